Context: an optimization exercise on an open-source flow, tuned for small area, a short achievable clock period and few clock cycles per item. The choices shown serve that exercise and are no tape-out recipe.
Only simulation tests tie the RTL to the original design; equivalence was not proved.
Order is by start time. A run may have started before the one above it ended, and the first run may already hold edits.
The series may have gaps, and a smaller design here may also do less where the tests do not look.

`run.sh`:
```
#!/bin/bash
# synth_recipe.tcl (not shown) runs the flow's synth.tcl, then flattens the netlist and writes it again
# the make line also repeats each setting of config.mk as NAME=value (left out here)
make -C /OpenROAD-flow-scripts/flow DESIGN_CONFIG=/design/flow/config.mk WORK_HOME=/design/flow/orfs CLKGATE_MAP_FILE= SYNTH_SCRIPT=/design/flow/synth_recipe.tcl finish
```
`config.mk`:
```
export PLATFORM = sky130hd
export DESIGN_NAME = aes256_cbc_dec
export DESIGN_NICKNAME = aes256_cbc_dec
export VERILOG_FILES = /design/flow/design.v
export SDC_FILE = /design/flow/constraint.sdc
export NUM_CORES = 4
export LEC_CHECK = 0
export CAP_MARGIN = 20
export CORE_MARGIN = 2
export CORE_UTILIZATION = 40
export SLEW_MARGIN = 20
```
`constraint.sdc`:
```
create_clock -name core_clock -period 10.0 [get_ports {clk}]
set_input_delay 2.0000 -clock core_clock [delete_from_list [all_inputs] [get_ports {clk}]]
set_output_delay 2.0000 -clock core_clock [all_outputs]
set_load 0.01 [all_outputs]
```
`design.v`:
```
package aes_data_pkg;
    typedef logic [128-1:0] aes_block_t;
    typedef logic [8-1:0]  aes_byte_t;
    typedef logic [3:0]                 round_idx_t;
    function automatic logic [7:0] tw_in(input logic [7:0] b);
        tw_in[0] = ~(b[1]);
        tw_in[1] = b[1] ^ b[4] ^ b[5];
        tw_in[2] = ~(b[2] ^ b[4] ^ b[5]);
        tw_in[3] = b[0] ^ b[1] ^ b[2] ^ b[4];
        tw_in[4] = ~(b[3] ^ b[4] ^ b[5]);
        tw_in[5] = b[1] ^ b[2] ^ b[3] ^ b[4] ^ b[5] ^ b[7];
        tw_in[6] = ~(b[0] ^ b[1] ^ b[2] ^ b[4] ^ b[5] ^ b[7]);
        tw_in[7] = b[1] ^ b[2] ^ b[6] ^ b[7];
    endfunction
    function automatic logic [7:0] tw_out(input logic [7:0] b);
        tw_out[0] = b[0] ^ b[1] ^ b[2] ^ b[3] ^ b[6];
        tw_out[1] = b[4] ^ b[6] ^ b[7];
        tw_out[2] = b[1] ^ b[3] ^ b[6];
        tw_out[3] = b[1] ^ b[3];
        tw_out[4] = b[1] ^ b[5] ^ b[7];
        tw_out[5] = b[2] ^ b[3] ^ b[6];
        tw_out[6] = b[1] ^ b[2] ^ b[3] ^ b[4];
        tw_out[7] = b[2] ^ b[3] ^ b[6] ^ b[7];
    endfunction
    function automatic logic [7:0] tw_key(input logic [7:0] b);
        tw_key[0] = b[0] ^ b[1] ^ b[5] ^ b[6] ^ b[7];
        tw_key[1] = b[1] ^ b[6] ^ b[7];
        tw_key[2] = b[1] ^ b[2] ^ b[5] ^ b[6] ^ b[7];
        tw_key[3] = b[1] ^ b[3] ^ b[6] ^ b[7];
        tw_key[4] = b[1] ^ b[2] ^ b[3] ^ b[5] ^ b[7];
        tw_key[5] = b[1] ^ b[4] ^ b[5] ^ b[6];
        tw_key[6] = b[2] ^ b[3];
        tw_key[7] = b[5] ^ b[7];
    endfunction
    function automatic logic [3:0] gf16_mul(input logic [3:0] a, input logic [3:0] b);
        logic [6:0] p;
        p[0] = a[0] & b[0];
        p[1] = (a[1] & b[0]) ^ (a[0] & b[1]);
        p[2] = (a[2] & b[0]) ^ (a[1] & b[1]) ^ (a[0] & b[2]);
        p[3] = (a[3] & b[0]) ^ (a[2] & b[1]) ^ (a[1] & b[2]) ^ (a[0] & b[3]);
        p[4] = (a[3] & b[1]) ^ (a[2] & b[2]) ^ (a[1] & b[3]);
        p[5] = (a[3] & b[2]) ^ (a[2] & b[3]);
        p[6] = a[3] & b[3];
        gf16_mul = {p[3] ^ p[6], p[2] ^ p[5] ^ p[6], p[1] ^ p[4] ^ p[5], p[0] ^ p[4]};
    endfunction
    function automatic logic [3:0] gf16_inv(input logic [3:0] a);
        case (a)
            4'd0: gf16_inv = 4'd0;
            4'd1: gf16_inv = 4'd1;
            4'd2: gf16_inv = 4'd9;
            4'd3: gf16_inv = 4'd14;
            4'd4: gf16_inv = 4'd13;
            4'd5: gf16_inv = 4'd11;
            4'd6: gf16_inv = 4'd7;
            4'd7: gf16_inv = 4'd6;
            4'd8: gf16_inv = 4'd15;
            4'd9: gf16_inv = 4'd2;
            4'd10: gf16_inv = 4'd12;
            4'd11: gf16_inv = 4'd5;
            4'd12: gf16_inv = 4'd10;
            4'd13: gf16_inv = 4'd4;
            4'd14: gf16_inv = 4'd3;
            4'd15: gf16_inv = 4'd8;
            default: gf16_inv = 4'd0;
        endcase
    endfunction
    function automatic logic [7:0] tw_inv(input logic [7:0] t);
        logic [3:0] a1;
        logic [3:0] a0;
        logic [3:0] d;
        logic [3:0] di;
        a1 = t[7:4];
        a0 = t[3:0];
        d = gf16_mul(a1, a0);
        d[0] = d[0] ^ a1[2] ^ a0[0] ^ a0[2];
        d[1] = d[1] ^ a1[1] ^ a1[2] ^ a1[3] ^ a0[2];
        d[2] = d[2] ^ a1[1] ^ a0[1] ^ a0[3];
        d[3] = d[3] ^ a1[0] ^ a1[2] ^ a1[3] ^ a0[3];
        di = gf16_inv(d);
        tw_inv = {gf16_mul(a1, di), gf16_mul(a1 ^ a0, di)};
    endfunction
    function automatic logic [7:0] xtime(input logic [7:0] b);
        xtime = {b[6:0], 1'b0} ^ (b[7] ? 8'h1b : 8'h00);
    endfunction
    function automatic logic [31:0] inv_mix_col(input logic [31:0] col);
        logic [7:0] a0;
        logic [7:0] a1;
        logic [7:0] a2;
        logic [7:0] a3;
        logic [7:0] u;
        logic [7:0] v;
        logic [7:0] s;
        a0 = col[31:24];
        a1 = col[23:16];
        a2 = col[15:8];
        a3 = col[7:0];
        u = xtime(xtime(a0 ^ a2));
        v = xtime(xtime(a1 ^ a3));
        a0 = a0 ^ u;
        a1 = a1 ^ v;
        a2 = a2 ^ u;
        a3 = a3 ^ v;
        s = a0 ^ a1 ^ a2 ^ a3;
        inv_mix_col = {a0 ^ s ^ xtime(a0 ^ a1), a1 ^ s ^ xtime(a1 ^ a2),
                       a2 ^ s ^ xtime(a2 ^ a3), a3 ^ s ^ xtime(a3 ^ a0)};
    endfunction
endpackage
package aes_ctrl_pkg;
    typedef enum logic [1:0] {
        LOAD_KEYS,
        LOAD_IV,
        CIPHER
    } load_state_t;
    localparam logic [3:0] U0_FIRST = 4'd13;
    localparam logic [3:0] U0_LAST  = 4'd7;
    localparam logic [3:0] U1_FIRST = 4'd6;
endpackage
module aes_load_port (
    input  logic                     clk,
    input  logic                     resetn,
    input  logic                     in_req_i,
    input  aes_data_pkg::aes_block_t in_data_i,
    output logic                     in_ack_o,
    output logic                     word_valid_o,
    output aes_data_pkg::aes_block_t word_o,
    input  logic                     word_take_i
);
    logic req_q;
    always_ff @(posedge clk or negedge resetn) begin
        if (!resetn) begin
            req_q    <= 1'b0;
            in_ack_o <= 1'b0;
        end else begin
            req_q    <= in_req_i;
            in_ack_o <= word_take_i | (in_ack_o & in_req_i);
        end
    end
    always_ff @(posedge clk) begin
        word_o <= in_data_i;
    end
    assign word_valid_o = req_q && !in_ack_o;
endmodule
module aes_inv_round_a (
    input  aes_data_pkg::aes_block_t state_i,
    input  aes_data_pkg::aes_block_t round_key_i,
    output aes_data_pkg::aes_block_t state_o
);
    for (genvar i = 0; i < 16; i++) begin : g_byte
        assign state_o[127 - 8 * i -: 8] = aes_data_pkg::tw_inv(state_i[127 - 8 * i -: 8])
                                         ^ round_key_i[127 - 8 * i -: 8];
    end
endmodule
module aes_inv_round_b (
    input  aes_data_pkg::aes_block_t state_i,
    output aes_data_pkg::aes_block_t add_o,
    output aes_data_pkg::aes_block_t state_o
);
    aes_data_pkg::aes_block_t mix;
    for (genvar i = 0; i < 16; i++) begin : g_byte
        assign add_o[127 - 8 * i -: 8] = aes_data_pkg::tw_out(state_i[127 - 8 * i -: 8]);
    end
    for (genvar c = 0; c < 4; c++) begin : g_col
        assign mix[127 - 32 * c -: 32] = aes_data_pkg::inv_mix_col(add_o[127 - 32 * c -: 32]);
        for (genvar r = 0; r < 4; r++) begin : g_row
            assign state_o[127 - 8 * (r + 4 * c) -: 8] =
                aes_data_pkg::tw_in(mix[127 - 8 * (r + 4 * ((c + 4 - r) % 4)) -: 8]);
        end
    end
endmodule
module aes_inv_entry (
    input  aes_data_pkg::aes_block_t cipher_i,
    input  aes_data_pkg::aes_block_t key_i,
    output aes_data_pkg::aes_block_t state_o
);
    aes_data_pkg::aes_block_t s;
    assign s = cipher_i ^ key_i;
    for (genvar c = 0; c < 4; c++) begin : g_col
        for (genvar r = 0; r < 4; r++) begin : g_row
            assign state_o[127 - 8 * (r + 4 * c) -: 8] =
                aes_data_pkg::tw_in(s[127 - 8 * (r + 4 * ((c + 4 - r) % 4)) -: 8]);
        end
    end
endmodule
module aes_dec_core (
    input  logic                     clk,
    input  logic                     resetn,
    input  logic                     word_valid_i,
    input  aes_data_pkg::aes_block_t word_i,
    output logic                     word_take_o,
    output logic                     plain_valid_o,
    output aes_data_pkg::aes_block_t plain_o,
    input  logic                     out_full_i
);
    aes_ctrl_pkg::load_state_t load_state;
    logic [3:0] key_cnt;
    aes_data_pkg::aes_block_t round_keys [14];
    aes_data_pkg::aes_block_t key14;
    aes_data_pkg::aes_block_t key_tw;
    aes_data_pkg::aes_block_t prev_cipher;
    aes_data_pkg::aes_block_t t0_q, z0_q, t1_q, z1_q;
    aes_data_pkg::aes_block_t c_t0_q, c_z0_q, c_t1_q, c_z1_q;
    logic       v_t0_q, v_z0_q, v_t1_q, v_z1_q;
    logic [3:0] r_t0_q, r_z0_q, r_t1_q, r_z1_q;
    aes_data_pkg::aes_block_t key_u0, key_u1;
    aes_data_pkg::aes_block_t a_out0, a_out1;
    aes_data_pkg::aes_block_t add0, add1;
    aes_data_pkg::aes_block_t b_out0, b_out1;
    aes_data_pkg::aes_block_t entry_state;
    logic stall;
    logic loop0, leave0, loop1, done1;
    logic enter;
    for (genvar i = 0; i < 16; i++) begin : g_key_tw
        assign key_tw[127 - 8 * i -: 8] = aes_data_pkg::tw_key(word_i[127 - 8 * i -: 8]);
    end
    assign done1  = v_z1_q && (r_z1_q == 4'd0);
    assign stall  = done1 && out_full_i;
    assign loop0  = v_z0_q && (r_z0_q != aes_ctrl_pkg::U0_LAST);
    assign leave0 = v_z0_q && (r_z0_q == aes_ctrl_pkg::U0_LAST);
    assign loop1  = v_z1_q && (r_z1_q != 4'd0);
    assign enter       = (load_state == aes_ctrl_pkg::CIPHER) && word_valid_i && !loop0 && !stall;
    assign word_take_o = ((load_state != aes_ctrl_pkg::CIPHER) && word_valid_i) || enter;
    assign plain_valid_o = done1 && !out_full_i;
    assign plain_o       = add1 ^ c_z1_q;
    always_comb begin
        case (r_t0_q)
            4'd13:   key_u0 = round_keys[13];
            4'd12:   key_u0 = round_keys[12];
            4'd11:   key_u0 = round_keys[11];
            4'd10:   key_u0 = round_keys[10];
            4'd9:    key_u0 = round_keys[9];
            4'd8:    key_u0 = round_keys[8];
            default: key_u0 = round_keys[7];
        endcase
        case (r_t1_q)
            4'd6:    key_u1 = round_keys[6];
            4'd5:    key_u1 = round_keys[5];
            4'd4:    key_u1 = round_keys[4];
            4'd3:    key_u1 = round_keys[3];
            4'd2:    key_u1 = round_keys[2];
            4'd1:    key_u1 = round_keys[1];
            default: key_u1 = round_keys[0];
        endcase
    end
    aes_inv_round_a u0_a (.state_i(t0_q), .round_key_i(key_u0), .state_o(a_out0));
    aes_inv_round_b u0_b (.state_i(z0_q), .add_o(add0), .state_o(b_out0));
    aes_inv_round_a u1_a (.state_i(t1_q), .round_key_i(key_u1), .state_o(a_out1));
    aes_inv_round_b u1_b (.state_i(z1_q), .add_o(add1), .state_o(b_out1));
    aes_inv_entry   u_in (.cipher_i(word_i), .key_i(key14), .state_o(entry_state));
    always_ff @(posedge clk or negedge resetn) begin
        if (!resetn) begin
            load_state <= aes_ctrl_pkg::LOAD_KEYS;
            key_cnt    <= 4'd0;
            v_t0_q     <= 1'b0;
            v_z0_q     <= 1'b0;
            v_t1_q     <= 1'b0;
            v_z1_q     <= 1'b0;
            r_t0_q     <= 4'd0;
            r_z0_q     <= 4'd0;
            r_t1_q     <= 4'd0;
            r_z1_q     <= 4'd0;
        end else begin
            if (word_valid_i) begin
                case (load_state)
                    aes_ctrl_pkg::LOAD_KEYS: begin
                        if (key_cnt == 4'd14) begin
                            load_state <= aes_ctrl_pkg::LOAD_IV;
                        end else begin
                            key_cnt <= key_cnt + 4'd1;
                        end
                    end
                    aes_ctrl_pkg::LOAD_IV: begin
                        load_state <= aes_ctrl_pkg::CIPHER;
                    end
                    default: ;
                endcase
            end
            if (!stall) begin
                v_z0_q <= v_t0_q;
                r_z0_q <= r_t0_q;
                v_z1_q <= v_t1_q;
                r_z1_q <= r_t1_q;
                v_t0_q <= loop0 || enter;
                r_t0_q <= loop0 ? r_z0_q - 4'd1 : aes_ctrl_pkg::U0_FIRST;
                v_t1_q <= leave0 || loop1;
                r_t1_q <= leave0 ? aes_ctrl_pkg::U1_FIRST : r_z1_q - 4'd1;
            end
        end
    end
    for (genvar k = 0; k < 14; k++) begin : g_key
        always_ff @(posedge clk) begin
            if (word_valid_i && load_state == aes_ctrl_pkg::LOAD_KEYS && key_cnt == k) begin
                round_keys[k] <= key_tw;
            end
        end
    end
    always_ff @(posedge clk) begin
        if (word_valid_i && load_state == aes_ctrl_pkg::LOAD_KEYS && key_cnt == 4'd14) begin
            key14 <= word_i;
        end
        if ((word_valid_i && load_state == aes_ctrl_pkg::LOAD_IV) || enter) begin
            prev_cipher <= word_i;
        end
        if (!stall) begin
            z0_q   <= a_out0;
            c_z0_q <= c_t0_q;
            z1_q   <= a_out1;
            c_z1_q <= c_t1_q;
            t0_q   <= loop0 ? b_out0 : entry_state;
            c_t0_q <= loop0 ? c_z0_q : prev_cipher;
            t1_q   <= leave0 ? b_out0 : b_out1;
            c_t1_q <= leave0 ? c_z0_q : c_z1_q;
        end
    end
endmodule
module aes_plain_port (
    input  logic                     clk,
    input  logic                     resetn,
    input  logic                     plain_valid_i,
    input  aes_data_pkg::aes_block_t plain_i,
    output logic                     full_o,
    output logic                     out_req_o,
    output aes_data_pkg::aes_block_t out_data_o,
    input  logic                     out_ack_i
);
    always_ff @(posedge clk or negedge resetn) begin
        if (!resetn) begin
            out_req_o <= 1'b0;
            full_o    <= 1'b0;
        end else begin
            if (out_req_o) begin
                if (out_ack_i) begin
                    out_req_o <= 1'b0;
                    full_o    <= 1'b0;
                end
            end else begin
                if (plain_valid_i) begin
                    full_o <= 1'b1;
                end
                if ((full_o || plain_valid_i) && !out_ack_i) begin
                    out_req_o <= 1'b1;
                end
            end
        end
    end
    always_ff @(posedge clk) begin
        if (plain_valid_i) begin
            out_data_o <= plain_i;
        end
    end
endmodule
module aes256_cbc_dec (
    input  logic                     clk,
    input  logic                     resetn,
    input  logic                     in_req_i,
    input  aes_data_pkg::aes_block_t in_data_i,
    output logic                     in_ack_o,
    output logic                     out_req_o,
    output aes_data_pkg::aes_block_t out_data_o,
    input  logic                     out_ack_i
);
    logic       word_valid;
    aes_data_pkg::aes_block_t word_data;
    logic       word_take;
    logic       plain_valid;
    aes_data_pkg::aes_block_t plain_data;
    logic       out_full;
    aes_load_port aes_load_port_inst (
        .clk          (clk),
        .resetn       (resetn),
        .in_req_i     (in_req_i),
        .in_data_i    (in_data_i),
        .in_ack_o     (in_ack_o),
        .word_valid_o (word_valid),
        .word_o       (word_data),
        .word_take_i  (word_take)
    );
    aes_dec_core aes_dec_core_inst (
        .clk           (clk),
        .resetn        (resetn),
        .word_valid_i  (word_valid),
        .word_i        (word_data),
        .word_take_o   (word_take),
        .plain_valid_o (plain_valid),
        .plain_o       (plain_data),
        .out_full_i    (out_full)
    );
    aes_plain_port aes_plain_port_inst (
        .clk           (clk),
        .resetn        (resetn),
        .plain_valid_i (plain_valid),
        .plain_i       (plain_data),
        .full_o        (out_full),
        .out_req_o     (out_req_o),
        .out_data_o    (out_data_o),
        .out_ack_i     (out_ack_i)
    );
endmodule
```
==> qor.yml, run 1 <==
grt:
  grt_pass1_wl_mm: 768.7
  grt_overflow_total: 0
  grt_max_degree: 148
  antenna_found_initial: 27
  grt_pass1_vias: 106900
  track_usage: 0.2228
cells_and_area:
  syn_to_final_growth_pct: 12.20
  fin_nets: 14730
  nFillCells: 41370
  drive_above_1_share: 0.08274
synth:
  synth-simple-area-share: 0.06798
  ys_ff_latch: 3358
  synthTopCellsByCount: "edfxtp_1, xnor2_1, nand2_1"
  synth.area.top_cells: "edfxtp_1, xnor2_1, xnor3_1"
  synth_top_area_frac: 0.5191
  synth_top_cell_by_area: "edfxtp_1"
  synth_compound_area_frac: 0.05180
  synth.most_common_cell: "edfxtp_1"
  synth_nets: 14500
  synth-adder-area-share: 0.02650
  synthArstFlopShare: 0.008934
  ys_seq_area_frac: 0.5370
  syn_area_per_cell_um2: 13.24
  synth_area_um2: 185100
  yosysWarnings: 7
  synthMuxAreaShare: 0.03771
  synth_cell_types: 66
  synth_comb_area_leader: "XOR/XNOR gates"
  synth_ff_type: "edfxtp_1"
  synthCells: 13980
  synth_xor_area_frac: 0.2615
  synth_edf_count: 3200
sta:
  fin_ws_ns: 5.034
  period_share: 0.4966
  rsz0062_at_grt: "no"
  maxSlewViolCount: 0
  max_slew.worst_pin.slew_ns: 1.111
  slew_headroom: 0.2596
  hold_violations: 0
  fmax_mhz: 201.4
  fin_crit_ns: 4.966
  finalSetupViolations: 0
  tns_ns: 0
  skew_ns: 0.09831
status:
  run_status: "no timing/DRC/antenna violations"
floorplanning:
  fp.dieW_um: 684.3
  dieHeight_um: 684.3
  dieArea_um2: 468200
  start_util: 0.4020
  core-area_um2: 460500
  rows: 249
  ios: 262
critical_path:
  slowest_delay_ns: 0.86
  path_cells: "ha_1 > xor2_1 > xnor3_1 > xnor2_1 > inv_1 > ha_1 > mux2_2 > mux2i_1 > nand2_1 > xor2_1 > xnor3_1 > xnor2_1"
  startpoint: "aes_dec_core_inst.t1_q[110]$_DFFE_PN_"
  crit_slowest_cell: "edfxtp_1"
  crit_required_ns: 10.69
  path_max_fanout: 12
  critPathTopFamily: "XOR/XNOR gates"
  reg2reg_to: "aes_dec_core_inst.z1_q[105]$_DFFE_PN_"
  path_depth: 12
  rrSetupSlack_ns: 5.03
  rr_worst_depth: 12
  path_class: "reg -> reg"
  startpoint_type: "register"
  endpoint: "aes_dec_core_inst.z1_q[105]$_DFFE_PN_"
  worstSetupEndpointType: "register"
  critical_path_buf_inv_count: 1
  cp_data_arrival_time_ns: 5.65
  rr_startpoint: "aes_dec_core_inst.t1_q[110]$_DFFE_PN_"
clock_network:
  postCtsResizedCells: 0
  cts_max_level: 5
  cts_tree: "built"
  clk_latency_ns: 1.01
  clock_path_buffers: 4
  cts-root-buf: "clkbuf_16"
  numCtsBuffers: 365
  post_cts_buffers: 0
  cts_sinks: 3358
  ctsHoldBuffers: 0
  clk_pin_slew_ns: 0.07
routing:
  wl_per_cell_um: 25.97
  dr.pass1.iters: 7
  drtIter0Drc: 10890
  ant_nets: 0
  viasPerCell: 5.296
  drt_wl_total_mm: 536.7
  dr_total_vias: 109500
  drc: 0
placement:
  port_buffers: 261
  pre_cts_slack_ns: 5.004
  dp_hpwl_mm: 364.4
  place_congestion: 0.9234
min_path:
  hp-class: "reg -> reg"
run:
  maxCapViolations: 0
## flip-flops by register name, summed over array words and instances (netlist names), 2 cells and up
| register | flops |
|---|---|
| aes_dec_core_inst.c_z0_q | 128 |
| aes_dec_core_inst.r_z0_q | 4 |
| aes_load_port_inst.word_o | 128 |
| aes_dec_core_inst.c_t0_q | 128 |
| aes_dec_core_inst.r_z1_q | 4 |
| aes_dec_core_inst.z0_q | 128 |
| aes_dec_core_inst.c_z1_q | 128 |
| aes_dec_core_inst.load_state | 2 |
| aes_dec_core_inst.z1_q | 128 |
| aes_dec_core_inst.t1_q | 128 |
| aes_dec_core_inst.prev_cipher | 128 |
| aes_plain_port_inst.out_data_o | 128 |
| aes_dec_core_inst.key14 | 128 |
| aes_dec_core_inst.key_cnt | 4 |
| aes_dec_core_inst.t0_q | 128 |
| aes_dec_core_inst.r_t1_q | 4 |
| aes_dec_core_inst.round_keys | 1792 |
| aes_dec_core_inst.r_t0_q | 4 |
| aes_dec_core_inst.c_t1_q | 128 |
## cell families (layout without fill, tap and decap cells)
group                      after synthesis  after routing
and+or+nand+nor                       3023           3023
adders and majority gates              392            392
AOI/OAI and AO/OA                     1380           1380
buffers and inverters                  838           1363
DFF                                   3358           3358
muxes                                  648            648
other                                    0             16
xor gates and xnor gates              4340           4340
## worst min-delay path by stage
| stage | startpoint | endpoint | cells after the start |
|---|---|---|---|
| global placement | aes_dec_core_inst.c_t0_q[105]$_DFFE_PN_ | aes_dec_core_inst.c_z0_q[105]$_DFFE_PN_ | 0 |
| detailed placement | aes_dec_core_inst.c_t0_q[10]$_DFFE_PN_ | aes_dec_core_inst.c_z0_q[10]$_DFFE_PN_ | 0 |
| floorplan | aes_dec_core_inst.c_t0_q[0]$_DFFE_PN_ | aes_dec_core_inst.c_z0_q[0]$_DFFE_PN_ | 0 |
| CTS | aes_dec_core_inst.c_t0_q[124]$_DFFE_PN_ | aes_dec_core_inst.c_z0_q[124]$_DFFE_PN_ | 0 |
| global route | aes_dec_core_inst.c_t0_q[126]$_DFFE_PN_ | aes_dec_core_inst.c_z0_q[126]$_DFFE_PN_ | 0 |
| finish | aes_dec_core_inst.c_t0_q[124]$_DFFE_PN_ | aes_dec_core_inst.c_z0_q[124]$_DFFE_PN_ | 0 |
## per-stage QoR
step	hold WS, ns	instances	utilization	cell area (um^2)
finish	0.3760	20670	0.4510	207700
global route	0.3661	20660	0.4510	207700
CTS	0.3588	20650	0.4503	207300
detailed placement	0.4045	19990	0.4239	195200
global placement	0.4000	19980	0.4237	195100
floorplan	0.4003	13980	-	185100
## area by class of cell
class | instances | area [um^2] | area share
well taps | 6149 | 7694 | 0.03704
clock buffers | 443 | 9580 | 0.04613
inverters | 223 | 844.6 | 0.004066
clock inverters | 222 | 2560 | 0.01233
flip-flops and latches | 3358 | 99410 | 0.4786
diodes | 16 | 40.04 | 0.0001928
repair buffers | 475 | 4502 | 0.02168
multi-input cells | 9783 | 83060 | 0.3999
## placed cells by master, fill, tap and decap left out, types with 30 or more instances in the layout
master              n
nand3_1           241
clkinv_1           75
nand2_1          2049
nor2b_1           117
bufinv_16          43
nor3_1             42
xnor2_1          2488
dfrtp_1            30
xor2_1           1026
clkdlybuf4s50_1   261
xnor3_1           555
dfxtp_1           128
mux2_2            202
nor2_1            340
buf_4             189
clkbuf_16         367
a221oi_1          129
a22oi_1           466
clkinv_2           47
a21o_1             31
ha_1              392
a21oi_1           245
clkbuf_1           64
mux2i_1           423
inv_1             222
a222oi_1          128
nand4_1            36
xnor2_2            97
edfxtp_1         3200
xor2_2             42
xor3_1             88
o21ai_0           278
nand2b_1           77
## routing by layer
| layer | vias up | GRT usage | wire [um] |
|---|---|---|---|
| li1 | 49960 | - | - |
| met1 | 55110 | 0.3089 | 232200 |
| met2 | 3681 | 0.3629 | 251700 |
| met3 | 695 | 0.03092 | 34610 |
| met4 | 2 | 0.06942 | 18190 |
| met5 | - | 0 | 20 |
Testbench counts, summed over its fixed seeds: cycles 3,056, items 320.
Power of run 1 is left out: the tool's default activity adds up to more than one toggle a clock period on the data nets, which glitch-free logic cannot reach.
==> inputs of run 2 (changes only) <==
--- a/design.v
+++ b/design.v
@@ -79,6 +79,24 @@
         di = gf16_inv(d);
         tw_inv = {gf16_mul(a1, di), gf16_mul(a1 ^ a0, di)};
     endfunction
+    function automatic logic [11:0] tw_inv_p1(input logic [7:0] t);
+        logic [3:0] a1;
+        logic [3:0] a0;
+        logic [3:0] d;
+        a1 = t[7:4];
+        a0 = t[3:0];
+        d = gf16_mul(a1, a0);
+        d[0] = d[0] ^ a1[2] ^ a0[0] ^ a0[2];
+        d[1] = d[1] ^ a1[1] ^ a1[2] ^ a1[3] ^ a0[2];
+        d[2] = d[2] ^ a1[1] ^ a0[1] ^ a0[3];
+        d[3] = d[3] ^ a1[0] ^ a1[2] ^ a1[3] ^ a0[3];
+        tw_inv_p1 = {a1, a1 ^ a0, d};
+    endfunction
+    function automatic logic [7:0] tw_inv_p2(input logic [11:0] p);
+        logic [3:0] di;
+        di = gf16_inv(p[3:0]);
+        tw_inv_p2 = {gf16_mul(p[11:8], di), gf16_mul(p[7:4], di)};
+    endfunction
     function automatic logic [7:0] xtime(input logic [7:0] b);
         xtime = {b[6:0], 1'b0} ^ (b[7] ? 8'h1b : 8'h00);
     endfunction
@@ -125,45 +143,45 @@
     output aes_data_pkg::aes_block_t word_o,
     input  logic                     word_take_i
 );
-    logic req_q;
     always_ff @(posedge clk or negedge resetn) begin
         if (!resetn) begin
-            req_q    <= 1'b0;
             in_ack_o <= 1'b0;
         end else begin
-            req_q    <= in_req_i;
             in_ack_o <= word_take_i | (in_ack_o & in_req_i);
         end
     end
-    always_ff @(posedge clk) begin
-        word_o <= in_data_i;
-    end
-    assign word_valid_o = req_q && !in_ack_o;
+    assign word_valid_o = in_req_i && !in_ack_o;
+    assign word_o       = in_data_i;
 endmodule
-module aes_inv_round_a (
+module aes_inv_round_s1 (
     input  aes_data_pkg::aes_block_t state_i,
+    output logic [191:0]             state_o
+);
+    for (genvar i = 0; i < 16; i++) begin : g_byte
+        assign state_o[191 - 12 * i -: 12] = aes_data_pkg::tw_inv_p1(aes_data_pkg::tw_in(state_i[127 - 8 * i -: 8]));
+    end
+endmodule
+module aes_inv_round_s2 (
+    input  logic [191:0]             state_i,
     input  aes_data_pkg::aes_block_t round_key_i,
     output aes_data_pkg::aes_block_t state_o
 );
     for (genvar i = 0; i < 16; i++) begin : g_byte
-        assign state_o[127 - 8 * i -: 8] = aes_data_pkg::tw_inv(state_i[127 - 8 * i -: 8])
-                                         ^ round_key_i[127 - 8 * i -: 8];
+        assign state_o[127 - 8 * i -: 8] =
+            aes_data_pkg::tw_out(aes_data_pkg::tw_inv_p2(state_i[191 - 12 * i -: 12]))
+            ^ round_key_i[127 - 8 * i -: 8];
     end
 endmodule
-module aes_inv_round_b (
+module aes_inv_round_s3 (
     input  aes_data_pkg::aes_block_t state_i,
-    output aes_data_pkg::aes_block_t add_o,
     output aes_data_pkg::aes_block_t state_o
 );
     aes_data_pkg::aes_block_t mix;
-    for (genvar i = 0; i < 16; i++) begin : g_byte
-        assign add_o[127 - 8 * i -: 8] = aes_data_pkg::tw_out(state_i[127 - 8 * i -: 8]);
-    end
     for (genvar c = 0; c < 4; c++) begin : g_col
-        assign mix[127 - 32 * c -: 32] = aes_data_pkg::inv_mix_col(add_o[127 - 32 * c -: 32]);
+        assign mix[127 - 32 * c -: 32] = aes_data_pkg::inv_mix_col(state_i[127 - 32 * c -: 32]);
         for (genvar r = 0; r < 4; r++) begin : g_row
             assign state_o[127 - 8 * (r + 4 * c) -: 8] =
-                aes_data_pkg::tw_in(mix[127 - 8 * (r + 4 * ((c + 4 - r) % 4)) -: 8]);
+                mix[127 - 8 * (r + 4 * ((c + 4 - r) % 4)) -: 8];
         end
     end
 endmodule
@@ -177,7 +195,7 @@
     for (genvar c = 0; c < 4; c++) begin : g_col
         for (genvar r = 0; r < 4; r++) begin : g_row
             assign state_o[127 - 8 * (r + 4 * c) -: 8] =
-                aes_data_pkg::tw_in(s[127 - 8 * (r + 4 * ((c + 4 - r) % 4)) -: 8]);
+                s[127 - 8 * (r + 4 * ((c + 4 - r) % 4)) -: 8];
         end
     end
 endmodule
@@ -193,25 +211,21 @@
 );
     aes_ctrl_pkg::load_state_t load_state;
     logic [3:0] key_cnt;
-    aes_data_pkg::aes_block_t round_keys [14];
-    aes_data_pkg::aes_block_t key14;
-    aes_data_pkg::aes_block_t key_tw;
+    aes_data_pkg::aes_block_t round_keys [15];
     aes_data_pkg::aes_block_t prev_cipher;
-    aes_data_pkg::aes_block_t t0_q, z0_q, t1_q, z1_q;
-    aes_data_pkg::aes_block_t c_t0_q, c_z0_q, c_t1_q, c_z1_q;
-    logic       v_t0_q, v_z0_q, v_t1_q, v_z1_q;
-    logic [3:0] r_t0_q, r_z0_q, r_t1_q, r_z1_q;
+    aes_data_pkg::aes_block_t x0_q, z0_q, x1_q, z1_q;
+    logic [191:0]             y0_q, y1_q;
+    aes_data_pkg::aes_block_t c_x0_q, c_y0_q, c_z0_q, c_x1_q, c_y1_q, c_z1_q;
+    logic       v_x0_q, v_y0_q, v_z0_q, v_x1_q, v_y1_q, v_z1_q;
+    logic [3:0] r_x0_q, r_y0_q, r_z0_q, r_x1_q, r_y1_q, r_z1_q;
     aes_data_pkg::aes_block_t key_u0, key_u1;
-    aes_data_pkg::aes_block_t a_out0, a_out1;
-    aes_data_pkg::aes_block_t add0, add1;
-    aes_data_pkg::aes_block_t b_out0, b_out1;
+    logic [191:0]             s1_out0, s1_out1;
+    aes_data_pkg::aes_block_t s2_out0, s2_out1;
+    aes_data_pkg::aes_block_t s3_out0, s3_out1;
     aes_data_pkg::aes_block_t entry_state;
     logic stall;
     logic loop0, leave0, loop1, done1;
     logic enter;
-    for (genvar i = 0; i < 16; i++) begin : g_key_tw
-        assign key_tw[127 - 8 * i -: 8] = aes_data_pkg::tw_key(word_i[127 - 8 * i -: 8]);
-    end
     assign done1  = v_z1_q && (r_z1_q == 4'd0);
     assign stall  = done1 && out_full_i;
     assign loop0  = v_z0_q && (r_z0_q != aes_ctrl_pkg::U0_LAST);
@@ -220,9 +234,9 @@
     assign enter       = (load_state == aes_ctrl_pkg::CIPHER) && word_valid_i && !loop0 && !stall;
     assign word_take_o = ((load_state != aes_ctrl_pkg::CIPHER) && word_valid_i) || enter;
     assign plain_valid_o = done1 && !out_full_i;
-    assign plain_o       = add1 ^ c_z1_q;
+    assign plain_o       = z1_q ^ c_z1_q;
     always_comb begin
-        case (r_t0_q)
+        case (r_y0_q)
             4'd13:   key_u0 = round_keys[13];
             4'd12:   key_u0 = round_keys[12];
             4'd11:   key_u0 = round_keys[11];
@@ -231,7 +245,7 @@
             4'd8:    key_u0 = round_keys[8];
             default: key_u0 = round_keys[7];
         endcase
-        case (r_t1_q)
+        case (r_y1_q)
             4'd6:    key_u1 = round_keys[6];
             4'd5:    key_u1 = round_keys[5];
             4'd4:    key_u1 = round_keys[4];
@@ -241,22 +255,28 @@
             default: key_u1 = round_keys[0];
         endcase
     end
-    aes_inv_round_a u0_a (.state_i(t0_q), .round_key_i(key_u0), .state_o(a_out0));
-    aes_inv_round_b u0_b (.state_i(z0_q), .add_o(add0), .state_o(b_out0));
-    aes_inv_round_a u1_a (.state_i(t1_q), .round_key_i(key_u1), .state_o(a_out1));
-    aes_inv_round_b u1_b (.state_i(z1_q), .add_o(add1), .state_o(b_out1));
-    aes_inv_entry   u_in (.cipher_i(word_i), .key_i(key14), .state_o(entry_state));
+    aes_inv_round_s1 u0_s1 (.state_i(x0_q), .state_o(s1_out0));
+    aes_inv_round_s2 u0_s2 (.state_i(y0_q), .round_key_i(key_u0), .state_o(s2_out0));
+    aes_inv_round_s3 u0_s3 (.state_i(z0_q), .state_o(s3_out0));
+    aes_inv_round_s1 u1_s1 (.state_i(x1_q), .state_o(s1_out1));
+    aes_inv_round_s2 u1_s2 (.state_i(y1_q), .round_key_i(key_u1), .state_o(s2_out1));
+    aes_inv_round_s3 u1_s3 (.state_i(z1_q), .state_o(s3_out1));
+    aes_inv_entry    u_in  (.cipher_i(word_i), .key_i(round_keys[14]), .state_o(entry_state));
     always_ff @(posedge clk or negedge resetn) begin
         if (!resetn) begin
             load_state <= aes_ctrl_pkg::LOAD_KEYS;
             key_cnt    <= 4'd0;
-            v_t0_q     <= 1'b0;
+            v_x0_q     <= 1'b0;
+            v_y0_q     <= 1'b0;
             v_z0_q     <= 1'b0;
-            v_t1_q     <= 1'b0;
+            v_x1_q     <= 1'b0;
+            v_y1_q     <= 1'b0;
             v_z1_q     <= 1'b0;
-            r_t0_q     <= 4'd0;
+            r_x0_q     <= 4'd0;
+            r_y0_q     <= 4'd0;
             r_z0_q     <= 4'd0;
-            r_t1_q     <= 4'd0;
+            r_x1_q     <= 4'd0;
+            r_y1_q     <= 4'd0;
             r_z1_q     <= 4'd0;
         end else begin
             if (word_valid_i) begin
@@ -275,40 +295,45 @@
                 endcase
             end
             if (!stall) begin
-                v_z0_q <= v_t0_q;
-                r_z0_q <= r_t0_q;
-                v_z1_q <= v_t1_q;
-                r_z1_q <= r_t1_q;
-                v_t0_q <= loop0 || enter;
-                r_t0_q <= loop0 ? r_z0_q - 4'd1 : aes_ctrl_pkg::U0_FIRST;
-                v_t1_q <= leave0 || loop1;
-                r_t1_q <= leave0 ? aes_ctrl_pkg::U1_FIRST : r_z1_q - 4'd1;
+                v_y0_q <= v_x0_q;
+                r_y0_q <= r_x0_q;
+                v_z0_q <= v_y0_q;
+                r_z0_q <= r_y0_q;
+                v_y1_q <= v_x1_q;
+                r_y1_q <= r_x1_q;
+                v_z1_q <= v_y1_q;
+                r_z1_q <= r_y1_q;
+                v_x0_q <= loop0 || enter;
+                r_x0_q <= loop0 ? r_z0_q - 4'd1 : aes_ctrl_pkg::U0_FIRST;
+                v_x1_q <= leave0 || loop1;
+                r_x1_q <= leave0 ? aes_ctrl_pkg::U1_FIRST : r_z1_q - 4'd1;
             end
         end
     end
-    for (genvar k = 0; k < 14; k++) begin : g_key
+    for (genvar k = 0; k < 15; k++) begin : g_key
         always_ff @(posedge clk) begin
             if (word_valid_i && load_state == aes_ctrl_pkg::LOAD_KEYS && key_cnt == k) begin
-                round_keys[k] <= key_tw;
+                round_keys[k] <= word_i;
             end
         end
     end
     always_ff @(posedge clk) begin
-        if (word_valid_i && load_state == aes_ctrl_pkg::LOAD_KEYS && key_cnt == 4'd14) begin
-            key14 <= word_i;
-        end
         if ((word_valid_i && load_state == aes_ctrl_pkg::LOAD_IV) || enter) begin
             prev_cipher <= word_i;
         end
         if (!stall) begin
-            z0_q   <= a_out0;
-            c_z0_q <= c_t0_q;
-            z1_q   <= a_out1;
-            c_z1_q <= c_t1_q;
-            t0_q   <= loop0 ? b_out0 : entry_state;
-            c_t0_q <= loop0 ? c_z0_q : prev_cipher;
-            t1_q   <= leave0 ? b_out0 : b_out1;
-            c_t1_q <= leave0 ? c_z0_q : c_z1_q;
+            y0_q   <= s1_out0;
+            c_y0_q <= c_x0_q;
+            z0_q   <= s2_out0;
+            c_z0_q <= c_y0_q;
+            y1_q   <= s1_out1;
+            c_y1_q <= c_x1_q;
+            z1_q   <= s2_out1;
+            c_z1_q <= c_y1_q;
+            x0_q   <= loop0 ? s3_out0 : entry_state;
+            c_x0_q <= loop0 ? c_z0_q : prev_cipher;
+            x1_q   <= leave0 ? s3_out0 : s3_out1;
+            c_x1_q <= leave0 ? c_z0_q : c_z1_q;
         end
     end
 endmodule
==> run 2 against run 1 <==
  * Die area rose by 7.8%
  * Design area rose by 7.5%
  * Flip-flop and latch count rose by 649
  * Synthesized cell count rose by 12%
  * Count of clock-buffer cells in the layout rose by 40
  * First-iteration DRC count rose by 33%
  * Maximum frequency rose by 3.6%
  * Area after synthesis rose by 7.9%
  * Sequential share of layout area rose by 5.3 points
  * Non-clock buffer count rose by 51
  * Largest cell class unchanged
==> qor.yml, run 2 <==
cells_and_area:
  final_cell_mix: "edfxtp_1, xnor2_1, nand2_1, xor2_1, o21ai_0"
  reg_top3: "aes_dec_core_inst.round_keys (1920), aes_dec_core_inst.y0_q (192), aes_dec_core_inst.y1_q (192)"
  syn_to_final_growth_pct: 11.85
  layout_commonest_cell: "edfxtp_1"
  regMostFlops: "aes_dec_core_inst.round_keys"
  largest_reg_flops: 1920
  fin_nets: 16230
  drive_above_1_share: 0.07112
routing:
  viasPerCell: 5.327
  dr.pass1.iters: 8
  ant_nets: 0
  dr_total_vias: 121300
  wl_per_cell_um: 24.96
  drc: 0
  drtIter0Drc: 14530
  drt_wl_total_mm: 568.5
synth:
  synth_ff_type: "edfxtp_1"
  synth_area_um2: 199700
  synthArstFlopShare: 0.009733
  syn_area_per_cell_um2: 12.77
  ys_seq_area_frac: 0.5952
  yosysWarnings: 8
  synth_nets: 16090
  synth.most_common_cell: "edfxtp_1"
  synth_top_area_frac: 0.5775
  synth_top_cell_by_area: "edfxtp_1"
  synthCells: 15630
  ys_ff_latch: 4007
  synthTopCellsByCount: "edfxtp_1, xnor2_1, nand2_1"
  synth_cell_types: 97
  synth.area.top_cells: "edfxtp_1, xnor2_1, xor2_1"
  synth_edf_count: 3840
floorplanning:
  fp.dieW_um: 710.5
  rows: 259
  ios: 262
  core-area_um2: 497400
  dieArea_um2: 504900
  dieHeight_um: 710.5
  start_util: 0.4014
clock_network:
  clk_latency_ns: 1.07
  numCtsBuffers: 403
  clk_pin_slew_ns: 0.06
  cts_tree: "built"
  cts_sinks: 4007
  ctsHoldBuffers: 0
  clock_path_buffers: 4
  cts-root-buf: "clkbuf_16"
  postCtsResizedCells: 0
  post_cts_buffers: 0
  cts_max_level: 5
critical_path:
  path_class: "in -> reg"
  rrSetupSlack_ns: 5.29
  cp_data_arrival_time_ns: 5.39
  worstSetupEndpointType: "register"
  rr_worst_depth: 11
  startpoint_type: "primary input"
  crit_required_ns: 10.60
  path_max_fanout: 53
  rr_startpoint: "aes_dec_core_inst.r_z1_q[0]$_DFFE_PN0N_"
sta:
  slew_headroom: 0.1359
  period_share: 0.4794
  hold_violations: 0
  maxSlewViolCount: 0
  rsz0062_at_grt: "no"
  fin_crit_ns: 4.794
  fmax_mhz: 208.6
  finalSetupViolations: 0
  hold_ws_ns: 0.3914
  max_slew.worst_pin.slew_ns: 1.292
  skew_ns: 0.09651
placement:
  port_buffers: 261
  dp_hpwl_mm: 385.7
  place_congestion: 0.8772
grt:
  grt_pass1_vias: 113600
  antenna_found_initial: 79
  grt_overflow_total: 0
  track_usage: 0.2190
  grt_max_degree: 154
  grt_pass1_wl_mm: 813.2
run:
  maxCapViolations: 0
min_path:
  hp-class: "reg -> reg"
  worstHoldStart: "aes_dec_core_inst.c_y1_q[16]$_DFFE_PN_"
  min_to: "aes_dec_core_inst.c_z1_q[16]$_DFFE_PN_"
  whs_path_depth: 0
status:
  run_status: "no timing/DRC/antenna violations"
## run 2: worst max-delay path: stages
cell and delay [ns]:
clkdlybuf4s50_1 0.64, nand2_1 0.20, nor3_1 0.42, buf_4 0.24, nand2_1 0.21, nor2_4 0.74
buf_4 0.84
## run 2: logic make-up (layout without fill, tap and decap cells)
group,count (synthesis),after routing,share of synthesized area
xor gates and xnor gates,4244,4244,0.1946
other,0,20,0
AOI/OAI and AO/OA,1965,1965,0.06616
adders and majority gates,348,348,0.02155
muxes,507,507,0.02830
DFF,4007,4007,0.5952
and+or+nand+nor,3490,3490,0.07314
buffers and inverters,1072,1539,0.02103
## run 2: area by class of cell
cell class / count / area, um^2
Fill cell: 44640 / 274100
Sequential cell: 4007 / 118800
Multi-Input combinational cell: 10550 / 76890
Clock buffer: 483 / 10540
Tap cell: 6655 / 8327
Timing Repair Buffer: 526 / 4865
Clock inverter: 252 / 2779
Inverter: 278 / 1051
Antenna cell: 20 / 50.05
## run 2: per-stage QoR
step | instance area (um^2) | instances | setup TNS [ns] | util | setup slack [ns]
after global routing | 223300 | 22760 | 0 | 0.4489 | 5.006
after floorplan | 199700 | 15630 | -1076.32 | - | -2.103
after detailed placement | 210000 | 22020 | 0 | 0.4221 | 4.283
after CTS | 223300 | 22750 | 0 | 0.4489 | 5.325
after global placement | 210000 | 22020 | 0 | 0.4221 | 4.252
final | 223400 | 22780 | 0 | 0.4490 | 5.206
## run 2: per-layer routing
metal / GRT usage / wire (um) / vias up
li1: - / - / 55750
met1: 0.3217 / 251200 / 60230
met2: 0.3333 / 253100 / 4618
met3: 0.03874 / 47820 / 713
met4: 0.05943 / 16230 / 16
met5: 0 / 114 / -
## run 2: how the worst max path moves through the flow
stage	startpoint	endpoint	slack, ns	cells after the start
after detailed placement	in_req_i	aes_dec_core_inst.round_keys[9][12]$_DFFE_PP_	4.28	7
after global placement	in_req_i	aes_dec_core_inst.round_keys[9][6]$_DFFE_PP_	4.25	7
after global routing	aes_dec_core_inst.r_z1_q[0]$_DFFE_PN0N_	register	5.01	11
after floorplan	in_req_i	aes_dec_core_inst.round_keys[0][0]$_DFFE_PP_	-2.10	4
final	in_req_i	aes_dec_core_inst.round_keys[9][13]$_DFFE_PP_	5.21	7
after CTS	aes_dec_core_inst.r_z1_q[0]$_DFFE_PN0N_	register	5.32	11
Testbench counts for the RTL of run 2, summed over its fixed seeds: cycles 3,048, items 320.
Power of run 2 is left out for the same reason.
==> inputs of run 3 (changes only) <==
--- a/design.v
+++ b/design.v
@@ -44,25 +44,10 @@
         gf16_mul = {p[3] ^ p[6], p[2] ^ p[5] ^ p[6], p[1] ^ p[4] ^ p[5], p[0] ^ p[4]};
     endfunction
     function automatic logic [3:0] gf16_inv(input logic [3:0] a);
-        case (a)
-            4'd0: gf16_inv = 4'd0;
-            4'd1: gf16_inv = 4'd1;
-            4'd2: gf16_inv = 4'd9;
-            4'd3: gf16_inv = 4'd14;
-            4'd4: gf16_inv = 4'd13;
-            4'd5: gf16_inv = 4'd11;
-            4'd6: gf16_inv = 4'd7;
-            4'd7: gf16_inv = 4'd6;
-            4'd8: gf16_inv = 4'd15;
-            4'd9: gf16_inv = 4'd2;
-            4'd10: gf16_inv = 4'd12;
-            4'd11: gf16_inv = 4'd5;
-            4'd12: gf16_inv = 4'd10;
-            4'd13: gf16_inv = 4'd4;
-            4'd14: gf16_inv = 4'd3;
-            4'd15: gf16_inv = 4'd8;
-            default: gf16_inv = 4'd0;
-        endcase
+        gf16_inv[0] = (a[0]) ^ (a[1]) ^ (a[2]) ^ (a[0] & a[2]) ^ (a[1] & a[2]) ^ (a[0] & a[1] & a[2]) ^ (a[3]) ^ (a[1] & a[2] & a[3]);
+        gf16_inv[1] = (a[0] & a[1]) ^ (a[0] & a[2]) ^ (a[1] & a[2]) ^ (a[3]) ^ (a[1] & a[3]) ^ (a[0] & a[1] & a[3]);
+        gf16_inv[2] = (a[0] & a[1]) ^ (a[2]) ^ (a[0] & a[2]) ^ (a[3]) ^ (a[0] & a[3]) ^ (a[0] & a[2] & a[3]);
+        gf16_inv[3] = (a[1]) ^ (a[2]) ^ (a[3]) ^ (a[0] & a[3]) ^ (a[1] & a[3]) ^ (a[2] & a[3]) ^ (a[1] & a[2] & a[3]);
     endfunction
     function automatic logic [7:0] tw_inv(input logic [7:0] t);
         logic [3:0] a1;
@@ -207,7 +192,8 @@
     output logic                     word_take_o,
     output logic                     plain_valid_o,
     output aes_data_pkg::aes_block_t plain_o,
-    input  logic                     out_full_i
+    input  logic                     out_full_i,
+    input  logic                     out_full_next_i
 );
     aes_ctrl_pkg::load_state_t load_state;
     logic [3:0] key_cnt;
@@ -225,12 +211,9 @@
     aes_data_pkg::aes_block_t entry_state;
     logic stall;
     logic loop0, leave0, loop1, done1;
+    logic done1_next;
     logic enter;
-    assign done1  = v_z1_q && (r_z1_q == 4'd0);
-    assign stall  = done1 && out_full_i;
-    assign loop0  = v_z0_q && (r_z0_q != aes_ctrl_pkg::U0_LAST);
-    assign leave0 = v_z0_q && (r_z0_q == aes_ctrl_pkg::U0_LAST);
-    assign loop1  = v_z1_q && (r_z1_q != 4'd0);
+    assign done1_next = stall ? done1 : (v_y1_q && (r_y1_q == 4'd0));
     assign enter       = (load_state == aes_ctrl_pkg::CIPHER) && word_valid_i && !loop0 && !stall;
     assign word_take_o = ((load_state != aes_ctrl_pkg::CIPHER) && word_valid_i) || enter;
     assign plain_valid_o = done1 && !out_full_i;
@@ -278,7 +261,13 @@
             r_x1_q     <= 4'd0;
             r_y1_q     <= 4'd0;
             r_z1_q     <= 4'd0;
+            stall      <= 1'b0;
+            loop0      <= 1'b0;
+            leave0     <= 1'b0;
+            loop1      <= 1'b0;
+            done1      <= 1'b0;
         end else begin
+            stall <= done1_next && out_full_next_i;
             if (word_valid_i) begin
                 case (load_state)
                     aes_ctrl_pkg::LOAD_KEYS: begin
@@ -295,6 +284,10 @@
                 endcase
             end
             if (!stall) begin
+                loop0  <= v_y0_q && (r_y0_q != aes_ctrl_pkg::U0_LAST);
+                leave0 <= v_y0_q && (r_y0_q == aes_ctrl_pkg::U0_LAST);
+                loop1  <= v_y1_q && (r_y1_q != 4'd0);
+                done1  <= v_y1_q && (r_y1_q == 4'd0);
                 v_y0_q <= v_x0_q;
                 r_y0_q <= r_x0_q;
                 v_z0_q <= v_y0_q;
@@ -343,10 +336,12 @@
     input  logic                     plain_valid_i,
     input  aes_data_pkg::aes_block_t plain_i,
     output logic                     full_o,
+    output logic                     full_next_o,
     output logic                     out_req_o,
     output aes_data_pkg::aes_block_t out_data_o,
     input  logic                     out_ack_i
 );
+    assign full_next_o = (out_req_o && out_ack_i) ? 1'b0 : (full_o || plain_valid_i);
     always_ff @(posedge clk or negedge resetn) begin
         if (!resetn) begin
             out_req_o <= 1'b0;
@@ -389,6 +384,7 @@
     logic       plain_valid;
     aes_data_pkg::aes_block_t plain_data;
     logic       out_full;
+    logic       out_full_next;
     aes_load_port aes_load_port_inst (
         .clk          (clk),
         .resetn       (resetn),
@@ -407,7 +403,8 @@
         .word_take_o   (word_take),
         .plain_valid_o (plain_valid),
         .plain_o       (plain_data),
-        .out_full_i    (out_full)
+        .out_full_i    (out_full),
+        .out_full_next_i (out_full_next)
     );
     aes_plain_port aes_plain_port_inst (
         .clk           (clk),
@@ -415,6 +412,7 @@
         .plain_valid_i (plain_valid),
         .plain_i       (plain_data),
         .full_o        (out_full),
+        .full_next_o   (out_full_next),
         .out_req_o     (out_req_o),
         .out_data_o    (out_data_o),
         .out_ack_i     (out_ack_i)
==> flow/run.sh (new file) <==
#!/bin/bash
# The standard layout, unchanged except that timing repair (after CTS and
# after global routing) aims for a setup margin of 6.2 ns at the design's
# 10 ns clock, i.e. it keeps optimising paths longer than 3.8 ns. The clock,
# constraints, synthesis, floorplan, power grid and port buffering are the
# standard flow's. The make output goes to standard_flow.log here; ORFS keeps
# each step's own log under orfs/logs/.
set -euo pipefail
cd "$(dirname "$0")/.."
bash standard.sh SETUP_SLACK_MARGIN=6.2 finish > standard_flow.log 2>&1
==> standard.sh (new file) <==
#!/bin/bash
# synth_recipe.tcl (not shown) runs the flow's synth.tcl, then flattens the netlist and writes it again
# the make line also repeats each setting of config.mk as NAME=value (left out here)
make -C /OpenROAD-flow-scripts/flow DESIGN_CONFIG=/design/flow/config.mk WORK_HOME=/design/flow/orfs CLKGATE_MAP_FILE= SYNTH_SCRIPT=/design/flow/synth_recipe.tcl "${@:-finish}"
removed: run.sh
==> run 3 against run 2 <==
  * Worst setup slack improved by 1.0 ns
  * Critical path depth up 1
  * Global-route usage about the same
  * Maximum frequency up 27%
  * Non-clock buffer count is 61 higher
  * Largest cell class unchanged
==> qor.yml, run 3 <==
status:
  run_status: "no timing/DRC/antenna violations"
placement:
  placed_area_um2: 202900
  dp_hpwl_mm: 376.9
  place_congestion: 0.8735
  port_buffers: 261
  post-place-cells: 20560
clock_network:
  clk_pin_slew_ns: 0.06
  cts_sinks: 3882
  clk_latency_ns: 1.01
  ctsHoldBuffers: 0
  cts_tree: "built"
  cts-root-buf: "clkbuf_16"
  clock_path_buffers: 4
  cts_max_level: 5
  numCtsBuffers: 403
cells_and_area:
  layout_commonest_cell: "edfxtp_1"
  final_cell_mix: "edfxtp_1, xnor2_1, nand2_1, xor2_1, o21ai_0"
  fin_nets: 15000
  fin_cells: 21400
  largest_reg_flops: 1920
  syn_to_final_growth_pct: 13.47
  nFillCells: 42530
  reg_top3: "aes_dec_core_inst.round_keys (1920), aes_dec_core_inst.y0_q (192), aes_dec_core_inst.y1_q (192)"
  regMostFlops: "aes_dec_core_inst.round_keys"
  drive_above_1_share: 0.1051
  design_area_um2: 218100
sta:
  fin_crit_ns: 3.789
  tns_ns: 0
  max_slew.worst_pin.slew_ns: 1.343
  finalSetupViolations: 0
  skew_ns: 0.05611
  hold_violations: 0
  rsz0062_at_grt: "yes"
  slew_headroom: 0.1049
  fmax_mhz: 263.9
  period_share: 0.3789
  maxSlewViolCount: 0
floorplanning:
  core-area_um2: 478600
  start_util: 0.4015
  dieArea_um2: 486000
  rows: 254
  dieHeight_um: 697.1
  ios: 262
  fp.dieW_um: 697.1
grt:
  antenna_found_initial: 71
  track_usage: 0.2190
  grt_max_degree: 185
  grt_pass1_vias: 108800
  grt_pass1_wl_mm: 783.6
  grt_overflow_total: 0
synth:
  synthCells: 14180
  synth_cell_types: 98
  synth_ff_type: "edfxtp_1"
  synthArstFlopShare: 0.01082
  yosysWarnings: 8
  syn_area_per_cell_um2: 13.56
  ys_ff_latch: 3882
  synth_top_cell_by_area: "edfxtp_1"
  synth.area.top_cells: "edfxtp_1, xnor2_1, xor2_1"
  synthTopCellsByCount: "edfxtp_1, xnor2_1, nand2_1"
  synth.most_common_cell: "edfxtp_1"
  synth_nets: 14540
  synth_area_um2: 192200
  synth_edf_count: 3840
  synth_top_area_frac: 0.6000
  ys_seq_area_frac: 0.6055
critical_path:
  worstSetupEndpointType: "register"
  rr_startpoint: "aes_dec_core_inst.y0_q[48]$_DFFE_PN_"
  crit_required_ns: 10.62
  startpoint: "in_req_i"
  critPathTopFamily: "buffers and inverters"
  slowest_delay_ns: 0.49
  crit_slowest_cell: "clkdlybuf4s50_1"
  path_max_fanout: 39
  path_class: "in -> reg"
  path_cells: "clkdlybuf4s50_1 > nand2b_1 > nor3_4 > buf_12 > nand2_2 > nor2_4 > buf_6 > buf_8"
  startpoint_type: "primary input"
  cp_data_arrival_time_ns: 4.41
  critical_path_buf_inv_count: 4
routing:
  viasPerCell: 5.361
  drc: 0
  dr.pass1.iters: 6
  wl_per_cell_um: 25.73
  drtIter0Drc: 13410
  drt_wl_total_mm: 550.6
  dr_total_vias: 114700
  ant_nets: 0
min_path:
  worstHoldStart: "aes_dec_core_inst.c_y0_q[107]$_DFFE_PN_"
  hp-class: "reg -> reg"
run:
  maxCapViolations: 0
[run 3: cell types whose count changed after synthesis, sizes merged, moves of 98 or more]
cell    previous run  this run
a222oi           130        32
clkbuf           573       368
dfxtp            128         0
ha               328       198
mux2             128       324
mux2i            355       211
nand2           2320      1466
nand3            364       132
xor2            1248      1150
[run 3: kinds of logic (layout without fill, tap and decap cells)]
kind of cell / Yosys count / in the layout / share of synthesized area
xor gates and xnor gates: 4186 / 4186 / 0.2035
DFF: 3882 / 3882 / 0.6055
and+or+nand+nor: 2573 / 2576 / 0.05892
AOI/OAI and AO/OA: 1925 / 1927 / 0.06796
buffers and inverters: 836 / 1633 / 0.01717
muxes: 538 / 538 / 0.03033
adders and majority gates: 237 / 237 / 0.01659
other: 0 / 18 / 0
[run 3: layout make-up]
cell class,instances,area [um^2],area share
clock buffers,488,10550,0.04839
clock inverters,257,2604,0.01194
well taps,6400,8008,0.03672
diodes,18,45.04,0.0002066
multi-input cells,9464,73810,0.3385
flip-flops and latches,3882,116400,0.5337
inverters,301,1134,0.005198
repair buffers,587,5524,0.02533
[run 3: worst paths after layout]
path	end	cells after the start	slack, ns
min in group asynchronous	aes_plain_port_inst.full_o$_DFFE_PN0P_	2	1.10
hold / removal	aes_dec_core_inst.c_z0_q[107]$_DFFE_PN_	0	0.39
max in group asynchronous	aes_dec_core_inst.leave0$_DFFE_PN0N_	2	8.16
hold reg to reg	aes_dec_core_inst.c_z0_q[107]$_DFFE_PN_	0	0.39
setup reg to reg	aes_dec_core_inst.z0_q[39]$_DFFE_PN_	11	6.29
setup / recovery	aes_dec_core_inst.round_keys[5][108]$_DFFE_PP_	8	6.21
[run 3: per-layer routing]
metal | GRT usage | share of wire
met1 | 0.3175 | 0.44
met2 | 0.3435 | 0.45
met3 | 0.03817 | 0.082
met4 | 0.05022 | 0.025
met5 | 0 | 0.00044
[run 3: timing repair]
action                                   CTS  global route
cloned                                     4             4
endpoints found under the setup margin  1764           878
gates resized for setup                  267           136
pin swaps                                 10            29
setup buffers                             12            50
[run 3: metrics by stage]
stage | util | setup WS (ns) | hold slack, ns
2_1_floorplan | - | -16.01 | 0.4003
3_3_place_gp | 0.4240 | 4.051 | 0.4002
4_1_cts | 0.4528 | 6.144 | 0.3983
5_1_grt | 0.4555 | 6.174 | 0.3904
6_report | 0.4556 | 6.211 | 0.3863
3_5_place_dp | 0.4240 | 4.036 | 0.4045
[run 3: worst register-to-register path, cell delays in order, from the launching register on]
cell      delay (ns)
edfxtp_1        0.45
inv_1           0.11
fa_1            0.53
xnor2_2         0.28
xor2_2          0.16
buf_4           0.18
nand2_1         0.08
xnor2_1         0.20
xnor2_1         0.17
xnor3_2         0.51
xnor3_2         0.58
xnor2_1         0.19
Testbench counts for the RTL of run 3, summed over its fixed seeds: cycles 3,048, items 320.
Power of run 3 is left out for the same reason.
==> inputs of run 4 (changes only) <==
==> flow/run.sh (replaced) <==
#!/bin/bash
# The standard layout, unchanged except that timing repair (after CTS and
# after global routing) aims for a setup margin of 6.6 ns at the design's
# 10 ns clock, i.e. it keeps optimising paths longer than 3.4 ns. The clock,
# constraints, synthesis, floorplan, power grid and port buffering are the
# standard flow's. The make output goes to standard_flow.log here; ORFS keeps
# each step's own log under orfs/logs/.
set -euo pipefail
cd "$(dirname "$0")/.."
bash standard.sh SETUP_SLACK_MARGIN=6.6 finish > standard_flow.log 2>&1
--- a/config.mk
+++ b/config.mk
@@ -8,4 +8,6 @@
 export CAP_MARGIN = 20
 export CORE_MARGIN = 2
 export CORE_UTILIZATION = 40
+export CTS_CLUSTER_DIAMETER = 80
+export CTS_CLUSTER_SIZE = 28
 export SLEW_MARGIN = 20
==> run 4 against run 3 <==
  * Critical path depth decreased by 7
  * Maximum frequency grew 4.7%
  * Still clean on timing, DRC and antenna
  * Critical path type is now reg -> out
  * Design area increased by 0.38%
  * Non-clock buffer count grew 418
  * First-iteration DRC count up 8.8%
  * Highest routed layer unchanged
  * Clock skew grew 0.015 ns
  * Routed wire length is 2.6% higher
==> qor.yml, run 4 <==
status:
  run_status: "no timing/DRC/antenna violations"
cells_and_area:
  final_cell_mix: "edfxtp_1, xnor2_1, nand2_1, xor2_1, buf_4"
  syn_to_final_growth_pct: 13.91
  fin_nets: 15210
  largest_reg_flops: 1920
  layout_commonest_cell: "edfxtp_1"
  drive_above_1_share: 0.1517
  regMostFlops: "aes_dec_core_inst.round_keys"
  reg_top3: "aes_dec_core_inst.round_keys (1920), aes_dec_core_inst.y0_q (192), aes_dec_core_inst.y1_q (192)"
routing:
  dr.pass1.iters: 6
  dr_total_vias: 116000
  drt_wl_total_mm: 564.9
  viasPerCell: 5.423
  ant_nets: 0
  drtIter0Drc: 14590
  drc: 0
  wl_per_cell_um: 26.41
clock_network:
  clk_latency_ns: 1.01
  numCtsBuffers: 194
  cts-root-buf: "clkbuf_16"
  clk_pin_slew_ns: 0.10
  cts_tree: "built"
  cts_sinks: 3882
  cts_max_level: 4
  clock_path_buffers: 4
  ctsHoldBuffers: 0
sta:
  fmax_mhz: 276.3
  fin_crit_ns: 3.620
  max_slew.worst_pin.slew_ns: 1.239
  maxSlewViolCount: 0
  period_share: 0.3620
  skew_ns: 0.07067
  finalSetupViolations: 0
  tns_ns: 0
  rsz0062_at_grt: "yes"
  slew_headroom: 0.1742
  hold_ws_ns: 0.3921
  hold_violations: 0
synth:
  syn_area_per_cell_um2: 13.56
  synth_compound_area_frac: 0.06796
  synth_comb_area_leader: "XOR/XNOR gates"
  synthArstFlopShare: 0.01082
  synth_top_area_frac: 0.6000
  synth-simple-area-share: 0.05892
  synth_cell_types: 98
  synth_xor_area_frac: 0.2035
  synth_ff_type: "edfxtp_1"
  synth.most_common_cell: "edfxtp_1"
  synth_nets: 14540
  synth_top_cell_by_area: "edfxtp_1"
  ys_seq_area_frac: 0.6055
  synthMuxAreaShare: 0.03033
  synth-adder-area-share: 0.01659
  synth_area_um2: 192200
  yosysWarnings: 8
  synthCells: 14180
  synthTopCellsByCount: "edfxtp_1, xnor2_1, nand2_1"
  synth.area.top_cells: "edfxtp_1, xnor2_1, xor2_1"
  ys_ff_latch: 3882
  synth_edf_count: 3840
floorplanning:
  dieArea_um2: 486000
  core-area_um2: 478600
  fp.dieW_um: 697.1
  rows: 254
  ios: 262
  dieHeight_um: 697.1
  start_util: 0.4015
grt:
  grt_overflow_total: 0
  track_usage: 0.2220
  antenna_found_initial: 80
  grt_max_degree: 185
  grt_pass1_vias: 108100
  grt_pass1_wl_mm: 791.1
critical_path:
  critical_path_buf_inv_count: 1
  worstSetupEndpointType: "primary output"
  slowest_delay_ns: 0.47
  startpoint_type: "register"
  path_class: "reg -> out"
  path_cells: "buf_6"
  cp_data_arrival_time_ns: 1.62
  path_max_fanout: 1
  crit_slowest_cell: "edfxtp_1"
  crit_required_ns: 8.00
  critPathTopFamily: "flip-flops"
min_path:
  hp-class: "reg -> reg"
run:
  maxCapViolations: 0
placement:
  place_congestion: 0.8735
  port_buffers: 261
  dp_hpwl_mm: 376.9
run 4: cell counts after synthesis:
No cell type changed its count.
run 4: cell families (layout without fill, tap and decap cells):
logic type / after synthesis / count (layout)
buffers and inverters: 836 / 1622
XOR/XNOR: 4186 / 4186
multiplexers: 538 / 538
AO/OA/AOI/OAI: 1925 / 1927
flip-flops: 3882 / 3882
AND/OR/NAND/NOR: 2573 / 2576
adder cells (fa/ha/maj): 237 / 237
other: 0 / 23
run 4: layout make-up:
type                    count  area [um^2]
fillers                 42370       259700
flip-flops and latches   3882       116400
multi-input cells        9464        77420
repair buffers           1005         9448
well taps                6400         8008
clock buffers             228         5066
clock inverters            88         1381
inverters                 301         1135
diodes                     23        57.56
run 4: final timing paths:
kind / startpoint / endpoint / slack (ns) / depth (start not counted)
worst min register to register: aes_dec_core_inst.c_y0_q[49]$_DFFE_PN_ / aes_dec_core_inst.c_z0_q[49]$_DFFE_PN_ / 0.39 / 0
max in group asynchronous: resetn / aes_dec_core_inst.loop0$_DFFE_PN0N_ / 8.21 / 2
worst max register to register: aes_dec_core_inst.y0_q[25]$_DFFE_PN_ / aes_dec_core_inst.z0_q[21]$_DFFE_PN_ / 6.53 / 11
worst max-delay path: aes_plain_port_inst.out_data_o[121]$_DFFE_PP_ / out_data_o[121] / 6.38 / 1
min in group asynchronous: resetn / aes_plain_port_inst.full_o$_DFFE_PN0P_ / 1.12 / 2
worst min-delay path: aes_dec_core_inst.c_y0_q[49]$_DFFE_PN_ / aes_dec_core_inst.c_z0_q[49]$_DFFE_PN_ / 0.39 / 0
run 4: timing repair:
action	in CTS	in global routing
setup buffers	228	225
endpoints found under the hold margin	0	0
pin swaps	120	215
resized for setup	1039	435
gates cloned	22	14
setup endpoints to repair	2425	1758
run 4: metrics by stage:
step                      instances  worst slack [ns]  utilization  area [um^2]
final                         21390             6.380       0.4574       218900
after global routing          21370             6.300       0.4573       218800
after CTS                     21130             6.298       0.4473       214100
after detailed placement      20560             4.036       0.4240       202900
after global placement        20560             4.051       0.4240       202900
after floorplan               14180            -16.01            -       192200
run 4: metal layers:
metal | vias up | global-route usage | share of wire
met2 | 4264 | 0.3516 | 0.46
met5 | - | 0 | 0.00042
met1 | 59060 | 0.3239 | 0.43
met3 | 554 | 0.03391 | 0.085
li1 | 52090 | - | -
met4 | 38 | 0.04620 | 0.024
Power of run 4 is left out for the same reason.
==> inputs of run 5 (changes only) <==
==> flow/run.sh (replaced) <==
#!/bin/bash
# The standard layout, unchanged except that timing repair (after CTS and
# after global routing) aims for a setup margin of 6.35 ns at the design's
# 10 ns clock, i.e. it keeps optimising paths longer than 3.65 ns. The clock,
# constraints, synthesis, floorplan, power grid and port buffering are the
# standard flow's. The make output goes to standard_flow.log here; ORFS keeps
# each step's own log under orfs/logs/.
set -euo pipefail
cd "$(dirname "$0")/.."
bash standard.sh SETUP_SLACK_MARGIN=6.35 finish > standard_flow.log 2>&1
==> run 5 against run 4 <==
  * Still clean on timing, DRC and antenna
  * First-iteration DRC count decreased by 3.4%
  * Cell count decreased by 1.5%
  * Routed wire length decreased by 2.3%
  * Non-clock buffer count decreased by 307
  * Area after synthesis unchanged
  * Sequential share of layout area increased by 1.5 points
  * Synthesized cell count unchanged
  * Via count decreased by 1.7%
  * Critical path type is now in -> reg
  * Largest cell class unchanged
==> qor.yml, run 5 <==
critical_path:
  rr_startpoint: "aes_dec_core_inst.z1_q[46]$_DFFE_PN_"
  worstSetupEndpointType: "register"
  cp_data_arrival_time_ns: 4.27
  path_cells: "clkdlybuf4s50_1 > nand2b_1 > nor3_4 > buf_12 > nand2_2 > nor2_4 > buf_12 > clkbuf_8"
  startpoint: "in_req_i"
  critPathTopFamily: "buffers and inverters"
  crit_slowest_cell: "clkdlybuf4s50_1"
  startpoint_type: "primary input"
  path_class: "in -> reg"
  path_max_fanout: 53
  critical_path_buf_inv_count: 4
  crit_required_ns: 10.61
  cp_common_cell: "buf_12"
  slowest_delay_ns: 0.50
clock_network:
  ctsHoldBuffers: 0
  clk_latency_ns: 0.99
  clock_path_buffers: 4
  cts_sinks: 3882
  numCtsBuffers: 194
  clk_pin_slew_ns: 0.10
  cts_max_level: 4
  cts_tree: "built"
  cts-root-buf: "clkbuf_16"
run:
  maxCapViolations: 0
synth:
  syn_area_per_cell_um2: 13.56
  synthTopCellsByCount: "edfxtp_1, xnor2_1, nand2_1"
  ys_seq_area_frac: 0.6055
  synth_area_um2: 192200
  synthCells: 14180
  synth_edf_count: 3840
  yosysWarnings: 8
  synth_top_area_frac: 0.6000
  synth.area.top_cells: "edfxtp_1, xnor2_1, xor2_1"
  synthArstFlopShare: 0.01082
  synth.most_common_cell: "edfxtp_1"
  synth_top_cell_by_area: "edfxtp_1"
  ys_ff_latch: 3882
  synth_ff_type: "edfxtp_1"
  synth_nets: 14540
  synth_cell_types: 98
grt:
  grt_pass1_wl_mm: 780.9
  track_usage: 0.2189
  antenna_found_initial: 76
  grt_overflow_total: 0
  grt_pass1_vias: 106800
  grt_max_degree: 185
routing:
  drt_wl_total_mm: 552.1
  wl_per_cell_um: 26.19
  drc: 0
  ant_nets: 0
  dr.pass1.iters: 8
  dr_total_vias: 114100
  drtIter0Drc: 14100
  viasPerCell: 5.411
sta:
  skew_ns: 0.06770
  period_share: 0.3660
  max_slew.worst_pin.slew_ns: 1.206
  rsz0062_at_grt: "yes"
  hold_violations: 0
  fmax_mhz: 273.2
  finalSetupViolations: 0
  slew_headroom: 0.1957
  maxSlewViolCount: 0
  tns_ns: 0
  fin_crit_ns: 3.660
cells_and_area:
  utilization: 0.4451
  regMostFlops: "aes_dec_core_inst.round_keys"
  fin_cells: 21080
  syn_to_final_growth_pct: 10.84
  reg_top3: "aes_dec_core_inst.round_keys (1920), aes_dec_core_inst.y0_q (192), aes_dec_core_inst.y1_q (192)"
  final_cell_mix: "edfxtp_1, xnor2_1, nand2_1, xor2_1, o21ai_0"
  largest_reg_flops: 1920
  drive_above_1_share: 0.1083
  layout_commonest_cell: "edfxtp_1"
  design_area_um2: 213000
  fin_nets: 14900
status:
  run_status: "no timing/DRC/antenna violations"
floorplanning:
  fp.dieW_um: 697.1
  core-area_um2: 478600
  ios: 262
  rows: 254
  dieHeight_um: 697.1
  dieArea_um2: 486000
  start_util: 0.4015
placement:
  place_congestion: 0.8735
  dp_hpwl_mm: 376.9
  post-place-cells: 20560
  port_buffers: 261
  placed_area_um2: 202900
min_path:
  hp-class: "reg -> reg"
  worstHoldStart: "aes_dec_core_inst.c_y0_q[49]$_DFFE_PN_"
-- run 5: cell types whose count changed in the layout (fill, tap and decap cells not counted), moves of 21 or more --
cell,change
buf_4,-249
xnor2_1,+151
xnor2_2,-129
xor2_1,+70
xor2_2,-46
buf_12,-27
buf_2,-25
xor2_4,-24
clkdlybuf4s15_1,+21
inv_1,+21
inv_2,-21
xnor2_4,-21
-- run 5: area by class of cell --
type	instances	area, um^2
Sequential cell	3882	116400
Timing Repair Buffer	698	6420
Inverter	301	1134
Multi-Input combinational cell	9465	74580
Clock buffer	228	5066
Clock inverter	88	1381
Fill cell	42910	265600
Antenna cell	18	45.04
Tap cell	6400	8008
-- run 5: cells by family (layout without fill, tap and decap cells) --
kind of cell,Yosys count,after routing,synth area share
buffers and inverters,836,1315,0.01717
adders and majority gates,237,237,0.01659
DFF,3882,3882,0.6055
xor gates and xnor gates,4186,4187,0.2035
AOI/OAI and AO/OA,1925,1927,0.06796
and+or+nand+nor,2573,2576,0.05892
muxes,538,538,0.03033
other,0,18,0
-- run 5: worst paths after layout --
path	to	slack (ns)	depth (start not counted)
worst min register to register	aes_dec_core_inst.c_z0_q[49]$_DFFE_PN_	0.40	0
worst min-delay path	aes_dec_core_inst.c_z0_q[49]$_DFFE_PN_	0.40	0
max in group asynchronous	aes_dec_core_inst.loop0$_DFFE_PN0N_	8.19	2
worst max-delay path	aes_dec_core_inst.round_keys[6][27]$_DFFE_PP_	6.34	8
min in group asynchronous	aes_plain_port_inst.full_o$_DFFE_PN0P_	1.13	2
worst max register to register	aes_dec_core_inst.x1_q[69]$_DFFE_PN_	6.36	7
-- run 5: per-layer routing --
metal | vias to the layer above | global-route usage | part of all wire
met1 | 58000 | 0.3211 | 0.44
li1 | 51490 | - | -
met5 | - | 0 | 0.00050
met4 | 46 | 0.04421 | 0.023
met3 | 544 | 0.03220 | 0.080
met2 | 3978 | 0.3463 | 0.46
-- run 5: what timing repair did --
action,4_1_cts,5_1_grt
resized for setup,700,199
setup buffers,40,123
endpoints found under the setup margin,2203,1234
pin swaps,32,53
cloned,12,6
-- run 5: metrics by stage --
stage / hold WS, ns / worst slack, ns
2_1_floorplan: 0.4003 / -16.01
3_3_place_gp: 0.4002 / 4.051
3_5_place_dp: 0.4045 / 4.036
4_1_cts: 0.3902 / 6.298
5_1_grt: 0.4032 / 6.300
6_report: 0.3961 / 6.340
Power of run 5 is left out for the same reason.
==> inputs of run 6 (changes only) <==
--- a/design.v
+++ b/design.v
@@ -305,13 +305,13 @@
     end
     for (genvar k = 0; k < 15; k++) begin : g_key
         always_ff @(posedge clk) begin
-            if (word_valid_i && load_state == aes_ctrl_pkg::LOAD_KEYS && key_cnt == k) begin
+            if (load_state == aes_ctrl_pkg::LOAD_KEYS && key_cnt == k) begin
                 round_keys[k] <= word_i;
             end
         end
     end
     always_ff @(posedge clk) begin
-        if ((word_valid_i && load_state == aes_ctrl_pkg::LOAD_IV) || enter) begin
+        if (load_state == aes_ctrl_pkg::LOAD_IV || enter) begin
             prev_cipher <= word_i;
         end
         if (!stall) begin
==> flow/run.sh (replaced) <==
#!/bin/bash
# The standard layout, unchanged except that timing repair (after CTS and
# after global routing) aims for a setup margin of 6.6 ns at the design's
# 10 ns clock, i.e. it keeps optimising paths longer than 3.4 ns. The clock,
# constraints, synthesis, floorplan, power grid and port buffering are the
# standard flow's. The make output goes to standard_flow.log here; ORFS keeps
# each step's own log under orfs/logs/.
set -euo pipefail
cd "$(dirname "$0")/.."
bash standard.sh SETUP_SLACK_MARGIN=6.6 finish > standard_flow.log 2>&1
==> run 6 against run 5 <==
  * First-iteration DRC count decreased by 2.4%
  * Flip-flop and latch count stayed put
  * Cell count grew 2.2%
  * Count of clock-buffer cells in the layout fell by 20
  * Worst setup slack improved by 0.020 ns
  * Core utilization rose by 0.85 points
  * Via count rose by 3.2%
  * Maximum frequency increased by 0.56%
  * Area after synthesis increased by 0.85%
  * Non-clock buffer count grew 283
  * Global-route usage up 0.63 points
  * Synthesized cell count up 1.4%
  * Highest routed layer unchanged
==> qor.yml, run 6 <==
status:
  run_status: "no timing/DRC/antenna violations"
floorplanning:
  rows: 255
  ios: 262
  start_util: 0.4017
  fp.dieW_um: 700.1
  core-area_um2: 482400
  dieHeight_um: 700.1
  dieArea_um2: 490100
clock_network:
  clock_path_buffers: 4
  numCtsBuffers: 194
  clk_latency_ns: 0.99
  cts-root-buf: "clkbuf_16"
  clk_pin_slew_ns: 0.12
  cts_max_level: 4
  cts_tree: "built"
  ctsHoldBuffers: 0
  cts_sinks: 3882
placement:
  post-place-cells: 20740
  dp_hpwl_mm: 380.5
  place_congestion: 0.8888
  port_buffers: 261
critical_path:
  rr_worst_depth: 4
  path_max_fanout: 1
  crit_slowest_cell: "edfxtp_1"
  crit_required_ns: 8.00
  worstSetupEndpointType: "primary output"
  path_class: "reg -> out"
  slowest_delay_ns: 0.47
  critPathTopFamily: "flip-flops"
  path_depth: 1
  startpoint_type: "register"
  path_cells: "buf_2"
  critical_path_buf_inv_count: 1
  cp_data_arrival_time_ns: 1.64
synth:
  synth.area.top_cells: "edfxtp_1, xnor2_1, xor2_1"
  ys_seq_area_frac: 0.6004
  synth_top_cell_by_area: "edfxtp_1"
  syn_area_per_cell_um2: 13.48
  synthTopCellsByCount: "edfxtp_1, xnor2_1, nand2_1"
  ys_ff_latch: 3882
  synthArstFlopShare: 0.01082
  synthCells: 14380
  synth.most_common_cell: "edfxtp_1"
  synth_nets: 14740
  synth_cell_types: 98
  synth_top_area_frac: 0.5950
  yosysWarnings: 8
  synth_area_um2: 193800
  synth_edf_count: 3840
  synth_ff_type: "edfxtp_1"
cells_and_area:
  fin_nets: 15340
  utilization: 0.4536
  layout_commonest_cell: "edfxtp_1"
  reg_top3: "aes_dec_core_inst.round_keys (1920), aes_dec_core_inst.y0_q (192), aes_dec_core_inst.y1_q (192)"
  regMostFlops: "aes_dec_core_inst.round_keys"
  largest_reg_flops: 1920
  final_cell_mix: "edfxtp_1, xnor2_1, nand2_1, xor2_1, buf_4"
  syn_to_final_growth_pct: 12.91
  fin_cells: 21540
  drive_above_1_share: 0.1467
sta:
  finalSetupViolations: 0
  slew_headroom: 0.1709
  hold_violations: 0
  fin_crit_ns: 3.640
  fmax_mhz: 274.8
  maxSlewViolCount: 0
  rsz0062_at_grt: "yes"
  tns_ns: 0
  max_slew.worst_pin.slew_ns: 1.244
  period_share: 0.3640
  skew_ns: 0.07033
routing:
  drtIter0Drc: 13760
  wl_per_cell_um: 26.71
  drc: 0
  ant_nets: 0
  viasPerCell: 5.465
  dr.pass1.iters: 8
  drt_wl_total_mm: 575.1
  dr_total_vias: 117700
grt:
  track_usage: 0.2252
  grt_max_degree: 183
  antenna_found_initial: 82
  grt_overflow_total: 0
  grt_pass1_wl_mm: 803.8
  grt_pass1_vias: 110000
run:
  maxCapViolations: 0
min_path:
  whs_path_depth: 0
  hp-class: "reg -> reg"
## run 6: cell types whose count changed after synthesis, moves of 69 or more
cell | previous run | this run
a21oi_1 | 342 | 514
a221o_1 | 96 | 16
nand2_1 | 1466 | 1347
nand4_1 | 100 | 31
nor2_1 | 429 | 567
o21ai_0 | 512 | 422
xnor2_1 | 2855 | 2744
## run 6: what timing repair did
item,CTS,global route
gates cloned,13,9
setup buffers,178,272
endpoints found under the hold margin,0,0
pin swaps,81,195
resized for setup,906,392
setup endpoints to repair,990,1049
## run 6: worst register-to-register path, delay by kind of cell, from the launching register on
kind | cells | cell delay [ns]
buffers and inverters | 2 | 1.47
DFF | 1 | 0.73
and+or+nand+nor | 2 | 0.78
## run 6: logic make-up (layout without fill, tap and decap cells)
| kind of cell | after synthesis | in the layout | synth area share |
|---|---|---|---|
| xor+xnor | 4147 | 4150 | 0.2029 |
| fa+ha+maj | 234 | 234 | 0.01629 |
| other cells | 0 | 23 | 0 |
| buf+inv | 880 | 1579 | 0.01775 |
| mux | 613 | 613 | 0.03450 |
| simple gates | 2608 | 2616 | 0.05945 |
| compound gates | 2011 | 2013 | 0.06870 |
| flops | 3882 | 3882 | 0.6004 |
## run 6: final timing paths
| path | startpoint | slack (ns) | endpoint |
|---|---|---|---|
| setup / recovery | aes_plain_port_inst.out_data_o[79]$_DFFE_PP_ | 6.36 | out_data_o[79] |
| hold / removal | aes_dec_core_inst.c_x1_q[76]$_DFFE_PN_ | 0.39 | aes_dec_core_inst.c_y1_q[76]$_DFFE_PN_ |
| setup reg to reg | aes_dec_core_inst.key_cnt[2]$_DFFE_PN0P_ | 6.57 | aes_dec_core_inst.round_keys[5][57]$_DFFE_PP_ |
| hold reg to reg | aes_dec_core_inst.c_x1_q[76]$_DFFE_PN_ | 0.39 | aes_dec_core_inst.c_y1_q[76]$_DFFE_PN_ |
| max in group asynchronous | resetn | 8.29 | aes_dec_core_inst.r_y0_q[1]$_DFFE_PN0N_ |
| min in group asynchronous | resetn | 1.12 | aes_dec_core_inst.r_y1_q[2]$_DFFE_PN0N_ |
## run 6: final cells by class
cell class / count / area (um^2)
Antenna cell: 23 / 57.56
Timing Repair inverter: 1 / 11.26
Clock buffer: 208 / 5002
Fill cell: 42980 / 263600
Multi-Input combinational cell: 9626 / 78240
Clock inverter: 96 / 1419
Inverter: 293 / 1126
Sequential cell: 3882 / 116400
Timing Repair Buffer: 981 / 8533
Tap cell: 6425 / 8039
## run 6: per-layer routing
layer  track usage  share of wire  vias to the layer above
met5             0        0.00066                        -
met2        0.3488           0.45                     4343
li1              -              -                    52750
met3       0.03935          0.085                      670
met4       0.06136          0.031                       58
met1        0.3261           0.44                    59860
## run 6: stage by stage
| step | hold slack, ns | setup WS (ns) | area [um^2] |
|---|---|---|---|
| after floorplan | 0.4003 | 3.360 | 193900 |
| after global placement | 0.4001 | 4.976 | 204600 |
| after detailed placement | 0.4045 | 4.956 | 204600 |
| after CTS | 0.3885 | 6.251 | 214200 |
| after global routing | 0.4071 | 6.329 | 218800 |
| final | 0.3897 | 6.360 | 218800 |
Testbench counts for the RTL of run 6, summed over its fixed seeds: cycles 3,048, items 320.
Power of run 6 is left out for the same reason.

==> static timing again, ports no longer ideal <==
No port has a modelled driver above. Below, the same layouts with a new extraction and two added sets of constraints. Step 1: set_driving_cell puts a clkbuf_16 on clk and a buf_2 on each other input, an assumption about the parent block. Step 2 times the ports against the registers' clock, not the clock port: input delays grow and output delays shrink by t, the midpoint of the rising clock arrivals with the driver on. a / b / c = no drivers / after step 1 / after step 2; a / b = the first two.
run | t (ns) | setup slack, ns | pins driven straight from the clock port
run 1 | 1.088 | 5.034 / 5.034 / 5.034 | 1
run 2 | 1.138 | 5.206 / 5.287 / 4.163 | 1
run 3 | 1.103 | 6.211 / 6.112 / 5.009 | 1
run 4 | 1.082 | 6.380 / 6.263 / 5.389 | 1
run 5 | 1.083 | 6.340 / 6.241 / 5.159 | 1
run 6 | 1.082 | 6.360 / 6.240 / 5.626 | 1
After both steps every run listed still meets setup and hold. The setup slack of run 3, which loses most, moves by -0.099 ns with the drivers and by -1.202 ns with both steps.
